Context: an optimization exercise on an open-source flow, tuned for small area. The choices shown serve that exercise and are no tape-out recipe. The RTL was checked by simulation tests, not by an equivalence proof against the original design. Runs are listed by start time; runs that overlapped did not see each other's results, and the first one shown may already differ from the original design. The series may have gaps, and a smaller design here may also do less where the tests do not look. Power is estimated from default activity; no workload was simulated.

==> design/flow/design.v <==
package opf_pkg;
  typedef logic [32-1:0]        word_t;
  typedef logic [31:0]                   inst_t;
  typedef logic [$clog2(32)-1:0]  reg_index_t;
  typedef logic [10-1:0]     spr_num_t;
  typedef logic [6-1:0]    opcode_t;
  typedef logic [10-1:0]      xo_t;
  typedef logic [16-1:0]     imm_t;
  function automatic logic [6-1:0] get_opcode(input logic [31:0] inst);
    get_opcode = inst[31:26];
  endfunction
  function automatic logic [$clog2(32)-1:0] get_rt(input logic [31:0] inst);
    get_rt = inst[25:21];
  endfunction
  function automatic logic [$clog2(32)-1:0] get_ra(input logic [31:0] inst);
    get_ra = inst[20:16];
  endfunction
  function automatic logic [$clog2(32)-1:0] get_rb(input logic [31:0] inst);
    get_rb = inst[15:11];
  endfunction
  function automatic logic [16-1:0] get_imm(input logic [31:0] inst);
    get_imm = inst[15:0];
  endfunction
  function automatic logic [10-1:0] get_xo(input logic [31:0] inst);
    get_xo = inst[10:1];
  endfunction
  function automatic logic [10-1:0] get_spr(input logic [31:0] inst);
    get_spr = {inst[15:11], inst[20:16]};
  endfunction
endpackage
`timescale 1ns/10ps
module register_file (
  input  logic                clk,
  input  logic                reset,
  input  opf_pkg::reg_index_t sel_a,
  input  opf_pkg::reg_index_t sel_b,
  input  opf_pkg::reg_index_t sel_c,
  output opf_pkg::word_t      gpr_a,
  output opf_pkg::word_t      gpr_b,
  output opf_pkg::word_t      gpr_c,
  output opf_pkg::word_t      xer_q,
  output opf_pkg::word_t      ctr_q,
  output opf_pkg::word_t      lnk_q,
  input  logic                gpr_we,
  input  opf_pkg::reg_index_t gpr_waddr,
  input  opf_pkg::word_t      gpr_wdata,
  input  logic                spr_we,
  input  opf_pkg::spr_num_t   spr_wnum,
  input  opf_pkg::word_t      spr_wdata
);
  opf_pkg::word_t gpr [32];
  opf_pkg::word_t xer;
  opf_pkg::word_t ctr;
  opf_pkg::word_t lnk;
  always_ff @(posedge clk or posedge reset) begin
    if (reset) begin
      for (int i = 0; i < 32; i++) begin
        gpr[i] <= '0;
      end
    end else if (gpr_we) begin
      gpr[gpr_waddr] <= gpr_wdata;
    end
  end
  always_ff @(posedge clk or posedge reset) begin
    if (reset) begin
      xer <= '0;
      ctr <= '0;
      lnk <= '0;
    end else if (spr_we) begin
      case (spr_wnum)
        10'd1: xer <= spr_wdata;
        10'd9: ctr <= spr_wdata;
        10'd8: lnk <= spr_wdata;
        default: ;
      endcase
    end
  end
  assign gpr_a = gpr[sel_a];
  assign gpr_b = gpr[sel_b];
  assign gpr_c = gpr[sel_c];
  assign xer_q = xer;
  assign ctr_q = ctr;
  assign lnk_q = lnk;
endmodule
`timescale 1ns/10ps
module immediate_extract (
  input  opf_pkg::inst_t inst,
  output opf_pkg::word_t imm,
  output logic           use_imm
);
  localparam int FILL = 32 - 16;
  opf_pkg::opcode_t opcode;
  opf_pkg::imm_t    d;
  assign opcode = opf_pkg::get_opcode(inst);
  assign d      = opf_pkg::get_imm(inst);
  always_comb begin
    case (opcode)
      6'd14, 6'd12, 6'd8, 6'd11,
      6'd32, 6'd36, 6'd7:
        imm = {{FILL{d[16-1]}}, d};
      6'd15, 6'd25, 6'd29:
        imm = {d, {FILL{1'b0}}};
      default:
        imm = {{FILL{1'b0}}, d};
    endcase
  end
  always_comb begin
    case (opcode)
      6'd14, 6'd15, 6'd12, 6'd8,
      6'd11, 6'd10, 6'd24, 6'd25,
      6'd28, 6'd29, 6'd32, 6'd36,
      6'd7:
        use_imm = 1'b1;
      default:
        use_imm = 1'b0;
    endcase
  end
endmodule
`timescale 1ns/10ps
module operand_fetch (
  input  logic           clk,
  input  logic           reset,
  input  logic           inst_valid,
  input  opf_pkg::inst_t inst,
  output opf_pkg::reg_index_t sel_a,
  output opf_pkg::reg_index_t sel_b,
  output opf_pkg::reg_index_t sel_c,
  input  opf_pkg::word_t gpr_a,
  input  opf_pkg::word_t gpr_b,
  input  opf_pkg::word_t gpr_c,
  input  opf_pkg::word_t xer,
  input  opf_pkg::word_t ctr,
  input  opf_pkg::word_t lnk,
  output logic           ops_valid,
  output logic           op_cin,
  output logic           op_so,
  output opf_pkg::word_t op_a,
  output opf_pkg::word_t op_b,
  output opf_pkg::word_t op_c
);
  opf_pkg::inst_t   ir;
  logic             ir_valid;
  opf_pkg::opcode_t opcode;
  opf_pkg::xo_t     xo;
  logic             is_xo_group;
  logic             xo_subf, xo_neg, xo_adde, xo_addze, xo_addme;
  logic             xo_cmp, xo_cmpl, xo_sraw, xo_mfspr, xo_lwzx;
  logic             ra_zero_form;
  opf_pkg::word_t   imm;
  logic             use_imm;
  opf_pkg::word_t   spr_in;
  opf_pkg::word_t   next_a, next_b, next_c;
  logic             next_cin;
  function automatic logic xo_arith(input logic [10-1:0] val,
                                   input logic [10-1:0] code);
    xo_arith = val[10-2:0] == code[10-2:0];
  endfunction
  always_ff @(posedge clk or posedge reset) begin
    if (reset) begin
      ir_valid <= 1'b0;
    end else begin
      ir_valid <= inst_valid;
    end
  end
  always_ff @(posedge clk) begin
    if (inst_valid) begin
      ir <= inst;
    end
  end
  assign sel_a = opf_pkg::get_ra(ir);
  assign sel_b = opf_pkg::get_rb(ir);
  assign sel_c = opf_pkg::get_rt(ir);
  assign opcode      = opf_pkg::get_opcode(ir);
  assign xo          = opf_pkg::get_xo(ir);
  assign is_xo_group = opcode == 6'd31;
  assign xo_subf  = is_xo_group && xo_arith(xo, 10'd40);
  assign xo_neg   = is_xo_group && xo_arith(xo, 10'd104);
  assign xo_adde  = is_xo_group && xo_arith(xo, 10'd138);
  assign xo_addze = is_xo_group && xo_arith(xo, 10'd202);
  assign xo_addme = is_xo_group && xo_arith(xo, 10'd234);
  assign xo_cmp   = is_xo_group && xo == 10'd0;
  assign xo_cmpl  = is_xo_group && xo == 10'd32;
  assign xo_sraw  = is_xo_group && (xo == 10'd792 || xo == 10'd824);
  assign xo_mfspr = is_xo_group && xo == 10'd339;
  assign xo_lwzx  = is_xo_group && xo == 10'd23;
  assign ra_zero_form = opcode == 6'd14 || opcode == 6'd15 ||
                        opcode == 6'd32 || opcode == 6'd36 || xo_lwzx;
  immediate_extract u_imm (
    .inst    (ir),
    .imm     (imm),
    .use_imm (use_imm)
  );
  assign next_a = (ra_zero_form && sel_a == '0) ? '0 : gpr_a;
  always_comb begin
    case (opf_pkg::get_spr(ir))
      10'd1: spr_in = xer;
      10'd9: spr_in = ctr;
      10'd8: spr_in = lnk;
      default:      spr_in = '0;
    endcase
  end
  always_comb begin
    if (xo_mfspr) begin
      next_b = spr_in;
    end else if (xo_neg || xo_addze) begin
      next_b = '0;
    end else if (xo_addme) begin
      next_b = '1;
    end else if (use_imm) begin
      next_b = imm;
    end else begin
      next_b = gpr_b;
    end
  end
  assign next_c = xo_sraw ? {32{gpr_a[32-1]}} : gpr_c;
  always_comb begin
    case (opcode)
      6'd11, 6'd10, 6'd8:
        next_cin = 1'b1;
      6'd31:
        if (xo_subf || xo_cmp || xo_cmpl || xo_neg) begin
          next_cin = 1'b1;
        end else if (xo_adde || xo_addme || xo_addze) begin
          next_cin = xer[29];
        end else begin
          next_cin = 1'b0;
        end
      default:
        next_cin = 1'b0;
    endcase
  end
  always_ff @(posedge clk or posedge reset) begin
    if (reset) begin
      ops_valid <= 1'b0;
      op_a      <= '0;
      op_b      <= '0;
      op_c      <= '0;
      op_cin    <= 1'b0;
      op_so     <= 1'b0;
    end else begin
      ops_valid <= ir_valid;
      if (ir_valid) begin
        op_a   <= next_a;
        op_b   <= next_b;
        op_c   <= next_c;
        op_cin <= next_cin;
        op_so  <= xer[31];
      end
    end
  end
endmodule
`timescale 1ns/10ps
module operand_fetch_top (
  input  logic                clk,
  input  logic                reset,
  input  logic                inst_valid,
  input  opf_pkg::inst_t      inst,
  input  logic                gpr_we,
  input  opf_pkg::reg_index_t gpr_waddr,
  input  opf_pkg::word_t      gpr_wdata,
  input  logic                spr_we,
  input  opf_pkg::spr_num_t   spr_wnum,
  input  opf_pkg::word_t      spr_wdata,
  output logic                ops_valid,
  output logic                op_cin,
  output logic                op_so,
  output opf_pkg::word_t      op_a,
  output opf_pkg::word_t      op_b,
  output opf_pkg::word_t      op_c
);
  opf_pkg::reg_index_t sel_a, sel_b, sel_c;
  opf_pkg::word_t      gpr_a, gpr_b, gpr_c;
  opf_pkg::word_t      xer, ctr, lnk;
  register_file u_register_file (
    .clk       (clk),
    .reset     (reset),
    .sel_a     (sel_a),
    .sel_b     (sel_b),
    .sel_c     (sel_c),
    .gpr_a     (gpr_a),
    .gpr_b     (gpr_b),
    .gpr_c     (gpr_c),
    .xer_q     (xer),
    .ctr_q     (ctr),
    .lnk_q     (lnk),
    .gpr_we    (gpr_we),
    .gpr_waddr (gpr_waddr),
    .gpr_wdata (gpr_wdata),
    .spr_we    (spr_we),
    .spr_wnum  (spr_wnum),
    .spr_wdata (spr_wdata)
  );
  operand_fetch u_operand_fetch (
    .clk        (clk),
    .reset      (reset),
    .inst_valid (inst_valid),
    .inst       (inst),
    .sel_a      (sel_a),
    .sel_b      (sel_b),
    .sel_c      (sel_c),
    .gpr_a      (gpr_a),
    .gpr_b      (gpr_b),
    .gpr_c      (gpr_c),
    .xer        (xer),
    .ctr        (ctr),
    .lnk        (lnk),
    .ops_valid  (ops_valid),
    .op_cin     (op_cin),
    .op_so      (op_so),
    .op_a       (op_a),
    .op_b       (op_b),
    .op_c       (op_c)
  );
endmodule
==> design/flow/run.sh <==
#!/bin/bash
# synth_recipe.tcl (not shown) runs the flow's synth.tcl, then flattens the netlist and writes it again
# the make line also repeats each setting of config.mk as NAME=value (left out here)
make -C /OpenROAD-flow-scripts/flow DESIGN_CONFIG=/design/flow/config.mk WORK_HOME=/design/flow/orfs CLKGATE_MAP_FILE= SYNTH_SCRIPT=/design/flow/synth_recipe.tcl finish
==> design/flow/config.mk <==
export PLATFORM = sky130hd
export DESIGN_NAME = operand_fetch_top
export DESIGN_NICKNAME = operand_fetch_top
export VERILOG_FILES = /design/flow/design.v
export SDC_FILE = /design/flow/constraint.sdc
export NUM_CORES = 4
export LEC_CHECK = 0
export CAP_MARGIN = 20
export CELL_PAD_IN_SITES_DETAIL_PLACEMENT = 1
export CELL_PAD_IN_SITES_GLOBAL_PLACEMENT = 2
export CORE_MARGIN = 2
export CORE_UTILIZATION = 30
export PLACE_DENSITY = 0.4
export SLEW_MARGIN = 20
==> design/flow/constraint.sdc <==
create_clock -name core_clock -period 5.0 [get_ports {clk}]
set_input_delay 1.0000 -clock core_clock [delete_from_list [all_inputs] [get_ports {clk}]]
set_output_delay 1.0000 -clock core_clock [all_outputs]
set_load 0.01 [all_outputs]
==> impl_metrics.py, run 1 <==
metrics = {
    "layout": {
        "layout.filler_cells": 24200,
        "combined_area_of_the_multi_input_logic_cells_sq_um": 35000,
        "post_route_cells_drive_above_1_share": 0.321,
        "area_growth_pct": 21.9,
        "register_area_sq_um": 31500,
        "finish.net_count": 6601,
    },
    "global_routing": {
        "grt_usage": 0.459,
        "grt_max_degree": 88,
        "grt_overflow_total": 0,
        "first_global_vias": 66400,
        "antenna_found_initial": 80,
        "first_pass_grt_wire_length_um": 699000,
    },
    "floorplanning": {
        "fp.dieArea_sq_um": 230000,
        "start_util": 0.302,
        "die-width_um": 480,
        "core_region_area_sq_um": 225000,
        "boundaryPins": 215,
        "floorplan.rows": 174,
        "fp.dieH_um": 480,
    },
    "worst_setup_path": {
        "worst_ep_arrival_time_ns": 5.53,
        "startpoint_type": "register",
        "slowest_delay_ns": 1.08,
        "cpMaxStageDelayCell": "sky130_fd_sc_hd__nor2_4",
        "cp_data_required_time_ns": 5.77,
        "timing.critical_path.cells": "nand3b_1 -> nor2_4 -> buf_4 -> a22oi_1 -> nand2_1 -> nor3_1 -> a21oi_1 -> buf_4 -> o22a_1",
        "worstPathMaxFanout": 12,
        "category_of_the_critical_setup_timing_path": "register to register",
        "critPathMostFrequentCell": "sky130_fd_sc_hd__buf_4",
        "worstSetupEndpointType": "register",
    },
    "logic_synthesis": {
        "synth_top_cell_area_share": 0.449,
        "ys_top_cells_by_count": "1220 x sky130_fd_sc_hd__dfrtp_1, 1167 x sky130_fd_sc_hd__mux2_2, 1116 x sky130_fd_sc_hd__a22oi_1, 402 x sky130_fd_sc_hd__nand2_1, 393 x sky130_fd_sc_hd__clkbuf_1",
        "yosys_warnings": 4,
        "synth-edff-count": 32,
        "synthTopCellsByArea": "sky130_fd_sc_hd__dfrtp_1 45%, sky130_fd_sc_hd__mux2_2 19%, sky130_fd_sc_hd__a22oi_1 12%",
        "synthesis.instances": 6217,
        "yosys.cell_count.top_type": "sky130_fd_sc_hd__dfrtp_1",
        "synth.net_count": 6333,
        "syn_area_sq_um": 68000,
        "count_of_state_elements_after_synthesis": 1253,
        "post-synth-top-area-cell": "sky130_fd_sc_hd__dfrtp_1",
        "synth.avg_cell_area_sq_um": 10.9,
        "ys_async_sr_fraction": 0.974,
        "post_synth_num_cell_types": 92,
        "synth.yosys.seq_area_share": 0.463,
        "yosys_most_used_dff": "sky130_fd_sc_hd__dfrtp_1",
    },
    "place": {
        "number_of_i_o_port_buffers": 214,
        "finalWeightedCongestion": 0.990,
        "hpwl_um": 359000,
        "place_worst_setup_slack_ns": 0.611,
    },
    "sta": {
        "clock_period_minus_worst_slack_ns": 4.76,
        "max_freq_mhz": 210,
        "hold_viol": 0,
        "finalClockSkew_ns": 0.0261,
        "rsz0062_at_grt": "no",
        "number_of_max_slew_violations_in_the_final_report": 0,
        "slew_headroom": 0.139,
        "final_critical_path_setup_slack_ns": 0.241,
        "final.setup.tns_ns": 0,
        "finalSetupViolations": 0,
        "finalCritPeriodShare": 0.952,
        "max_slew.worst_pin.slew_ns": 1.29,
    },
    "routing": {
        "drt_first_iter_violations": 11200,
        "routed_wire_length_per_instance_um": 56.2,
        "drt-pass1-iter-count": 8,
        "drt-total-wl_um": 543000,
        "drc_errors": 0,
        "ant_nets": 0,
        "viasPerCell": 7.16,
        "dr_total_vias": 69200,
    },
    "clocking": {
        "clock_tree_from_tritoncts": "built",
        "post-cts-setup-buffer-count": 0,
        "numClockSinks": 1253,
        "cts-buffers-inserted": 161,
        "cts-resized-gates": 0,
        "holdBufCountCts": 0,
        "h_tree_level_count": 4,
        "clk_pin_slew_worst_paths_ns": 0.06,
        "clock_latency_ns": 0.83,
        "max_root_sink_buffers": 3,
        "root_cell_of_the_clock_tree": "sky130_fd_sc_hd__clkbuf_16",
    },
    "hold_path": {
        "hold_path_class": "register to register",
    },
    "power": {
        "power.static_leakage_nw": 35.6,
        "worst_ir_drop_vdd_mv": 0.287,
        "power.density_nw_per_um2": 408,
    },
    "run": {
        "maxCapViolations": 0,
    },
    "run_status": {
        "outcome": "no timing/DRC/antenna violations",
    },
}
-- worst max-delay path, delay by kind of cell, from the launching register on --
family                 cells  cell delay (ns)
AOI/OAI and AO/OA          3             0.65
buffers and inverters      2             0.69
DFF                        1             1.06
and+or+nand+nor            4             2.22
-- registers in the layout, summed over array words and instances (netlist names), 32 cells and up --
register / flops
u_register_file.gpr: 1024
u_register_file.lnk: 32
u_operand_fetch.ir: 32
u_register_file.ctr: 32
u_operand_fetch.op_c: 32
u_operand_fetch.op_b: 32
u_operand_fetch.op_a: 32
u_register_file.xer: 32
-- metal layers --
| layer | vias to the layer above | GRT usage | wire [um] |
|---|---|---|---|
| met5 | - | 0 | 420 |
| met4 | 48 | 0.330 | 46000 |
| met3 | 1909 | 0.144 | 58500 |
| met2 | 5737 | 0.640 | 221000 |
| met1 | 36800 | 0.596 | 217000 |
| li1 | 24700 | - | - |
-- layout make-up --
type                            count  share of cell area
Clock inverter                     60             0.00924
Timing Repair Buffer              706              0.0841
Tap cell                         2992              0.0452
Inverter                           18            0.000891
Antenna cell                       55             0.00166
Clock buffer                      231              0.0568
Multi-Input combinational cell   4345               0.422
Sequential cell                  1253               0.380
-- cells in the final DEF, fill, tap and decap left out, drive strengths merged, types with 38 or more instances in the layout --
cell type	synthesis	final
o21ai	119	119
nor4	70	70
buf	207	513
o22a	41	41
a211oi	38	38
clkdlybuf4s50	0	193
nand2	403	403
nand3	83	83
mux2	1173	1173
nor3	87	87
and3	90	90
a22oi	1116	1116
diode	0	55
clkbuf	394	231
a21oi	189	189
dfrtp	1220	1220
nor2	210	210
a2111oi	42	42
a22o	39	39
mux2i	110	110
nand4	141	141
-- path summary, 6_finish.rpt --
kind | start | to | slack [ns] | depth (start not counted)
max in group asynchronous | reset | u_operand_fetch.op_b[3]$_DFFE_PP0P_ | 3.02 | 4
max reg2reg | u_operand_fetch.ir[22]$_DFFE_PP_ | u_operand_fetch.op_c[24]$_DFFE_PP0P_ | 0.24 | 9
max | u_operand_fetch.ir[22]$_DFFE_PP_ | u_operand_fetch.op_c[24]$_DFFE_PP0P_ | 0.24 | 9
min in group asynchronous | reset | u_register_file.gpr[24][13]$_DFFE_PP0P_ | 0.73 | 2
min reg2reg | u_operand_fetch.op_a[14]$_DFFE_PP0P_ | u_operand_fetch.op_a[14]$_DFFE_PP0P_ | 0.48 | 1
min | u_operand_fetch.op_a[14]$_DFFE_PP0P_ | u_operand_fetch.op_a[14]$_DFFE_PP0P_ | 0.48 | 1
-- per-stage QoR --
stage	power, mW	std cells	instance area (sq um)	utilization	hold WS (ns)
final	33.8	9660	82900	0.368	0.479
after global placement	21.0	9305	77200	0.343	0.462
after CTS	33.5	9602	82700	0.368	0.483
after global routing	34.5	9620	82800	0.368	0.497
after detailed placement	21.1	9311	77300	0.343	0.470
after floorplan	16.8	6217	68000	-	0.352
-- report_power, final --
| group | switching, mW | leakage [nW] | internal [mW] |
|---|---|---|---|
| Sequential | 3.10 | 16.0 | 12.0 |
| Clock | 5.07 | 2.69 | 7.35 |
| Combinational | 3.62 | 16.9 | 2.65 |
-- kinds of logic (layout without fill, tap and decap cells) --
group | count (synthesis) | in the layout | synth area share
multiplexers | 1287 | 1287 | 0.212
buffers and inverters | 619 | 1015 | 0.0379
AND/OR/NAND/NOR | 1237 | 1237 | 0.0928
AO/OA/AOI/OAI | 1820 | 1820 | 0.194
flip-flops | 1253 | 1253 | 0.463
other | 0 | 55 | 0
XOR/XNOR | 1 | 1 | 0.000129
==> inputs of run 2 (changes only) <==
==> design/flow/design.v (replaced) <==
package opf_pkg;
  typedef logic [32-1:0]        word_t;
  typedef logic [31:0]                   inst_t;
  typedef logic [$clog2(32)-1:0]  reg_index_t;
  typedef logic [10-1:0]     spr_num_t;
  typedef logic [6-1:0]    opcode_t;
  typedef logic [10-1:0]      xo_t;
  typedef logic [16-1:0]     imm_t;
  function automatic logic [6-1:0] get_opcode(input logic [31:0] inst);
    get_opcode = inst[31:26];
  endfunction
  function automatic logic [$clog2(32)-1:0] get_rt(input logic [31:0] inst);
    get_rt = inst[25:21];
  endfunction
  function automatic logic [$clog2(32)-1:0] get_ra(input logic [31:0] inst);
    get_ra = inst[20:16];
  endfunction
  function automatic logic [$clog2(32)-1:0] get_rb(input logic [31:0] inst);
    get_rb = inst[15:11];
  endfunction
  function automatic logic [16-1:0] get_imm(input logic [31:0] inst);
    get_imm = inst[15:0];
  endfunction
  function automatic logic [10-1:0] get_xo(input logic [31:0] inst);
    get_xo = inst[10:1];
  endfunction
  function automatic logic [10-1:0] get_spr(input logic [31:0] inst);
    get_spr = {inst[15:11], inst[20:16]};
  endfunction
endpackage
`timescale 1ns/10ps
module register_file (
  input  logic                     clk,
  input  logic                     reset,
  input  logic [32-1:0]     sel_a,
  input  logic [32-1:0]     sel_b,
  input  logic [32-1:0]     sel_c,
  output opf_pkg::word_t           gpr_a,
  output opf_pkg::word_t           gpr_b,
  output opf_pkg::word_t           gpr_c,
  output logic [32-1:0]     gpr_v,
  output opf_pkg::word_t           xer_q,
  output opf_pkg::word_t           ctr_q,
  output opf_pkg::word_t           lnk_q,
  output logic                     xer_v,
  output logic                     ctr_v,
  output logic                     lnk_v,
  input  logic                     gpr_we,
  input  opf_pkg::reg_index_t      gpr_waddr,
  input  opf_pkg::word_t           gpr_wdata,
  input  logic                     spr_we,
  input  opf_pkg::spr_num_t        spr_wnum,
  input  opf_pkg::word_t           spr_wdata
);
  opf_pkg::word_t        gpr [32];
  logic [32-1:0]  gpr_wsel;
  logic                  xer_we, ctr_we, lnk_we;
  always_comb begin
    for (int i = 0; i < 32; i++) begin
      gpr_wsel[i] = gpr_we && gpr_waddr == i;
    end
  end
  always_ff @(posedge clk or posedge reset) begin
    if (reset) begin
      gpr_v <= '0;
    end else begin
      gpr_v <= gpr_v | gpr_wsel;
    end
  end
  always_ff @(posedge clk) begin
    for (int i = 0; i < 32; i++) begin
      if (gpr_wsel[i]) begin
        gpr[i] <= gpr_wdata;
      end
    end
  end
  assign xer_we = spr_we && spr_wnum == 10'd1;
  assign ctr_we = spr_we && spr_wnum == 10'd9;
  assign lnk_we = spr_we && spr_wnum == 10'd8;
  always_ff @(posedge clk or posedge reset) begin
    if (reset) begin
      xer_v <= 1'b0;
      ctr_v <= 1'b0;
      lnk_v <= 1'b0;
    end else begin
      xer_v <= xer_v | xer_we;
      ctr_v <= ctr_v | ctr_we;
      lnk_v <= lnk_v | lnk_we;
    end
  end
  always_ff @(posedge clk) begin
    if (xer_we) xer_q <= spr_wdata;
    if (ctr_we) ctr_q <= spr_wdata;
    if (lnk_we) lnk_q <= spr_wdata;
  end
  always_comb begin
    gpr_a = '0;
    gpr_b = '0;
    gpr_c = '0;
    for (int i = 0; i < 32; i++) begin
      gpr_a = gpr_a | ({32{sel_a[i]}} & gpr[i]);
      gpr_b = gpr_b | ({32{sel_b[i]}} & gpr[i]);
      gpr_c = gpr_c | ({32{sel_c[i]}} & gpr[i]);
    end
  end
endmodule
`timescale 1ns/10ps
module immediate_extract (
  input  opf_pkg::inst_t inst,
  output opf_pkg::word_t imm
);
  opf_pkg::opcode_t opcode;
  opf_pkg::imm_t    d;
  logic             sext, shift, zext;
  assign opcode = opf_pkg::get_opcode(inst);
  assign d      = opf_pkg::get_imm(inst);
  always_comb begin
    sext  = 1'b0;
    shift = 1'b0;
    zext  = 1'b0;
    case (opcode)
      6'd14, 6'd12, 6'd8, 6'd11,
      6'd32, 6'd36, 6'd7:
        sext = 1'b1;
      6'd15, 6'd25, 6'd29:
        shift = 1'b1;
      6'd10, 6'd24, 6'd28:
        zext = 1'b1;
      default: ;
    endcase
  end
  assign imm[15:0]  = (sext || zext) ? d : '0;
  assign imm[31:16] = shift ? d : (sext ? {16{d[15]}} : '0);
endmodule
`timescale 1ns/10ps
module operand_fetch (
  input  logic                 clk,
  input  logic                 reset,
  input  logic                 inst_valid,
  input  opf_pkg::inst_t       inst,
  output logic [32-1:0] sel_a,
  output logic [32-1:0] sel_b,
  output logic [32-1:0] sel_c,
  input  opf_pkg::word_t       gpr_a,
  input  opf_pkg::word_t       gpr_b,
  input  opf_pkg::word_t       gpr_c,
  input  logic [32-1:0] gpr_v,
  input  opf_pkg::word_t       xer,
  input  opf_pkg::word_t       ctr,
  input  opf_pkg::word_t       lnk,
  input  logic                 xer_v,
  input  logic                 ctr_v,
  input  logic                 lnk_v,
  output logic                 ops_valid,
  output logic                 op_cin,
  output logic                 op_so,
  output opf_pkg::word_t       op_a,
  output opf_pkg::word_t       op_b,
  output opf_pkg::word_t       op_c
);
  opf_pkg::inst_t   ir;
  logic             ir_valid;
  opf_pkg::opcode_t    opcode;
  opf_pkg::xo_t        xo;
  opf_pkg::reg_index_t ra, rb, rt;
  opf_pkg::spr_num_t   spr;
  logic                is_xo_group;
  logic                xo_subf, xo_neg, xo_adde, xo_addze, xo_addme;
  logic                xo_cmp, xo_cmpl, xo_sraw, xo_mfspr, xo_lwzx;
  logic                ra_zero_form, b_from_gpr;
  logic                xer_rd, ctr_rd, lnk_rd;
  opf_pkg::word_t   imm;
  opf_pkg::word_t   next_a, next_b, next_c;
  logic             next_cin;
  function automatic logic xo_arith(input logic [10-1:0] val,
                                   input logic [10-1:0] code);
    xo_arith = val[10-2:0] == code[10-2:0];
  endfunction
  always_ff @(posedge clk or posedge reset) begin
    if (reset) begin
      ir_valid <= 1'b0;
    end else begin
      ir_valid <= inst_valid;
    end
  end
  always_ff @(posedge clk) begin
    ir <= inst;
  end
  assign opcode      = opf_pkg::get_opcode(ir);
  assign xo          = opf_pkg::get_xo(ir);
  assign ra          = opf_pkg::get_ra(ir);
  assign rb          = opf_pkg::get_rb(ir);
  assign rt          = opf_pkg::get_rt(ir);
  assign spr         = opf_pkg::get_spr(ir);
  assign is_xo_group = opcode == 6'd31;
  assign xo_subf  = is_xo_group && xo_arith(xo, 10'd40);
  assign xo_neg   = is_xo_group && xo_arith(xo, 10'd104);
  assign xo_adde  = is_xo_group && xo_arith(xo, 10'd138);
  assign xo_addze = is_xo_group && xo_arith(xo, 10'd202);
  assign xo_addme = is_xo_group && xo_arith(xo, 10'd234);
  assign xo_cmp   = is_xo_group && xo == 10'd0;
  assign xo_cmpl  = is_xo_group && xo == 10'd32;
  assign xo_sraw  = is_xo_group && (xo == 10'd792 || xo == 10'd824);
  assign xo_mfspr = is_xo_group && xo == 10'd339;
  assign xo_lwzx  = is_xo_group && xo == 10'd23;
  assign ra_zero_form = opcode == 6'd14 || opcode == 6'd15 ||
                        opcode == 6'd32 || opcode == 6'd36 || xo_lwzx;
  immediate_extract u_imm (
    .inst (ir),
    .imm  (imm)
  );
  assign b_from_gpr = !xo_mfspr && !xo_neg && !xo_addze && !xo_addme &&
                      !(opcode == 6'd7 || opcode == 6'd8 ||
                        opcode == 6'd10 || opcode == 6'd11 ||
                        opcode == 6'd12 || opcode == 6'd14 ||
                        opcode == 6'd15 || opcode == 6'd24 ||
                        opcode == 6'd25 || opcode == 6'd28 ||
                        opcode == 6'd29 || opcode == 6'd32 ||
                        opcode == 6'd36);
  always_comb begin
    for (int i = 0; i < 32; i++) begin
      sel_a[i] = gpr_v[i] && ra == i && !(ra_zero_form && i == 0);
      sel_b[i] = gpr_v[i] && rb == i && b_from_gpr;
      sel_c[i] = gpr_v[i] && rt == i && !xo_sraw;
    end
  end
  assign xer_rd = xo_mfspr && spr == 10'd1 && xer_v;
  assign ctr_rd = xo_mfspr && spr == 10'd9 && ctr_v;
  assign lnk_rd = xo_mfspr && spr == 10'd8 && lnk_v;
  assign next_a = gpr_a;
  assign next_b = gpr_b | imm | {32{xo_addme}} |
                  ({32{xer_rd}} & xer) |
                  ({32{ctr_rd}} & ctr) |
                  ({32{lnk_rd}} & lnk);
  assign next_c = gpr_c | {32{xo_sraw && gpr_a[32-1]}};
  always_comb begin
    case (opcode)
      6'd11, 6'd10, 6'd8:
        next_cin = 1'b1;
      6'd31:
        if (xo_subf || xo_cmp || xo_cmpl || xo_neg) begin
          next_cin = 1'b1;
        end else if (xo_adde || xo_addme || xo_addze) begin
          next_cin = xer_v && xer[29];
        end else begin
          next_cin = 1'b0;
        end
      default:
        next_cin = 1'b0;
    endcase
  end
  always_ff @(posedge clk or posedge reset) begin
    if (reset) begin
      ops_valid <= 1'b0;
    end else begin
      ops_valid <= ir_valid;
    end
  end
  always_ff @(posedge clk) begin
    op_a   <= next_a;
    op_b   <= next_b;
    op_c   <= next_c;
    op_cin <= next_cin;
    op_so  <= xer_v && xer[31];
  end
endmodule
`timescale 1ns/10ps
module operand_fetch_top (
  input  logic                clk,
  input  logic                reset,
  input  logic                inst_valid,
  input  opf_pkg::inst_t      inst,
  input  logic                gpr_we,
  input  opf_pkg::reg_index_t gpr_waddr,
  input  opf_pkg::word_t      gpr_wdata,
  input  logic                spr_we,
  input  opf_pkg::spr_num_t   spr_wnum,
  input  opf_pkg::word_t      spr_wdata,
  output logic                ops_valid,
  output logic                op_cin,
  output logic                op_so,
  output opf_pkg::word_t      op_a,
  output opf_pkg::word_t      op_b,
  output opf_pkg::word_t      op_c
);
  logic [32-1:0] sel_a, sel_b, sel_c, gpr_v;
  opf_pkg::word_t       gpr_a, gpr_b, gpr_c;
  opf_pkg::word_t       xer, ctr, lnk;
  logic                 xer_v, ctr_v, lnk_v;
  register_file u_register_file (
    .clk       (clk),
    .reset     (reset),
    .sel_a     (sel_a),
    .sel_b     (sel_b),
    .sel_c     (sel_c),
    .gpr_a     (gpr_a),
    .gpr_b     (gpr_b),
    .gpr_c     (gpr_c),
    .gpr_v     (gpr_v),
    .xer_q     (xer),
    .ctr_q     (ctr),
    .lnk_q     (lnk),
    .xer_v     (xer_v),
    .ctr_v     (ctr_v),
    .lnk_v     (lnk_v),
    .gpr_we    (gpr_we),
    .gpr_waddr (gpr_waddr),
    .gpr_wdata (gpr_wdata),
    .spr_we    (spr_we),
    .spr_wnum  (spr_wnum),
    .spr_wdata (spr_wdata)
  );
  operand_fetch u_operand_fetch (
    .clk        (clk),
    .reset      (reset),
    .inst_valid (inst_valid),
    .inst       (inst),
    .sel_a      (sel_a),
    .sel_b      (sel_b),
    .sel_c      (sel_c),
    .gpr_a      (gpr_a),
    .gpr_b      (gpr_b),
    .gpr_c      (gpr_c),
    .gpr_v      (gpr_v),
    .xer        (xer),
    .ctr        (ctr),
    .lnk        (lnk),
    .xer_v      (xer_v),
    .ctr_v      (ctr_v),
    .lnk_v      (lnk_v),
    .ops_valid  (ops_valid),
    .op_cin     (op_cin),
    .op_so      (op_so),
    .op_a       (op_a),
    .op_b       (op_b),
    .op_c       (op_c)
  );
endmodule
==> run 2 against run 1 <==
Sequential power shrank 17%; count of clock-buffer cells in the layout shrank 9; area after synthesis shrank 13%; critical path depth shrank 1; sequential cell count grew 37; maximum frequency grew 3.7%; sequential share of layout area grew 12 points; still clean on timing, DRC and antenna.
==> impl_metrics.py, run 2 <==
metrics = {
    "routing": {
        "drc_errors": 0,
        "ant_nets": 0,
        "drt_first_iter_violations": 15300,
        "drt-pass1-iter-count": 11,
        "dr_total_vias": 65100,
        "drt-total-wl_um": 548000,
        "routed_wire_length_per_instance_um": 68.6,
        "viasPerCell": 8.15,
    },
    "worst_setup_path": {
        "setup.worst_path.start": "u_operand_fetch.ir[14]$_DFF_P_",
        "slowest_delay_ns": 1.16,
        "destination_of_the_worst_register_to_register_timing_path": "u_operand_fetch.op_b[30]$_DFF_P_",
        "reg2reg_depth": 8,
        "critical_path.reg2reg.startpoint": "u_operand_fetch.ir[14]$_DFF_P_",
        "cp_num_buf_inv": 2,
        "cp_data_required_time_ns": 5.79,
        "critical_path.top_delay_family": "simple AND/OR/NAND/NOR gates",
        "timing.critical_path.cells": "buf_4 -> and4_1 -> and2_2 -> buf_4 -> a222oi_1 -> o21ai_0 -> o31a_1 -> a211o_1",
        "worstSetupEndpointType": "register",
        "cpMaxStageDelayCell": "sky130_fd_sc_hd__and2_2",
        "critical_path_depth": 8,
        "worstSetupEndpoint": "u_operand_fetch.op_b[30]$_DFF_P_",
        "category_of_the_critical_setup_timing_path": "register to register",
        "critPathMostFrequentCell": "sky130_fd_sc_hd__buf_4",
        "startpoint_type": "register",
        "reg2reg_setup_slack_ns": 0.41,
        "worst_ep_arrival_time_ns": 5.38,
        "worstPathMaxFanout": 19,
    },
    "logic_synthesis": {
        "ys_top_cells_by_count": "1120 x sky130_fd_sc_hd__edfxtp_1, 817 x sky130_fd_sc_hd__a22oi_1, 350 x sky130_fd_sc_hd__clkbuf_1, 280 x sky130_fd_sc_hd__nand2_1, 189 x sky130_fd_sc_hd__nand3_1",
        "synth.net_count": 4822,
        "ys_async_sr_fraction": 0.0287,
        "synthesis.instances": 4702,
        "post_synth_num_cell_types": 77,
        "synth_top_cell_area_share": 0.568,
        "synth.yosys.seq_area_share": 0.628,
        "yosys.cell_count.top_type": "sky130_fd_sc_hd__edfxtp_1",
        "synth.avg_cell_area_sq_um": 12.6,
        "post-synth-top-area-cell": "sky130_fd_sc_hd__edfxtp_1",
        "yosys_warnings": 4,
        "syn_area_sq_um": 59300,
        "synth-edff-count": 1120,
        "count_of_state_elements_after_synthesis": 1290,
        "synthTopCellsByArea": "sky130_fd_sc_hd__edfxtp_1 57%, sky130_fd_sc_hd__a22oi_1 10%, sky130_fd_sc_hd__dfxtp_1 4.5%",
        "yosys_most_used_dff": "sky130_fd_sc_hd__edfxtp_1",
    },
    "layout": {
        "final_cell_mix": "1120 x sky130_fd_sc_hd__edfxtp_1, 817 x sky130_fd_sc_hd__a22oi_1, 397 x sky130_fd_sc_hd__buf_4, 279 x sky130_fd_sc_hd__nand2_1, 193 x sky130_fd_sc_hd__clkdlybuf4s50_1",
        "largest_reg_flops": 1024,
        "finish.net_count": 5248,
        "mostFrequentLayoutCell": "sky130_fd_sc_hd__edfxtp_1",
        "post_route_cells_drive_above_1_share": 0.181,
        "utilization": 0.375,
        "area_growth_pct": 24.5,
        "registers.top_by_ff_count": "u_register_file.gpr",
        "layout.filler_cells": 20500,
        "post-route-cell-area_sq_um": 73800,
    },
    "clocking": {
        "cts-buffers-inserted": 155,
        "clock_tree_from_tritoncts": "built",
        "clock_latency_ns": 0.89,
        "h_tree_level_count": 4,
        "clk_pin_slew_worst_paths_ns": 0.06,
        "root_cell_of_the_clock_tree": "sky130_fd_sc_hd__clkbuf_16",
        "post-cts-setup-buffer-count": 0,
        "numClockSinks": 1290,
        "cts-resized-gates": 0,
        "holdBufCountCts": 0,
        "max_root_sink_buffers": 3,
    },
    "sta": {
        "hold_viol": 0,
        "number_of_max_slew_violations_in_the_final_report": 0,
        "rsz0062_at_grt": "no",
        "finalClockSkew_ns": 0.0454,
        "finalCritPeriodShare": 0.918,
        "clock_period_minus_worst_slack_ns": 4.59,
        "max_slew.worst_pin.slew_ns": 1.36,
        "timing.hold.ws_ns": 0.339,
        "final.setup.tns_ns": 0,
        "final_critical_path_setup_slack_ns": 0.412,
        "finalSetupViolations": 0,
        "max_freq_mhz": 218,
        "slew_headroom": 0.0915,
    },
    "floorplanning": {
        "die-width_um": 448,
        "core_region_area_sq_um": 197000,
        "fp.dieH_um": 448,
        "start_util": 0.301,
        "floorplan.rows": 163,
        "fp.dieArea_sq_um": 201000,
        "boundaryPins": 215,
    },
    "power": {
        "power.density_nw_per_um2": 378,
        "worst_ir_drop_vdd_mv": 0.393,
        "power.static_leakage_nw": 24.0,
    },
    "global_routing": {
        "antenna_found_initial": 100,
        "first_global_vias": 57700,
        "grt_overflow_total": 0,
        "grt_max_degree": 45,
        "first_pass_grt_wire_length_um": 678000,
        "grt_usage": 0.532,
    },
    "place": {
        "finalWeightedCongestion": 1.05,
        "place_worst_setup_slack_ns": 0.757,
        "number_of_i_o_port_buffers": 214,
        "detailed_place.area_sq_um": 68400,
        "hpwl_um": 359000,
    },
    "hold_path": {
        "hold_path_class": "register to register",
        "hold_path_start": "u_operand_fetch.ir_valid$_DFF_PP0_",
    },
    "run": {
        "maxCapViolations": 0,
    },
    "run_status": {
        "outcome": "no timing/DRC/antenna violations",
    },
}
## run 2: stage by stage
| stage | power, mW | instances |
|---|---|---|
| after floorplan | 13.4 | 4702 |
| after global placement | 15.8 | 7601 |
| after detailed placement | 15.8 | 7607 |
| after CTS | 27.5 | 7896 |
| after global routing | 28.0 | 7914 |
| final | 27.9 | 7989 |
## run 2: worst min-delay path by stage
stage | endpoint | slack [ns] | cells after the start
2_1_floorplan | u_operand_fetch.ops_valid$_DFF_PP0_ | 0.33 | 0
3_3_place_gp | u_operand_fetch.ops_valid$_DFF_PP0_ | 0.33 | 0
3_5_place_dp | u_operand_fetch.ops_valid$_DFF_PP0_ | 0.34 | 0
4_1_cts | u_operand_fetch.ops_valid$_DFF_PP0_ | 0.34 | 0
5_1_grt | u_operand_fetch.ops_valid$_DFF_PP0_ | 0.35 | 0
6_report | u_operand_fetch.ops_valid$_DFF_PP0_ | 0.34 | 0
## run 2: where the power goes
group          internal, mW  switching [mW]  leakage (nW)
registers              12.0           0.520          11.6
clock network          6.94            5.09          2.52
logic                 0.940            2.38          9.82
total                  19.9            7.99          24.0
## run 2: worst reg2reg max path, stage by stage (launching register included)
cell	delay [ns]
sky130_fd_sc_hd__dfxtp_2	0.74
sky130_fd_sc_hd__buf_4	0.41
sky130_fd_sc_hd__and4_1	0.63
sky130_fd_sc_hd__and2_2	1.16
sky130_fd_sc_hd__buf_4	0.53
sky130_fd_sc_hd__a222oi_1	0.16
sky130_fd_sc_hd__o21ai_0	0.12
sky130_fd_sc_hd__o31a_1	0.56
sky130_fd_sc_hd__a211o_1	0.20
## run 2: cells by family (layout without fill, tap and decap cells)
family,Yosys count,count (layout),share of synthesized area
simple gates,1158,1158,0.107
other cells,0,89,0
compound gates,1821,1821,0.236
buf+inv,428,986,0.0278
fa+ha+maj,4,4,0.000845
mux,1,1,0.000190
flops,1290,1290,0.628
## run 2: area by class of cell
type / instances / area [sq um] / share of cell area
diodes: 89 / 223 / 0.00302
clock buffers: 222 / 4420 / 0.0599
clock inverters: 67 / 774 / 0.0105
well taps: 2640 / 3300 / 0.0448
flip-flops and latches: 1290 / 37200 / 0.505
repair buffers: 684 / 6420 / 0.0871
multi-input cells: 2984 / 21300 / 0.289
inverters: 13 / 48.8 / 0.000661
## run 2: metal layers
layer  GRT usage  routed length, um  vias up
li1            -                  -    20900
met5      0.0178                517        -
met3       0.267              83700     2851
met2       0.704             211000     8170
met1       0.630             194000    33200
met4       0.458              58800       44
==> inputs of run 3 (changes only) <==
==> design/flow/design.v (replaced) <==
package opf_pkg;
  typedef logic [32-1:0]        word_t;
  typedef logic [31:0]                   inst_t;
  typedef logic [$clog2(32)-1:0]  reg_index_t;
  typedef logic [10-1:0]     spr_num_t;
  typedef logic [6-1:0]    opcode_t;
  typedef logic [10-1:0]      xo_t;
  typedef logic [16-1:0]     imm_t;
  function automatic logic [6-1:0] get_opcode(input logic [31:0] inst);
    get_opcode = inst[31:26];
  endfunction
  function automatic logic [$clog2(32)-1:0] get_rt(input logic [31:0] inst);
    get_rt = inst[25:21];
  endfunction
  function automatic logic [$clog2(32)-1:0] get_ra(input logic [31:0] inst);
    get_ra = inst[20:16];
  endfunction
  function automatic logic [$clog2(32)-1:0] get_rb(input logic [31:0] inst);
    get_rb = inst[15:11];
  endfunction
  function automatic logic [16-1:0] get_imm(input logic [31:0] inst);
    get_imm = inst[15:0];
  endfunction
  function automatic logic [10-1:0] get_xo(input logic [31:0] inst);
    get_xo = inst[10:1];
  endfunction
  function automatic logic [10-1:0] get_spr(input logic [31:0] inst);
    get_spr = {inst[15:11], inst[20:16]};
  endfunction
endpackage
`timescale 1ns/10ps
module rf_aoi3 (
  input  logic [2:0] s,
  input  logic [2:0] d,
  output logic       y_n
);
  assign y_n = ~((s[0] & d[0]) | (s[1] & d[1]) | (s[2] & d[2]));
endmodule
module rf_read_bit #(
  parameter int N         = 33,
  parameter bit HAS_EXTRA = 1'b0
) (
  input  logic [N-1:0] s,
  input  logic [N-1:0] d,
  input  logic         extra,
  output logic         y
);
  localparam int NG = N / 3;
  localparam int NR = N - 3 * NG;
  logic [NG-1:0] g_n;
  logic          rest;
  for (genvar k = 0; k < NG; k++) begin : g3
    rf_aoi3 u_aoi (.s(s[3*k +: 3]), .d(d[3*k +: 3]), .y_n(g_n[k]));
  end
  always_comb begin
    rest = HAS_EXTRA ? extra : 1'b0;
    for (int i = 3 * NG; i < N; i++) begin
      rest = rest | (s[i] & d[i]);
    end
  end
  assign y = ~(&g_n) | rest;
endmodule
`timescale 1ns/10ps
module immediate_extract (
  input  opf_pkg::inst_t inst,
  output logic           sext,
  output logic           shift,
  output logic           zext
);
  opf_pkg::opcode_t opcode;
  assign opcode = opf_pkg::get_opcode(inst);
  always_comb begin
    sext  = 1'b0;
    shift = 1'b0;
    zext  = 1'b0;
    case (opcode)
      6'd14, 6'd12, 6'd8, 6'd11,
      6'd32, 6'd36, 6'd7:
        sext = 1'b1;
      6'd15, 6'd25, 6'd29:
        shift = 1'b1;
      6'd10, 6'd24, 6'd28:
        zext = 1'b1;
      default: ;
    endcase
  end
endmodule
`timescale 1ns/10ps
module operand_fetch (
  input  opf_pkg::inst_t       ir,
  input  logic [32-1:0] gpr_v,
  input  logic                 xer_v,
  input  logic                 ctr_v,
  input  logic                 lnk_v,
  input  logic                 xer_ca,
  output logic [32-1:0] sel_a,
  output logic [32+2:0] sel_b,
  output logic [32-1:0] sel_c,
  output logic                 imm_lo,
  output logic                 imm_hi,
  output logic                 fill_lo,
  output logic                 fill_hi,
  output logic                 c_sign,
  output logic                 next_cin
);
  opf_pkg::opcode_t    opcode;
  opf_pkg::xo_t        xo;
  opf_pkg::reg_index_t ra, rb, rt;
  opf_pkg::spr_num_t   spr;
  logic                sext, shift, zext;
  logic                is_xo_group;
  logic                xo_subf, xo_neg, xo_adde, xo_addze, xo_addme;
  logic                xo_cmp, xo_cmpl, xo_sraw, xo_mfspr, xo_lwzx;
  logic                ra_zero_form, b_from_gpr;
  function automatic logic xo_arith(input logic [10-1:0] val,
                                   input logic [10-1:0] code);
    xo_arith = val[10-2:0] == code[10-2:0];
  endfunction
  assign opcode      = opf_pkg::get_opcode(ir);
  assign xo          = opf_pkg::get_xo(ir);
  assign ra          = opf_pkg::get_ra(ir);
  assign rb          = opf_pkg::get_rb(ir);
  assign rt          = opf_pkg::get_rt(ir);
  assign spr         = opf_pkg::get_spr(ir);
  assign is_xo_group = opcode == 6'd31;
  assign xo_subf  = is_xo_group && xo_arith(xo, 10'd40);
  assign xo_neg   = is_xo_group && xo_arith(xo, 10'd104);
  assign xo_adde  = is_xo_group && xo_arith(xo, 10'd138);
  assign xo_addze = is_xo_group && xo_arith(xo, 10'd202);
  assign xo_addme = is_xo_group && xo_arith(xo, 10'd234);
  assign xo_cmp   = is_xo_group && xo == 10'd0;
  assign xo_cmpl  = is_xo_group && xo == 10'd32;
  assign xo_sraw  = is_xo_group && (xo == 10'd792 || xo == 10'd824);
  assign xo_mfspr = is_xo_group && xo == 10'd339;
  assign xo_lwzx  = is_xo_group && xo == 10'd23;
  assign ra_zero_form = opcode == 6'd14 || opcode == 6'd15 ||
                        opcode == 6'd32 || opcode == 6'd36 || xo_lwzx;
  immediate_extract u_imm (
    .inst  (ir),
    .sext  (sext),
    .shift (shift),
    .zext  (zext)
  );
  assign b_from_gpr = !xo_mfspr && !xo_neg && !xo_addze && !xo_addme && !sext && !shift && !zext;
  assign imm_lo     = sext || zext;
  assign imm_hi     = shift;
  assign fill_lo    = xo_addme;
  assign fill_hi    = xo_addme || (sext && ir[16-1]);
  always_comb begin
    for (int i = 0; i < 32; i++) begin
      sel_a[i] = gpr_v[i] && ra == i && !(ra_zero_form && i == 0);
      sel_b[i] = gpr_v[i] && rb == i && b_from_gpr;
      sel_c[i] = gpr_v[i] && rt == i && !xo_sraw;
    end
    sel_b[32]   = xo_mfspr && spr == 10'd1 && xer_v;
    sel_b[32+1] = xo_mfspr && spr == 10'd9 && ctr_v;
    sel_b[32+2] = xo_mfspr && spr == 10'd8 && lnk_v;
  end
  assign c_sign = xo_sraw;
  always_comb begin
    case (opcode)
      6'd11, 6'd10, 6'd8:
        next_cin = 1'b1;
      6'd31:
        if (xo_subf || xo_cmp || xo_cmpl || xo_neg) begin
          next_cin = 1'b1;
        end else if (xo_adde || xo_addme || xo_addze) begin
          next_cin = xer_ca;
        end else begin
          next_cin = 1'b0;
        end
      default:
        next_cin = 1'b0;
    endcase
  end
endmodule
`timescale 1ns/10ps
module operand_fetch_top (
  input  logic                clk,
  input  logic                reset,
  input  logic                inst_valid,
  input  opf_pkg::inst_t      inst,
  input  logic                gpr_we,
  input  opf_pkg::reg_index_t gpr_waddr,
  input  opf_pkg::word_t      gpr_wdata,
  input  logic                spr_we,
  input  opf_pkg::spr_num_t   spr_wnum,
  input  opf_pkg::word_t      spr_wdata,
  output logic                ops_valid,
  output logic                op_cin,
  output logic                op_so,
  output opf_pkg::word_t      op_a,
  output opf_pkg::word_t      op_b,
  output opf_pkg::word_t      op_c
);
  localparam int W = 32;
  localparam int N = 32;
  opf_pkg::word_t gpr [N];
  logic [N-1:0]   gpr_v;
  opf_pkg::word_t xer, ctr, lnk;
  logic           xer_v, ctr_v, lnk_v;
  opf_pkg::inst_t ir;
  logic           ir_valid;
  logic [N-1:0]   gpr_wsel;
  logic           xer_we, ctr_we, lnk_we;
  logic [N-1:0]   sel_a, sel_c;
  logic [N+2:0]   sel_b;
  logic           imm_lo, imm_hi, fill_lo, fill_hi;
  logic           c_sign, next_cin;
  opf_pkg::word_t next_a, next_b, next_c;
  always_comb begin
    for (int i = 0; i < N; i++) begin
      gpr_wsel[i] = gpr_we && gpr_waddr == i;
    end
  end
  always_ff @(posedge clk or posedge reset) begin
    if (reset) begin
      gpr_v <= '0;
    end else begin
      gpr_v <= gpr_v | gpr_wsel;
    end
  end
  always_ff @(posedge clk) begin
    for (int i = 0; i < N; i++) begin
      if (gpr_wsel[i]) begin
        gpr[i] <= gpr_wdata;
      end
    end
  end
  assign xer_we = spr_we && spr_wnum == 10'd1;
  assign ctr_we = spr_we && spr_wnum == 10'd9;
  assign lnk_we = spr_we && spr_wnum == 10'd8;
  always_ff @(posedge clk or posedge reset) begin
    if (reset) begin
      xer_v <= 1'b0;
      ctr_v <= 1'b0;
      lnk_v <= 1'b0;
    end else begin
      xer_v <= xer_v | xer_we;
      ctr_v <= ctr_v | ctr_we;
      lnk_v <= lnk_v | lnk_we;
    end
  end
  always_ff @(posedge clk) begin
    if (xer_we) xer <= spr_wdata;
    if (ctr_we) ctr <= spr_wdata;
    if (lnk_we) lnk <= spr_wdata;
  end
  always_ff @(posedge clk or posedge reset) begin
    if (reset) begin
      ir_valid <= 1'b0;
    end else begin
      ir_valid <= inst_valid;
    end
  end
  always_ff @(posedge clk) begin
    ir <= inst;
  end
  operand_fetch u_operand_fetch (
    .ir       (ir),
    .gpr_v    (gpr_v),
    .xer_v    (xer_v),
    .ctr_v    (ctr_v),
    .lnk_v    (lnk_v),
    .xer_ca   (xer_v && xer[29]),
    .sel_a    (sel_a),
    .sel_b    (sel_b),
    .sel_c    (sel_c),
    .imm_lo   (imm_lo),
    .imm_hi   (imm_hi),
    .fill_lo  (fill_lo),
    .fill_hi  (fill_hi),
    .c_sign   (c_sign),
    .next_cin (next_cin)
  );
  for (genvar j = 0; j < W; j++) begin : g_bit
    logic [N-1:0] col;
    for (genvar i = 0; i < N; i++) begin : g_reg
      assign col[i] = gpr[i][j];
    end
    logic imm_sel, imm_bit, fill;
    if (j < W / 2) begin : g_lo
      assign imm_sel = imm_lo;
      assign imm_bit = ir[j];
      assign fill    = fill_lo;
    end else begin : g_hi
      assign imm_sel = imm_hi;
      assign imm_bit = ir[j - W / 2];
      assign fill    = fill_hi;
    end
    rf_read_bit #(.N(N), .HAS_EXTRA(1'b0)) u_rd_a (
      .s (sel_a), .d (col), .extra (1'b0), .y (next_a[j])
    );
    rf_read_bit #(.N(N + 4), .HAS_EXTRA(1'b1)) u_rd_b (
      .s     ({imm_sel, sel_b}),
      .d     ({imm_bit, lnk[j], ctr[j], xer[j], col}),
      .extra (fill),
      .y     (next_b[j])
    );
    rf_read_bit #(.N(N + 1), .HAS_EXTRA(1'b0)) u_rd_c (
      .s (({c_sign, sel_c})), .d ({next_a[W-1], col}), .extra (1'b0), .y (next_c[j])
    );
  end
  always_ff @(posedge clk or posedge reset) begin
    if (reset) begin
      ops_valid <= 1'b0;
    end else begin
      ops_valid <= ir_valid;
    end
  end
  always_ff @(posedge clk) begin
    op_a   <= next_a;
    op_b   <= next_b;
    op_c   <= next_c;
    op_cin <= next_cin;
    op_so  <= xer_v && xer[31];
  end
endmodule
--- a/design/flow/config.mk
+++ b/design/flow/config.mk
@@ -13,2 +13,3 @@
 export PLACE_DENSITY = 0.4
 export SLEW_MARGIN = 20
+export SYNTH_HIERARCHICAL = 1
==> run 3 against run 2 <==
Still clean on timing, DRC and antenna; design area shrank 11%; non-clock buffer count decreased by 269; worst setup slack got worse by 0.070 ns; combinational power is 42% lower; first-iteration DRC count down 17%; sequential cell count decreased by 3; global-route usage shrank 16 points; clock power down 4%; clock skew is 0.012 ns lower; via count shrank 26%; area after synthesis shrank 10%; critical path type unchanged.
==> impl_metrics.py, run 3 <==
metrics = {
    "sta": {
        "max_slew.worst_pin.slew_ns": 1.28,
        "hold_viol": 0,
        "max_freq_mhz": 215,
        "final.setup.tns_ns": 0,
        "finalClockSkew_ns": 0.0338,
        "slew_headroom": 0.150,
        "rsz0062_at_grt": "no",
        "number_of_max_slew_violations_in_the_final_report": 0,
        "finalSetupViolations": 0,
        "clock_period_minus_worst_slack_ns": 4.66,
        "finalCritPeriodShare": 0.932,
    },
    "worst_setup_path": {
        "worst_ep_arrival_time_ns": 5.35,
        "reg2reg_depth": 9,
        "reg2reg_setup_slack_ns": 0.34,
        "critical_path.top_delay_family": "simple AND/OR/NAND/NOR gates",
        "destination_of_the_worst_register_to_register_timing_path": "op_b[29]$_DFF_P_",
        "startpoint_type": "register",
        "category_of_the_critical_setup_timing_path": "register to register",
        "timing.critical_path.cells": "nand4bb_1 -> nor4_1 -> and4_2 -> buf_12 -> nor3_2 -> buf_4 -> a222oi_1 -> nand4_1 -> or4_1",
        "cp_data_required_time_ns": 5.69,
        "critical_path.reg2reg.startpoint": "ir[1]$_DFF_P_",
        "cpMaxStageDelayCell": "sky130_fd_sc_hd__and4_2",
        "cp_num_buf_inv": 2,
        "worstPathMaxFanout": 32,
        "slowest_delay_ns": 0.86,
        "worstSetupEndpointType": "register",
    },
    "clocking": {
        "holdBufCountCts": 0,
        "cts-resized-gates": 0,
        "h_tree_level_count": 4,
        "root_cell_of_the_clock_tree": "sky130_fd_sc_hd__clkbuf_16",
        "clk_pin_slew_worst_paths_ns": 0.06,
        "max_root_sink_buffers": 3,
        "clock_tree_from_tritoncts": "built",
        "cts-buffers-inserted": 154,
        "numClockSinks": 1287,
        "post-cts-setup-buffer-count": 0,
        "clock_latency_ns": 0.83,
    },
    "place": {
        "finalWeightedCongestion": 0.852,
        "detailed_place.area_sq_um": 60700,
        "number_of_i_o_port_buffers": 214,
        "hpwl_um": 183000,
    },
    "power": {
        "share_seq_of_total_power": 0.479,
        "power.share.combinational": 0.074,
        "share_clk_of_total_power": 0.446,
        "internal-power_mw": 19.5,
        "switching_share": 0.244,
        "power.density_nw_per_um2": 392,
        "power.static_leakage_nw": 20.9,
        "worst_ir_drop_vdd_mv": 0.356,
        "sw_power_mw": 6.27,
    },
    "floorplanning": {
        "die-width_um": 425,
        "floorplan.rows": 154,
        "fp.dieH_um": 425,
        "fp.dieArea_sq_um": 180000,
        "start_util": 0.302,
        "core_region_area_sq_um": 176000,
        "boundaryPins": 215,
    },
    "layout": {
        "registers.top_by_ff_count": "gpr",
        "finish.net_count": 3843,
        "final_cell_mix": "1120 x sky130_fd_sc_hd__edfxtp_1, 1056 x sky130_fd_sc_hd__a222oi_1, 216 x sky130_fd_sc_hd__nand4_1, 188 x sky130_fd_sc_hd__clkdlybuf4s50_1, 165 x sky130_fd_sc_hd__clkbuf_16",
        "combined_area_of_the_multi_input_logic_cells_sq_um": 16400,
        "largest_reg_flops": 1024,
        "register_area_sq_um": 37200,
        "area_growth_pct": 23.7,
        "post_route_cells_drive_above_1_share": 0.162,
        "post-route-cell-area_sq_um": 65700,
        "mostFrequentLayoutCell": "sky130_fd_sc_hd__edfxtp_1",
        "layout.filler_cells": 17500,
    },
    "run": {
        "maxCapViolations": 0,
    },
    "routing": {
        "drc_errors": 0,
        "viasPerCell": 7.72,
        "routed_wire_length_per_instance_um": 55.7,
        "drt-total-wl_um": 345000,
        "dr_total_vias": 47900,
        "ant_nets": 0,
        "drt_first_iter_violations": 12600,
        "drt-pass1-iter-count": 12,
    },
    "global_routing": {
        "grt_usage": 0.371,
        "first_global_vias": 47100,
        "antenna_found_initial": 13,
        "grt_max_degree": 42,
        "grt_overflow_total": 0,
        "first_pass_grt_wire_length_um": 446000,
    },
    "logic_synthesis": {
        "synth.net_count": 3313,
        "yosys_warnings": 13,
        "syn_area_sq_um": 53100,
        "synthesis.instances": 3193,
        "synth.avg_cell_area_sq_um": 16.6,
    },
    "hold_path": {
        "min_delay_worst_endpoint": "ops_valid$_DFF_PP0_",
        "hold_path_start": "ir_valid$_DFF_PP0_",
        "hold-path-cell-count": 0,
        "hold_path_class": "register to register",
    },
    "run_status": {
        "outcome": "no timing/DRC/antenna violations",
    },
}
run 3: cell types whose count changed in the layout (fill, tap and decap cells not counted), sizes merged, moves of 72 or more:
cell	previous run	this run
nand2	281	77
a221oi	186	0
a21oi	158	1
a22oi	817	1
buf	491	225
nand3	189	53
a222oi	108	1056
a22o	170	32
diode	89	13
o21ai	97	2
nand4	144	216
run 3: worst max path at each step:
stage                     slack, ns           start  depth (start not counted)                to
after floorplan                0.29  ir[26]$_DFF_P_                         10   op_b[0]$_DFF_P_
after global placement         0.55   ir[1]$_DFF_P_                          9  op_b[23]$_DFF_P_
after detailed placement       0.58   ir[1]$_DFF_P_                         11   op_c[3]$_DFF_P_
after CTS                      0.53   ir[1]$_DFF_P_                         11   op_c[3]$_DFF_P_
after global routing           0.38   ir[1]$_DFF_P_                         11  op_c[30]$_DFF_P_
final                          0.34   ir[1]$_DFF_P_                          9  op_b[29]$_DFF_P_
run 3: routing by layer:
metal / up-vias / wire length [um] / track usage
li1: 17200 / - / -
met1: 25300 / 131000 / 0.485
met2: 4569 / 147000 / 0.543
met3: 924 / 47500 / 0.126
met4: 10 / 20100 / 0.195
met5: - / 75 / 0
run 3: area by class of cell:
type                    count  area share
clock inverters            51     0.00774
well taps                2340      0.0446
multi-input cells        1856       0.250
repair buffers            415      0.0613
flip-flops and latches   1287       0.566
inverters                   9    0.000514
clock buffers             234      0.0696
diodes                     13    0.000495
run 3: per-stage QoR:
stage	power (mW)	setup WS, ns	util	instances	hold slack [ns]
finish	25.7	0.342	0.373	6205	0.357
global route	26.3	0.381	0.373	6192	0.374
CTS	25.8	0.534	0.374	6192	0.359
detailed placement	14.4	0.580	0.345	5907	0.345
global placement	14.4	0.546	0.345	5903	0.343
floorplan	13.1	0.294	-	3193	0.331
run 3: power groups by stage:
stage | combinational [mW] | sequential, mW | clock (mW)
3_5_place_dp | 1.88 | 12.6 | 0
4_1_cts | 1.89 | 12.3 | 11.6
5_1_grt | 1.96 | 12.4 | 12.0
2_1_floorplan | 0.606 | 12.4 | 0
3_3_place_gp | 1.86 | 12.6 | 0
6_report | 1.92 | 12.3 | 11.5
==> inputs of run 4 (changes only) <==
--- a/design/flow/design.v
+++ b/design/flow/design.v
@@ -30,4 +30,12 @@
 endpackage
 `timescale 1ns/10ps
+module rf_and3 (
+  input  logic a,
+  input  logic b,
+  input  logic c,
+  output logic y
+);
+  assign y = a & b & c;
+endmodule
 module rf_aoi3 (
   input  logic [2:0] s,
@@ -147,14 +155,29 @@
   assign fill_lo    = xo_addme;
   assign fill_hi    = xo_addme || (sext && ir[16-1]);
+  logic [3:0] hi_a, hi_b, hi_c;
+  logic [7:0] lo_a, lo_b, lo_c;
+  logic [32-1:0] v_a;
   always_comb begin
-    for (int i = 0; i < 32; i++) begin
-      sel_a[i] = gpr_v[i] && ra == i && !(ra_zero_form && i == 0);
-      sel_b[i] = gpr_v[i] && rb == i && b_from_gpr;
-      sel_c[i] = gpr_v[i] && rt == i && !xo_sraw;
+    for (int k = 0; k < 4; k++) begin
+      hi_a[k] = ra[4:3] == k;
+      hi_b[k] = rb[4:3] == k && b_from_gpr;
+      hi_c[k] = rt[4:3] == k && !xo_sraw;
     end
-    sel_b[32]   = xo_mfspr && spr == 10'd1 && xer_v;
-    sel_b[32+1] = xo_mfspr && spr == 10'd9 && ctr_v;
-    sel_b[32+2] = xo_mfspr && spr == 10'd8 && lnk_v;
+    for (int m = 0; m < 8; m++) begin
+      lo_a[m] = ra[2:0] == m;
+      lo_b[m] = rb[2:0] == m;
+      lo_c[m] = rt[2:0] == m;
+    end
+    v_a    = gpr_v;
+    v_a[0] = gpr_v[0] && !ra_zero_form;
+  end
+  for (genvar i = 0; i < 32; i++) begin : g_sel
+    rf_and3 u_sel_a (.a(hi_a[i / 8]), .b(lo_a[i % 8]), .c(v_a[i]),   .y(sel_a[i]));
+    rf_and3 u_sel_b (.a(hi_b[i / 8]), .b(lo_b[i % 8]), .c(gpr_v[i]), .y(sel_b[i]));
+    rf_and3 u_sel_c (.a(hi_c[i / 8]), .b(lo_c[i % 8]), .c(gpr_v[i]), .y(sel_c[i]));
   end
+  assign sel_b[32]   = xo_mfspr && spr == 10'd1 && xer_v;
+  assign sel_b[32+1] = xo_mfspr && spr == 10'd9 && ctr_v;
+  assign sel_b[32+2] = xo_mfspr && spr == 10'd8 && lnk_v;
   assign c_sign = xo_sraw;
   always_comb begin
==> design/flow/flow/run.sh (new file) <==
#!/bin/bash
# The standard layout (standard.sh: standard synthesis, floorplan, place, CTS, route),
# with two changes that only pick cells:
#  - the port buffers are buf_1 instead of the flow's default pick;
#  - CTS builds the tree from clkbuf_8/clkbuf_16 in sink clusters of at most 24 and adds no dummy
#    loads.
# The make output goes to standard.log here; ORFS writes each step's log under orfs/logs/.
set -euo pipefail
export BUFFER_PORTS_ARGS="-buffer_cell sky130_fd_sc_hd__buf_1"
export CTS_ARGS="-sink_clustering_enable -repair_clock_nets -dont_use_dummy_load -buf_list {sky130_fd_sc_hd__clkbuf_8 sky130_fd_sc_hd__clkbuf_16} -sink_clustering_size 24 -sink_clustering_max_diameter 70"
bash standard.sh > standard.log 2>&1
==> design/flow/standard.sh (new file) <==
#!/bin/bash
# synth_recipe.tcl (not shown) runs the flow's synth.tcl, then flattens the netlist and writes it again
# the make line also repeats each setting of config.mk as NAME=value (left out here)
make -C /OpenROAD-flow-scripts/flow DESIGN_CONFIG=/design/flow/config.mk WORK_HOME=/design/flow/orfs CLKGATE_MAP_FILE= SYNTH_SCRIPT=/design/flow/synth_recipe.tcl "${@:-finish}"
--- a/design/flow/config.mk
+++ b/design/flow/config.mk
@@ -10,6 +10,6 @@
 export CELL_PAD_IN_SITES_GLOBAL_PLACEMENT = 2
 export CORE_MARGIN = 2
-export CORE_UTILIZATION = 30
-export PLACE_DENSITY = 0.4
+export CORE_UTILIZATION = 45
+export PLACE_DENSITY = 0.55
 export SLEW_MARGIN = 20
 export SYNTH_HIERARCHICAL = 1
removed: design/flow/run.sh
==> run 4 against run 3 <==
Combinational power fell by 18%; routed wire length is 19% lower; register-to-register slack improved by 0.11 ns; design area shrank 8.9%; critical path depth grew 5; critical endpoint is now op_b[11]$_DFF_P_; largest cell class unchanged.
==> impl_metrics.py, run 4 <==
metrics = {
    "worst_setup_path": {
        "cp_data_required_time_ns": 5.62,
        "cpMaxStageDelayCell": "sky130_fd_sc_hd__and3_2",
        "cp_num_buf_inv": 3,
        "slowest_delay_ns": 0.84,
        "critical_path.top_delay_family": "simple AND/OR/NAND/NOR gates",
        "category_of_the_critical_setup_timing_path": "register to register",
        "worst_ep_arrival_time_ns": 5.17,
        "critPathMostFrequentCell": "sky130_fd_sc_hd__buf_4",
        "timing.critical_path.cells": "inv_1 -> ha_1 -> o311a_1 -> o31a_1 -> or2_1 -> nor2_1 -> nand2_1 -> nor4_1 -> buf_4 -> and3_2 -> buf_4 -> a222oi_1 -> nand3b_1 -> or4_1",
        "startpoint_type": "register",
        "worstPathMaxFanout": 18,
        "worstSetupEndpointType": "register",
    },
    "routing": {
        "routed_wire_length_per_instance_um": 54.2,
        "drt-pass1-iter-count": 17,
        "viasPerCell": 8.98,
        "drt_first_iter_violations": 13300,
        "drt-total-wl_um": 279000,
        "dr_total_vias": 46200,
        "ant_nets": 0,
        "drc_errors": 0,
    },
    "place": {
        "place_inst": 5040,
        "hpwl_um": 176000,
        "finalWeightedCongestion": 1.04,
        "number_of_i_o_port_buffers": 214,
    },
    "global_routing": {
        "grt_max_degree": 38,
        "first_pass_grt_wire_length_um": 372000,
        "grt_overflow_total": 0,
        "first_global_vias": 44600,
        "grt_usage": 0.450,
        "antenna_found_initial": 24,
    },
    "clocking": {
        "max_root_sink_buffers": 3,
        "numClockSinks": 1287,
        "clock_latency_ns": 0.71,
        "cts-buffers-inserted": 88,
        "clk_pin_slew_worst_paths_ns": 0.08,
        "cts-resized-gates": 0,
        "post-cts-setup-buffer-count": 0,
        "root_cell_of_the_clock_tree": "sky130_fd_sc_hd__clkbuf_16",
        "clock_tree_from_tritoncts": "built",
        "h_tree_level_count": 3,
        "holdBufCountCts": 0,
    },
    "run": {
        "maxCapViolations": 0,
    },
    "floorplanning": {
        "die-width_um": 346,
        "boundaryPins": 215,
        "floorplan.rows": 125,
        "core_region_area_sq_um": 116000,
        "fp.dieH_um": 346,
        "fp.dieArea_sq_um": 120000,
        "start_util": 0.453,
    },
    "logic_synthesis": {
        "synth.avg_cell_area_sq_um": 17.0,
        "yosys_warnings": 13,
        "synth.net_count": 3225,
        "synthesis.instances": 3105,
        "syn_area_sq_um": 52700,
    },
    "layout": {
        "registers.top_by_ff_count": "gpr",
        "final_cell_mix": "1120 x sky130_fd_sc_hd__edfxtp_1, 1056 x sky130_fd_sc_hd__a222oi_1, 197 x sky130_fd_sc_hd__buf_1, 194 x sky130_fd_sc_hd__nand4_1, 193 x sky130_fd_sc_hd__buf_4",
        "post_layout_nonfiller_instances": 5142,
        "register_area_sq_um": 37200,
        "combined_area_of_the_multi_input_logic_cells_sq_um": 15800,
        "finish.net_count": 3727,
        "mostFrequentLayoutCell": "sky130_fd_sc_hd__edfxtp_1",
        "area_growth_pct": 13.5,
        "layout.filler_cells": 10900,
        "post_route_cells_drive_above_1_share": 0.138,
        "utilization": 0.515,
        "largest_reg_flops": 1024,
    },
    "power": {
        "switching_share": 0.244,
        "power.share.combinational": 0.077,
        "worst_ir_drop_vdd_mv": 0.306,
        "share_clk_of_total_power": 0.326,
        "sw_power_mw": 5.02,
        "share_seq_of_total_power": 0.597,
        "power.static_leakage_nw": 19.0,
        "power.density_nw_per_um2": 344,
        "internal-power_mw": 15.6,
    },
    "sta": {
        "rsz0062_at_grt": "no",
        "max_slew.worst_pin.slew_ns": 1.33,
        "hold_viol": 0,
        "max_freq_mhz": 220,
        "final.setup.tns_ns": 0,
        "finalCritPeriodShare": 0.909,
        "clock_period_minus_worst_slack_ns": 4.54,
        "finalSetupViolations": 0,
        "slew_headroom": 0.111,
        "number_of_max_slew_violations_in_the_final_report": 0,
        "finalClockSkew_ns": 0.0531,
    },
    "run_status": {
        "outcome": "no timing/DRC/antenna violations",
    },
    "hold_path": {
        "hold_path_class": "register to register",
    },
}
[run 4: cell count changes in the layout (fill, tap and decap cells not counted), moves of 33 or more]
cell and delta:
sky130_fd_sc_hd__clkbuf_16 -77, sky130_fd_sc_hd__clkbuf_1 -51, sky130_fd_sc_hd__and3_2 +64, sky130_fd_sc_hd__buf_1 +197
sky130_fd_sc_hd__buf_4 +33, sky130_fd_sc_hd__clkdlybuf4s50_1 -188
[run 4: per-layer routing]
| metal | vias to the layer above | share of wire | track usage | wire [um] |
|---|---|---|---|---|
| li1 | 16700 | - | - | - |
| met1 | 23300 | 0.33 | 0.545 | 92700 |
| met2 | 4985 | 0.42 | 0.661 | 118000 |
| met3 | 1191 | 0.17 | 0.197 | 46600 |
| met4 | 31 | 0.073 | 0.266 | 20300 |
| met5 | - | 0.0040 | 0.0596 | 1100 |
[run 4: path summary, 6_finish.rpt]
check,slack (ns),end,start,depth (start not counted)
min,0.37,ops_valid$_DFF_PP0_,ir_valid$_DFF_PP0_,0
max,0.46,op_b[11]$_DFF_P_,ir[27]$_DFF_P_,14
min reg2reg,0.37,ops_valid$_DFF_PP0_,ir_valid$_DFF_PP0_,0
max reg2reg,0.46,op_b[11]$_DFF_P_,ir[27]$_DFF_P_,14
max in group asynchronous,4.15,gpr_v[9]$_DFF_PP0_,reset,3
min in group asynchronous,0.39,gpr_v[6]$_DFF_PP0_,reset,3
[run 4: cell type report]
| class | instances | share of cell area |
|---|---|---|
| antenna | 13 | 0.000544 |
| clock buffer | 88 | 0.0368 |
| inverter | 9 | 0.000565 |
| multi-input combinational | 1792 | 0.264 |
| sequential | 1287 | 0.621 |
| tap | 1524 | 0.0319 |
| timing repair buffer | 429 | 0.0450 |
[run 4: metrics by stage]
stage	power [mW]	hold slack (ns)	instance area, sq um	worst slack, ns
detailed placement	14.0	0.358	57500	0.698
floorplan	13.0	0.331	52700	0.620
CTS	20.5	0.360	59700	0.661
finish	20.6	0.368	59800	0.457
global route	21.0	0.385	59800	0.399
global placement	14.0	0.340	57500	0.696
[run 4: power by group through the flow]
stage	registers (mW)	logic [mW]	clock network [mW]
floorplan	12.4	0.585	0
detailed placement	12.5	1.50	0
global placement	12.5	1.47	0
global route	12.3	1.60	7.05
finish	12.3	1.58	6.71
CTS	12.3	1.50	6.71
==> inputs of run 5 (changes only) <==
==> design/flow/flow/run.sh (replaced) <==
#!/bin/bash
# The standard layout (standard.sh: standard synthesis, floorplan, place, CTS, route),
# with two changes that only pick cells:
#  - the port buffers are buf_1 instead of the flow's default pick;
#  - CTS builds the tree from clkbuf_8 in sink clusters of at most 16 and adds no dummy
#    loads.
# The make output goes to standard.log here; ORFS writes each step's log under orfs/logs/.
set -euo pipefail
export BUFFER_PORTS_ARGS="-buffer_cell sky130_fd_sc_hd__buf_1"
export CTS_ARGS="-sink_clustering_enable -repair_clock_nets -dont_use_dummy_load -buf_list {sky130_fd_sc_hd__clkbuf_8} -sink_clustering_size 16 -sink_clustering_max_diameter 60"
bash standard.sh > standard.log 2>&1
==> run 5 against run 4 <==
Via count up 0.36%; sequential power about the same; utilization down 0.46 points; non-clock buffer count unchanged; register-to-register slack worse by 0.03 ns; count of clock-buffer cells in the layout up 33; design area down 0.90%; maximum frequency down 0.69%; clock skew up 0.034 ns; sequential cell count unchanged; critical endpoint is now op_c[7]$_DFF_P_; area after synthesis unchanged; worst hold slack worse by 0.15 ns; still clean on timing, DRC and antenna.
==> impl_metrics.py, run 5 <==
metrics = {
    "sta": {
        "hold_viol": 0,
        "finalSetupViolations": 0,
        "finalCritPeriodShare": 0.915,
        "clock_period_minus_worst_slack_ns": 4.57,
        "max_freq_mhz": 219,
        "max_slew.worst_pin.slew_ns": 1.28,
        "final.setup.tns_ns": 0,
        "slew_headroom": 0.141,
        "timing.hold.ws_ns": 0.213,
        "rsz0062_at_grt": "no",
        "finalClockSkew_ns": 0.0875,
        "number_of_max_slew_violations_in_the_final_report": 0,
    },
    "routing": {
        "routed_wire_length_per_instance_um": 54.3,
        "drt-total-wl_um": 281000,
        "ant_nets": 0,
        "dr_total_vias": 46300,
        "viasPerCell": 8.96,
        "drt_first_iter_violations": 13300,
        "drt-pass1-iter-count": 17,
        "drc_errors": 0,
    },
    "worst_setup_path": {
        "worstPathMaxFanout": 33,
        "cp_data_required_time_ns": 5.70,
        "category_of_the_critical_setup_timing_path": "register to register",
        "reg2reg_depth": 11,
        "worstSetupEndpointType": "register",
        "worst_ep_arrival_time_ns": 5.27,
        "critical_path.reg2reg.startpoint": "ir[2]$_DFF_P_",
        "setup.worst_path.start": "ir[2]$_DFF_P_",
        "startpoint_type": "register",
    },
    "clocking": {
        "numClockSinks": 1287,
        "post-cts-setup-buffer-count": 0,
        "max_root_sink_buffers": 3,
        "clk_pin_slew_worst_paths_ns": 0.10,
        "clock_tree_from_tritoncts": "built",
        "clock_latency_ns": 0.90,
        "root_cell_of_the_clock_tree": "sky130_fd_sc_hd__clkbuf_8",
        "cts-resized-gates": 0,
        "h_tree_level_count": 3,
        "cts-buffers-inserted": 121,
        "holdBufCountCts": 0,
    },
    "floorplanning": {
        "core_region_area_sq_um": 116000,
        "fp.dieArea_sq_um": 120000,
        "start_util": 0.453,
        "fp.dieH_um": 346,
        "die-width_um": 346,
        "floorplan.rows": 125,
        "boundaryPins": 215,
    },
    "hold_path": {
        "hold_path_class": "input pin to register",
        "hold-path-cell-count": 1,
        "hold_path_start": "inst[11]",
    },
    "power": {
        "switching_share": 0.254,
        "worst_ir_drop_vdd_mv": 0.301,
        "share_clk_of_total_power": 0.291,
        "power.static_leakage_nw": 18.8,
        "sw_power_mw": 4.98,
        "power.share.combinational": 0.081,
        "power.density_nw_per_um2": 331,
        "internal-power_mw": 14.6,
        "share_seq_of_total_power": 0.628,
    },
    "global_routing": {
        "first_pass_grt_wire_length_um": 374000,
        "grt_max_degree": 38,
        "first_global_vias": 44600,
        "antenna_found_initial": 22,
        "grt_overflow_total": 0,
        "grt_usage": 0.452,
    },
    "layout": {
        "utilization": 0.510,
        "area_growth_pct": 12.5,
        "final_cell_mix": "1120 x sky130_fd_sc_hd__edfxtp_1, 1056 x sky130_fd_sc_hd__a222oi_1, 197 x sky130_fd_sc_hd__buf_1, 194 x sky130_fd_sc_hd__nand4_1, 193 x sky130_fd_sc_hd__buf_4",
        "registers.top_by_ff_count": "gpr",
        "post_route_cells_drive_above_1_share": 0.146,
        "mostFrequentLayoutCell": "sky130_fd_sc_hd__edfxtp_1",
        "finish.net_count": 3760,
        "largest_reg_flops": 1024,
        "layout.filler_cells": 11000,
    },
    "logic_synthesis": {
        "yosys_warnings": 13,
        "synth.avg_cell_area_sq_um": 17.0,
        "synth.net_count": 3225,
        "syn_area_sq_um": 52700,
        "synthesis.instances": 3105,
    },
    "place": {
        "finalWeightedCongestion": 1.04,
        "hpwl_um": 176000,
        "number_of_i_o_port_buffers": 214,
    },
    "run_status": {
        "outcome": "no timing/DRC/antenna violations",
    },
    "run": {
        "maxCapViolations": 0,
    },
}
[run 5: layout make-up]
| type | instances | area [sq um] | area share |
|---|---|---|---|
| flip-flops and latches | 1287 | 37200 | 0.627 |
| multi-input cells | 1792 | 15800 | 0.266 |
| repair buffers | 429 | 2690 | 0.0454 |
| well taps | 1524 | 1910 | 0.0322 |
| clock buffers | 121 | 1670 | 0.0281 |
| inverters | 9 | 33.8 | 0.000570 |
| diodes | 13 | 32.5 | 0.000549 |
[run 5: through the flow]
step                      cells  cell area (sq um)  total power, mW  setup slack, ns
final                      5175              59300             19.6            0.426
after global routing       5165              59200             19.9            0.369
after CTS                  5161              59200             19.5            0.610
after detailed placement   5040              57500             14.0            0.698
after global placement     5039              57500             14.0            0.696
after floorplan            3105              52700             13.0            0.620
[run 5: worst max-delay path, cell delays in order, from the launching register on]
cell and delay, ns:
sky130_fd_sc_hd__dfxtp_1 0.50, sky130_fd_sc_hd__nand4b_1 0.13, sky130_fd_sc_hd__or4_1 0.52, sky130_fd_sc_hd__o41ai_1 0.43, sky130_fd_sc_hd__a21boi_1 0.12, sky130_fd_sc_hd__and3_2 0.28
sky130_fd_sc_hd__a222oi_1 0.36, sky130_fd_sc_hd__nand2_1 0.10, sky130_fd_sc_hd__or4_4 0.99, sky130_fd_sc_hd__a222oi_1 0.50, sky130_fd_sc_hd__nand3_1 0.14, sky130_fd_sc_hd__or3_1 0.32
[run 5: power groups by stage]
stage	Clock, mW	Combinational [mW]	Sequential [mW]
2_1_floorplan	0	0.585	12.4
3_3_place_gp	0	1.47	12.5
3_5_place_dp	0	1.50	12.5
4_1_cts	5.69	1.50	12.3
5_1_grt	6.02	1.60	12.3
6_report	5.70	1.59	12.3
[run 5: per-layer routing]
metal  up-vias  share of wire  track usage
met1     23400           0.34        0.553
met2      4976           0.42        0.664
met5         -         0.0013       0.0180
li1      16700              -            -
met3      1249           0.16        0.193
met4        16          0.077        0.272
[run 5: path summary, 6_finish.rpt]
kind	endpoint	slack, ns
worst max-delay path	op_c[7]$_DFF_P_	0.43
worst min-delay path	ir[11]$_DFF_P_	0.21
worst max register to register	op_c[7]$_DFF_P_	0.43
worst min register to register	ops_valid$_DFF_PP0_	0.37
max in group asynchronous	gpr_v[9]$_DFF_PP0_	4.31
min in group asynchronous	gpr_v[6]$_DFF_PP0_	0.23
==> inputs of run 6 (changes only) <==
--- a/design/flow/config.mk
+++ b/design/flow/config.mk
@@ -10,6 +10,6 @@
 export CELL_PAD_IN_SITES_GLOBAL_PLACEMENT = 2
 export CORE_MARGIN = 2
-export CORE_UTILIZATION = 45
-export PLACE_DENSITY = 0.55
+export CORE_UTILIZATION = 50
+export PLACE_DENSITY = 0.6
 export SLEW_MARGIN = 20
 export SYNTH_HIERARCHICAL = 1
==> run 6 against run 5 <==
Utilization grew 5.4 points; die area down 9.9%; critical path type unchanged; register-to-register slack improved by 0.06 ns; sequential power about the same; worst setup slack better by 0.056 ns; area after synthesis unchanged; via count is 0.43% higher; highest routed layer unchanged; still clean; critical endpoint is now op_c[18]$_DFF_P_; worst hold slack gained 0.013 ns.
==> impl_metrics.py, run 6 <==
metrics = {
    "run_status": {
        "outcome": "no timing/DRC/antenna violations",
    },
    "routing": {
        "dr_total_vias": 46500,
        "top_layer": "met5",
        "route.met3.wl_um": 48300,
        "viasPerCell": 9.24,
        "drt_first_iter_violations": 13200,
        "routed_wire_length_per_instance_um": 54.2,
        "ant_nets": 0,
        "met2_length_um": 116000,
        "drc_errors": 0,
        "drt-total-wl_um": 273000,
        "routedLengthMet1_um": 85000,
        "drt-pass1-iter-count": 17,
    },
    "clocking": {
        "numClockSinks": 1287,
        "holdBufCountCts": 0,
        "clock_tree_from_tritoncts": "built",
        "root_cell_of_the_clock_tree": "sky130_fd_sc_hd__clkbuf_8",
        "post-cts-setup-buffer-count": 0,
        "clock_latency_ns": 0.88,
        "cts-resized-gates": 0,
        "cts-buffers-inserted": 117,
        "clk_pin_slew_worst_paths_ns": 0.10,
        "max_root_sink_buffers": 3,
        "h_tree_level_count": 3,
    },
    "worst_setup_path": {
        "worstSetupEndpointType": "register",
        "worstPathMaxFanout": 19,
        "category_of_the_critical_setup_timing_path": "register to register",
        "worst_ep_arrival_time_ns": 5.25,
        "startpoint_type": "register",
        "cp_data_required_time_ns": 5.73,
    },
    "logic_synthesis": {
        "synth.avg_cell_area_sq_um": 17.0,
        "yosys_warnings": 13,
        "synthesis.instances": 3105,
        "syn_area_sq_um": 52700,
        "synth.net_count": 3225,
    },
    "power": {
        "power.static_leakage_nw": 18.8,
        "power.density_nw_per_um2": 330,
        "worst_ir_drop_vdd_mv": 0.261,
    },
    "sta": {
        "finalCritPeriodShare": 0.904,
        "slew_headroom": 0.182,
        "max_slew.worst_pin.slew_ns": 1.23,
        "final_critical_path_setup_slack_ns": 0.482,
        "max_freq_mhz": 221,
        "hold_viol": 0,
        "final.setup.tns_ns": 0,
        "number_of_max_slew_violations_in_the_final_report": 0,
        "finalClockSkew_ns": 0.0693,
        "rsz0062_at_grt": "no",
        "finalSetupViolations": 0,
        "clock_period_minus_worst_slack_ns": 4.52,
    },
    "layout": {
        "mostFrequentLayoutCell": "sky130_fd_sc_hd__edfxtp_1",
        "layout.filler_cells": 9711,
        "final_cell_mix": "1120 x sky130_fd_sc_hd__edfxtp_1, 1056 x sky130_fd_sc_hd__a222oi_1, 196 x sky130_fd_sc_hd__buf_1, 194 x sky130_fd_sc_hd__nand4_1, 184 x sky130_fd_sc_hd__buf_4",
        "post_layout_nonfiller_instances": 5037,
        "register_area_sq_um": 37200,
        "combined_area_of_the_multi_input_logic_cells_sq_um": 15800,
        "post-route-cell-area_sq_um": 59100,
        "registers.top_by_ff_count": "gpr",
        "largest_reg_flops": 1024,
        "area_growth_pct": 12.2,
        "post_route_cells_drive_above_1_share": 0.145,
        "finish.net_count": 3753,
    },
    "global_routing": {
        "grt_overflow_total": 0,
        "first_global_vias": 45600,
        "antenna_found_initial": 20,
        "grt_max_degree": 38,
        "grt_usage": 0.495,
        "first_pass_grt_wire_length_um": 366000,
    },
    "hold_path": {
        "hold_path_class": "input pin to register",
    },
    "floorplanning": {
        "boundaryPins": 215,
        "fp.dieArea_sq_um": 108000,
        "floorplan.rows": 119,
        "start_util": 0.502,
        "fp.dieH_um": 329,
        "die-width_um": 329,
        "core_region_area_sq_um": 105000,
    },
    "place": {
        "finalWeightedCongestion": 0.970,
        "place_worst_setup_slack_ns": 0.602,
        "hpwl_um": 168000,
        "detailed_place.area_sq_um": 57400,
        "place_inst": 4905,
        "number_of_i_o_port_buffers": 214,
    },
    "run": {
        "maxCapViolations": 0,
    },
}
[run 6: changes by cell type in the layout (fill, tap and decap cells not counted), sizes merged]
cell    before  now
buf        411  410
diode       13   15
clkbuf     139  133
[run 6: worst max-delay path: stages, from the launching register on]
cell,delay (ns)
sky130_fd_sc_hd__dfxtp_1,0.52
sky130_fd_sc_hd__nand4b_1,0.14
sky130_fd_sc_hd__or4_1,0.54
sky130_fd_sc_hd__o41ai_1,0.37
sky130_fd_sc_hd__a21boi_1,0.20
sky130_fd_sc_hd__and3_2,0.28
sky130_fd_sc_hd__a222oi_1,0.35
sky130_fd_sc_hd__nand2_1,0.12
sky130_fd_sc_hd__or4_4,0.78
sky130_fd_sc_hd__buf_12,0.27
sky130_fd_sc_hd__a222oi_1,0.35
sky130_fd_sc_hd__nand3_1,0.12
sky130_fd_sc_hd__or3_1,0.31
[run 6: layout make-up]
class,instances,share of cell area
Sequential cell,1287,0.629
Multi-Input combinational cell,1792,0.267
Timing Repair Buffer,426,0.0464
Tap cell,1391,0.0294
Clock buffer,117,0.0272
Antenna cell,15,0.000635
Inverter,9,0.000572
[run 6: final timing paths]
path / from / to / slack, ns / cells past startpoint
max in group asynchronous: reset / gpr_v[1]$_DFF_PP0_ / 4.35 / 3
min in group asynchronous: reset / gpr_v[0]$_DFF_PP0_ / 0.24 / 3
max: ir[2]$_DFF_P_ / op_c[18]$_DFF_P_ / 0.48 / 12
min reg2reg: ir_valid$_DFF_PP0_ / ops_valid$_DFF_PP0_ / 0.36 / 0
min: inst[7] / ir[7]$_DFF_P_ / 0.23 / 1
max reg2reg: ir[2]$_DFF_P_ / op_c[18]$_DFF_P_ / 0.48 / 12
[run 6: per-layer routing]
metal | GRT usage | vias to the layer above
li1 | - | 16700
met1 | 0.583 | 22900
met2 | 0.726 | 5370
met3 | 0.225 | 1528
met4 | 0.333 | 27
met5 | 0.0102 | -
[run 6: stage by stage]
stage / hold WS [ns] / util / power [mW]
floorplan: 0.331 / - / 13.0
global placement: 0.339 / 0.548 / 14.0
finish: 0.226 / 0.564 / 19.5
global route: 0.219 / 0.563 / 19.8
CTS: 0.201 / 0.563 / 19.3
detailed placement: 0.343 / 0.548 / 14.0
[run 6: power by group]
part           internal, mW  switching (mW)  total (mW)
sequential             12.0           0.307        12.3
clock                  2.07            3.56        5.62
combinational         0.492            1.09        1.58
total                  14.5            4.95        19.5
==> inputs of run 7 (changes only) <==
==> design/flow/flow/run.sh (replaced) <==
#!/bin/bash
# The standard layout (standard.sh: standard synthesis, floorplan, place, CTS, route),
# with three changes that only pick or size cells:
#  - the port buffers are buf_1 instead of the flow's default pick;
#  - CTS builds the tree from clkbuf_8 in sink clusters of at most 16 and adds no dummy
#    loads;
#  - after global routing, repair_timing's power recovery (RECOVER_POWER) downsizes cells on
#    paths that keep positive slack.
# The make output goes to standard.log here; ORFS writes each step's log under orfs/logs/.
set -euo pipefail
export BUFFER_PORTS_ARGS="-buffer_cell sky130_fd_sc_hd__buf_1"
export CTS_ARGS="-sink_clustering_enable -repair_clock_nets -dont_use_dummy_load -buf_list {sky130_fd_sc_hd__clkbuf_8} -sink_clustering_size 16 -sink_clustering_max_diameter 60"
export RECOVER_POWER=100
bash standard.sh > standard.log 2>&1
--- a/design/flow/config.mk
+++ b/design/flow/config.mk
@@ -10,6 +10,6 @@
 export CELL_PAD_IN_SITES_GLOBAL_PLACEMENT = 2
 export CORE_MARGIN = 2
-export CORE_UTILIZATION = 50
-export PLACE_DENSITY = 0.6
+export CORE_UTILIZATION = 45
+export PLACE_DENSITY = 0.55
 export SLEW_MARGIN = 20
 export SYNTH_HIERARCHICAL = 1
==> run 7 against run 6 <==
Now fails the layout checks on max-capacitance violations, max-slew violations, negative setup slack; area after synthesis is the same; sequential power about the same; worst hold slack worse by 0.013 ns; critical path depth fell by 8; worst setup slack worse by 0.58 ns; sequential share of layout area is 0.60 points higher; via count fell by 0.87%; synthesized cell count is the same; design area shrank 0.95%; die area grew 11%; final cell count rose by 2.8%; critical path type is now input pin to register; highest routed layer unchanged.
==> impl_metrics.py, run 7 <==
metrics = {
    "run_status": {
        "outcome": "complete, but fails checks",
        "violations": "max-capacitance violations, max-slew violations, negative setup slack",
    },
    "floorplanning": {
        "core_region_area_sq_um": 116000,
        "start_util": 0.453,
        "boundaryPins": 215,
        "fp.dieH_um": 346,
        "die-width_um": 346,
        "fp.dieArea_sq_um": 120000,
        "floorplan.rows": 125,
    },
    "worst_setup_path": {
        "worstSetupEndpointType": "register",
        "category_of_the_critical_setup_timing_path": "input pin to register",
        "startpoint_type": "input pin",
        "reg2reg_depth": 9,
        "destination_of_the_worst_register_to_register_timing_path": "op_a[11]$_DFF_P_",
        "worstPathMaxFanout": 19,
        "cp_data_required_time_ns": 5.43,
        "critical_path.reg2reg.startpoint": "ir[2]$_DFF_P_",
        "worst_ep_arrival_time_ns": 5.53,
        "reg2reg_setup_slack_ns": 0.30,
    },
    "clocking": {
        "cts-buffers-inserted": 121,
        "cts-resized-gates": 0,
        "clk_pin_slew_worst_paths_ns": 0.10,
        "max_root_sink_buffers": 3,
        "h_tree_level_count": 3,
        "clock_tree_from_tritoncts": "built",
        "numClockSinks": 1287,
        "clock_latency_ns": 0.90,
        "holdBufCountCts": 0,
        "root_cell_of_the_clock_tree": "sky130_fd_sc_hd__clkbuf_8",
        "post-cts-setup-buffer-count": 0,
    },
    "routing": {
        "drt-pass1-iter-count": 17,
        "viasPerCell": 8.91,
        "routed_wire_length_per_instance_um": 54.2,
        "drc_errors": 0,
        "ant_nets": 0,
        "drt_first_iter_violations": 13500,
        "dr_total_vias": 46100,
        "drt-total-wl_um": 281000,
    },
    "run": {
        "maxCapViolations": 63,
    },
    "sta": {
        "max_slew.worst_pin.slew_ns": 3.98,
        "final_critical_path_setup_slack_ns": -0.0936,
        "timing.hold.ws_ns": 0.214,
        "rsz0062_at_grt": "no",
        "finalCritPeriodShare": 1.02,
        "hold_viol": 0,
        "max_freq_mhz": 196,
        "finalSetupViolations": 44,
        "slew_headroom": -1.65,
        "number_of_max_slew_violations_in_the_final_report": 1421,
        "finalClockSkew_ns": 0.0903,
        "clock_period_minus_worst_slack_ns": 5.09,
        "final.setup.tns_ns": -1.88,
    },
    "place": {
        "place_inst": 5040,
        "number_of_i_o_port_buffers": 214,
        "finalWeightedCongestion": 1.04,
        "hpwl_um": 176000,
        "detailed_place.area_sq_um": 57500,
    },
    "layout": {
        "post-route-cell-area_sq_um": 58500,
        "final_cell_mix": "1120 x sky130_fd_sc_hd__edfxtp_1, 1056 x sky130_fd_sc_hd__a222oi_1, 194 x sky130_fd_sc_hd__nand4_1, 193 x sky130_fd_sc_hd__buf_1, 131 x sky130_fd_sc_hd__buf_4",
        "post_route_cells_drive_above_1_share": 0.109,
        "mostFrequentLayoutCell": "sky130_fd_sc_hd__edfxtp_1",
        "area_growth_pct": 11.2,
        "registers.top_by_ff_count": "gpr",
        "finish.net_count": 3760,
        "post_layout_nonfiller_instances": 5179,
        "largest_reg_flops": 1024,
    },
    "hold_path": {
        "hold_path_class": "input pin to register",
        "hold-path-cell-count": 1,
        "hold_path_start": "inst[11]",
        "min_delay_worst_endpoint": "ir[11]$_DFF_P_",
    },
    "logic_synthesis": {
        "synth.net_count": 3225,
        "synthesis.instances": 3105,
        "yosys_warnings": 13,
        "syn_area_sq_um": 52700,
        "synth.avg_cell_area_sq_um": 17.0,
    },
    "power": {
        "worst_ir_drop_vdd_mv": 0.301,
        "post-layout-total-power_mw": 19.5,
        "power.density_nw_per_um2": 334,
        "power.static_leakage_nw": 18.5,
    },
    "global_routing": {
        "first_global_vias": 44600,
        "first_pass_grt_wire_length_um": 374000,
        "grt_max_degree": 38,
        "grt_usage": 0.452,
        "grt_overflow_total": 0,
        "antenna_found_initial": 27,
    },
}
## run 7: final cells by class
type,count,area (sq um)
multi-input cells,1792,15500
fillers,11100,57700
inverters,9,33.8
diodes,17,42.5
flip-flops and latches,1287,37200
clock buffers,121,1670
repair buffers,429,2230
well taps,1524,1910
## run 7: routing by layer
layer  routed length [um]  GRT usage  part of all wire  vias to the layer above
li1                     -          -                 -                    16700
met1                94000      0.553              0.33                    23300
met2               118000      0.664              0.42                     4906
met3                46300      0.193              0.17                     1247
met4                21800      0.272             0.078                       24
met5                  563     0.0180            0.0020                        -
## run 7: power by group
group	switching, mW	internal, mW
clock	3.56	2.13
sequential	0.317	12.0
combinational	1.09	0.435
total	4.96	14.6
## run 7: worst max path at each step
stage,start,end,slack [ns],depth (start not counted)
final,gpr_waddr[1],gpr[0][20]$_DFFE_PP_,-0.09,4
after global routing,gpr_we,gpr[21][2]$_DFFE_PP_,0.18,4
after CTS,ir[2]$_DFF_P_,op_c[7]$_DFF_P_,0.61,11
after detailed placement,ir[2]$_DFF_P_,op_c[7]$_DFF_P_,0.70,11
after global placement,ir[8]$_DFF_P_,op_c[26]$_DFF_P_,0.70,10
after floorplan,spr_wnum[1],lnk[0]$_DFFE_PP_,0.62,2
## run 7: metrics by stage
step,util,setup slack [ns]
6_report,0.504,-0.0936
5_1_grt,0.503,0.180
3_3_place_gp,0.495,0.696
3_5_place_dp,0.495,0.698
4_1_cts,0.509,0.610
2_1_floorplan,-,0.620
## run 7: worst max-delay path, stage by stage
cell and delay [ns]:
sky130_fd_sc_hd__buf_1 0.10, sky130_fd_sc_hd__or2_0 0.89, sky130_fd_sc_hd__nor2_1 2.25, sky130_fd_sc_hd__clkbuf_2 1.21
==> inputs of run 8 (changes only) <==
==> design/flow/flow/run.sh (replaced) <==
#!/bin/bash
# The standard layout (standard.sh: standard synthesis, floorplan, place, CTS, route),
# with two changes that only pick cells:
#  - the port buffers are buf_1 instead of the flow's default pick;
#  - CTS builds the tree from clkbuf_8 in sink clusters of at most 16 and adds no dummy
#    loads.
# The make output goes to standard.log here; ORFS writes each step's log under orfs/logs/.
set -euo pipefail
export BUFFER_PORTS_ARGS="-buffer_cell sky130_fd_sc_hd__buf_1"
export CTS_ARGS="-sink_clustering_enable -repair_clock_nets -dont_use_dummy_load -buf_list {sky130_fd_sc_hd__clkbuf_8} -sink_clustering_size 16 -sink_clustering_max_diameter 60"
bash standard.sh > standard.log 2>&1
--- a/design/flow/config.mk
+++ b/design/flow/config.mk
@@ -7,6 +7,6 @@
 export LEC_CHECK = 0
 export CAP_MARGIN = 20
-export CELL_PAD_IN_SITES_DETAIL_PLACEMENT = 1
-export CELL_PAD_IN_SITES_GLOBAL_PLACEMENT = 2
+export CELL_PAD_IN_SITES_DETAIL_PLACEMENT = 0
+export CELL_PAD_IN_SITES_GLOBAL_PLACEMENT = 0
 export CORE_MARGIN = 2
 export CORE_UTILIZATION = 45
==> run 8 against run 7 <==
The run now finishes clean; count of clock-buffer cells in the layout fell by 8; routed wire length fell by 0.60%; first-iteration DRC count rose by 18%; die area did not move; design area rose by 1.1%; largest cell class unchanged; largest power group unchanged.
==> impl_metrics.py, run 8 <==
metrics = {
    "run_status": {
        "outcome": "no timing/DRC/antenna violations",
    },
    "global_routing": {
        "first_global_vias": 44100,
        "first_pass_grt_wire_length_um": 366000,
        "antenna_found_initial": 19,
        "grt_usage": 0.448,
        "grt_max_degree": 38,
        "grt_overflow_total": 0,
    },
    "clocking": {
        "numClockSinks": 1287,
        "cts-resized-gates": 0,
        "post-cts-setup-buffer-count": 0,
        "max_root_sink_buffers": 3,
        "clock_tree_from_tritoncts": "built",
        "cts-buffers-inserted": 113,
        "clk_pin_slew_worst_paths_ns": 0.10,
        "clock_latency_ns": 0.88,
        "root_cell_of_the_clock_tree": "sky130_fd_sc_hd__clkbuf_8",
        "h_tree_level_count": 3,
        "holdBufCountCts": 0,
    },
    "worst_setup_path": {
        "cp_data_required_time_ns": 5.74,
        "worstSetupEndpoint": "op_c[14]$_DFF_P_",
        "worstSetupEndpointType": "register",
        "reg2reg_depth": 12,
        "setup.worst_path.start": "ir[2]$_DFF_P_",
        "startpoint_type": "register",
        "worstPathMaxFanout": 15,
        "destination_of_the_worst_register_to_register_timing_path": "op_c[14]$_DFF_P_",
        "worst_ep_arrival_time_ns": 5.25,
        "reg2reg_setup_slack_ns": 0.49,
        "critical_path.reg2reg.startpoint": "ir[2]$_DFF_P_",
        "category_of_the_critical_setup_timing_path": "register to register",
    },
    "floorplanning": {
        "core_region_area_sq_um": 116000,
        "fp.dieArea_sq_um": 120000,
        "die-width_um": 346,
        "boundaryPins": 215,
        "floorplan.rows": 125,
        "fp.dieH_um": 346,
        "start_util": 0.453,
    },
    "sta": {
        "max_slew.worst_pin.slew_ns": 1.28,
        "number_of_max_slew_violations_in_the_final_report": 0,
        "clock_period_minus_worst_slack_ns": 4.51,
        "finalClockSkew_ns": 0.0998,
        "rsz0062_at_grt": "no",
        "slew_headroom": 0.146,
        "hold_viol": 0,
        "finalCritPeriodShare": 0.903,
        "final.setup.tns_ns": 0,
        "final_critical_path_setup_slack_ns": 0.486,
        "finalSetupViolations": 0,
        "max_freq_mhz": 222,
    },
    "routing": {
        "viasPerCell": 9.10,
        "ant_nets": 0,
        "routed_wire_length_per_instance_um": 54.0,
        "drc_errors": 0,
        "drt-pass1-iter-count": 22,
        "drt-total-wl_um": 279000,
        "drt_first_iter_violations": 15900,
        "dr_total_vias": 47000,
    },
    "layout": {
        "post_layout_nonfiller_instances": 5169,
        "mostFrequentLayoutCell": "sky130_fd_sc_hd__edfxtp_1",
        "post_route_cells_drive_above_1_share": 0.140,
        "post-route-cell-area_sq_um": 59200,
        "finish.net_count": 3747,
        "largest_reg_flops": 1024,
        "area_growth_pct": 12.4,
        "registers.top_by_ff_count": "gpr",
        "final_cell_mix": "1120 x sky130_fd_sc_hd__edfxtp_1, 1056 x sky130_fd_sc_hd__a222oi_1, 201 x sky130_fd_sc_hd__buf_1, 194 x sky130_fd_sc_hd__nand4_1, 181 x sky130_fd_sc_hd__buf_4",
    },
    "run": {
        "maxCapViolations": 0,
    },
    "place": {
        "hpwl_um": 162000,
        "finalWeightedCongestion": 1.00,
        "place_inst": 5035,
        "place_worst_setup_slack_ns": 0.635,
        "number_of_i_o_port_buffers": 214,
        "detailed_place.area_sq_um": 57600,
    },
    "logic_synthesis": {
        "syn_area_sq_um": 52700,
        "synth.avg_cell_area_sq_um": 17.0,
        "yosys_warnings": 13,
        "synthesis.instances": 3105,
        "synth.net_count": 3225,
    },
    "power": {
        "power.density_nw_per_um2": 328,
        "worst_ir_drop_vdd_mv": 0.233,
        "post-layout-total-power_mw": 19.4,
        "power.static_leakage_nw": 18.7,
    },
    "hold_path": {
        "hold_path_class": "input pin to register",
    },
}
run 8: power breakdown:
| part | switching [mW] | internal, mW |
|---|---|---|
| clock | 3.51 | 2.00 |
| sequential | 0.316 | 12.0 |
| combinational | 1.11 | 0.494 |
| total | 4.93 | 14.5 |
run 8: cell type report:
cell class / count / area [sq um]
fillers: 9676 / 57000
flip-flops and latches: 1287 / 37200
well taps: 1524 / 1910
multi-input cells: 1792 / 15800
inverters: 9 / 33.8
repair buffers: 424 / 2730
diodes: 20 / 50.0
clock buffers: 113 / 1560
run 8: stage by stage:
step                       util  hold slack (ns)
after global routing      0.509            0.202
after CTS                 0.509            0.204
after global placement    0.495            0.343
after floorplan               -            0.331
final                     0.510            0.214
after detailed placement  0.495            0.335
run 8: worst min-delay path by stage:
stage                             from                   to  slack, ns  cells after the start
finish                        inst[17]       ir[17]$_DFF_P_       0.21                      1
global route                   inst[3]        ir[3]$_DFF_P_       0.20                      1
CTS                            inst[3]        ir[3]$_DFF_P_       0.20                      1
detailed placement  ir_valid$_DFF_PP0_  ops_valid$_DFF_PP0_       0.33                      0
global placement    ir_valid$_DFF_PP0_  ops_valid$_DFF_PP0_       0.34                      0
floorplan           ir_valid$_DFF_PP0_  ops_valid$_DFF_PP0_       0.33                      0
run 8: critical path: stages (launching register included):
cell                       delay [ns]
sky130_fd_sc_hd__dfxtp_1         0.49
sky130_fd_sc_hd__nand4b_1        0.12
sky130_fd_sc_hd__or4_1           0.52
sky130_fd_sc_hd__o41ai_1         0.44
sky130_fd_sc_hd__a21boi_1        0.15
sky130_fd_sc_hd__and3_2          0.28
sky130_fd_sc_hd__a222oi_1        0.33
sky130_fd_sc_hd__nand2_1         0.12
sky130_fd_sc_hd__or4_4           0.81
sky130_fd_sc_hd__buf_12          0.27
sky130_fd_sc_hd__a222oi_1        0.40
sky130_fd_sc_hd__nand3_1         0.11
sky130_fd_sc_hd__or3_1           0.32
run 8: routing by layer:
| layer | track usage | wire length, um |
|---|---|---|
| met1 | 0.547 | 89400 |
| met2 | 0.622 | 112000 |
| met3 | 0.227 | 53800 |
| met4 | 0.292 | 24100 |
| met5 | 0.00680 | 101 |

[what the ideal ports hide]
How much do the figures lean on ideal ports? The routed layouts below were timed once more, with nothing changed but the port constraints.
Step 1, drivers: a clkbuf_16 drives clk and a buf_2 each remaining input, both assumed.
Step 2, shift: input delay + t, output delay - t, t = (earliest + latest rising clock arrival at the registers) / 2. This alone moves slack from input paths to output paths.
Slacks: ideal ports / drivers / drivers and shift; pairs: ideal ports / drivers.
run | t (ns) | setup WS [ns] | worst hold slack (ns) | worst setup path after step 2 | slew violations
run 1 | 0.932 | 0.241 / 0.241 / 0.241 | 0.479 / 0.479 / 0.479 | register to register | 0 / 0
run 2 | 0.969 | 0.412 / 0.412 / 0.412 | 0.339 / 0.339 / 0.339 | register to register | 0 / 0
run 3 | 0.912 | 0.342 / 0.342 / 0.342 | 0.357 / 0.357 / 0.357 | register to register | 0 / 0
run 4 | 0.767 | 0.457 / 0.457 / 0.457 | 0.368 / 0.332 / 0.368 | register to register | 0 / 0
run 5 | 0.924 | 0.426 / 0.426 / 0.426 | 0.213 / 0.159 / 0.368 | register to register | 0 / 0
run 6 | 0.921 | 0.482 / 0.482 / 0.482 | 0.226 / 0.175 / 0.363 | register to register | 0 / 0
run 7 | 0.924 | -0.094 / -0.085 / -1.010 | 0.214 / 0.158 / 0.368 | input to register | 1421 / 1422
run 8 | 0.909 | 0.486 / 0.486 / 0.486 | 0.214 / 0.171 / 0.352 | register to register | 0 / 0
With drivers on, slew violations rise in run 7. The setup slack of run 7, which loses most, moves by +0.009 ns with the drivers and by -0.916 ns with both steps.
